Context: an optimization exercise on an open-source flow, tuned for small area and a short achievable clock period. The choices shown serve that exercise and are no tape-out recipe.
Only simulation tests tie the RTL to the original design; equivalence was not proved.
Order is by start time. A run may have started before the one above it ended, and the first run may already hold edits.
The series may have gaps, and a smaller design here may also do less where the tests do not look.
No activity file was given, so power comes from the tool's default toggle rates.

[design/flow/design.v]
package enigma_pkg;
  localparam int WORD_W      = 6;
  localparam int ROTOR_DEPTH = 64;
  localparam int PLUG_DEPTH  = 32;
  typedef logic [WORD_W-1:0] word_t;
  typedef enum logic [1:0] {
    TBL_ROTOR_A   = 2'd0,
    TBL_PLUGBOARD = 2'd1,
    TBL_ROTOR_B   = 2'd2
  } table_sel_e;
  typedef enum logic [1:0] {
    SW_INVERT      = 2'd0,
    SW_REVERSE     = 2'd1,
    SW_SWAP_PAIRS  = 2'd2,
    SW_SWAP_HALVES = 2'd3
  } sw_mode_e;
  localparam word_t LFSR_SEED = 6'b000001;
  localparam logic [ROTOR_DEPTH*WORD_W-1:0] ROTOR_B_STEP = {
    6'd33, 6'd0, 6'd20, 6'd41, 6'd27, 6'd31, 6'd45, 6'd12,
    6'd7, 6'd37, 6'd1, 6'd62, 6'd52, 6'd35, 6'd19, 6'd50,
    6'd59, 6'd36, 6'd4, 6'd15, 6'd11, 6'd30, 6'd39, 6'd51,
    6'd46, 6'd53, 6'd3, 6'd5, 6'd44, 6'd9, 6'd16, 6'd49,
    6'd55, 6'd60, 6'd34, 6'd14, 6'd63, 6'd32, 6'd2, 6'd54,
    6'd40, 6'd8, 6'd47, 6'd22, 6'd6, 6'd57, 6'd13, 6'd26,
    6'd38, 6'd18, 6'd29, 6'd21, 6'd24, 6'd58, 6'd28, 6'd10,
    6'd43, 6'd23, 6'd48, 6'd42, 6'd17, 6'd25, 6'd61, 6'd56
  };
endpackage
`timescale 1ns/1ps
module enigma_ctrl (
  input  logic              clk,
  input  logic              srst_n,
  input  logic              load,
  input  logic              encrypt,
  input  logic [1:0]        table_idx,
  input  enigma_pkg::word_t code_in,
  output enigma_pkg::word_t word_q,
  output logic              enc_valid_q,
  output enigma_pkg::word_t load_word,
  output logic              pb_we,
  output logic              ra_we,
  output logic              rb_we
);
  enigma_pkg::table_sel_e table_sel;
  enigma_pkg::word_t      word_r;
  assign table_sel = enigma_pkg::table_sel_e'(table_idx);
  always_ff @(posedge clk) begin
    if (!srst_n) begin
      enc_valid_q <= 1'b0;
      pb_we       <= 1'b0;
      ra_we       <= 1'b0;
      rb_we       <= 1'b0;
    end else begin
      enc_valid_q <= encrypt;
      pb_we       <= load && (table_sel == enigma_pkg::TBL_PLUGBOARD);
      ra_we       <= load && (table_sel == enigma_pkg::TBL_ROTOR_A);
      rb_we       <= load && (table_sel == enigma_pkg::TBL_ROTOR_B);
    end
  end
  always_ff @(posedge clk) begin
    word_r <= code_in;
  end
  assign word_q    = word_r;
  assign load_word = word_r;
endmodule
`timescale 1ns/1ps
module plugboard (
  input  logic              clk,
  input  logic              srst_n,
  input  logic              we,
  input  enigma_pkg::word_t load_word,
  input  enigma_pkg::word_t in_word,
  input  logic              in_valid,
  output enigma_pkg::word_t out_word,
  output logic              out_valid
);
  localparam int N = enigma_pkg::PLUG_DEPTH;
  enigma_pkg::word_t mem [N];
  logic [N-1:0]      match;
  logic [N-1:0]      below;
  logic [N-1:0]      first_q;
  logic              hit_q;
  enigma_pkg::word_t word_q;
  logic              valid_q;
  enigma_pkg::word_t swap_word;
  always_ff @(posedge clk) begin
    if (we) begin
      mem[0] <= load_word;
      for (int i = 1; i < N; i++) begin
        mem[i] <= mem[i-1];
      end
    end
  end
  always_comb begin
    for (int i = 0; i < N; i++) begin
      match[i] = (mem[i] == in_word);
    end
    below[0] = 1'b0;
    for (int i = 1; i < N; i++) begin
      below[i] = below[i-1] | match[i-1];
    end
  end
  always_ff @(posedge clk) begin
    first_q <= match & ~below;
    hit_q   <= |match;
    word_q  <= in_word;
  end
  always_comb begin
    swap_word = hit_q ? '0 : word_q;
    for (int i = 0; i < N; i++) begin
      swap_word = swap_word | (mem[i ^ 1] & {enigma_pkg::WORD_W{first_q[i]}});
    end
  end
  always_ff @(posedge clk) begin
    if (!srst_n) begin
      valid_q   <= 1'b0;
      out_valid <= 1'b0;
    end else begin
      valid_q   <= in_valid;
      out_valid <= valid_q;
    end
  end
  always_ff @(posedge clk) begin
    out_word <= swap_word;
  end
endmodule
`timescale 1ns/1ps
module rotor_a (
  input  logic              clk,
  input  logic              srst_n,
  input  logic              we,
  input  enigma_pkg::word_t load_word,
  input  enigma_pkg::word_t in_word,
  input  logic              in_valid,
  output enigma_pkg::word_t out_word,
  output logic              out_valid
);
  enigma_pkg::word_t mem [enigma_pkg::ROTOR_DEPTH];
  enigma_pkg::word_t offset;
  enigma_pkg::word_t rd_addr;
  enigma_pkg::word_t rd_word;
  enigma_pkg::word_t off_step [4];
  always_ff @(posedge clk) begin
    if (we) begin
      mem[enigma_pkg::ROTOR_DEPTH-1] <= load_word;
      for (int i = 0; i < enigma_pkg::ROTOR_DEPTH - 1; i++) begin
        mem[i] <= mem[i+1];
      end
    end
  end
  assign rd_addr = in_word + offset;
  assign rd_word = mem[rd_addr];
  always_comb begin
    for (int k = 0; k < 4; k++) begin
      off_step[k] = offset + enigma_pkg::word_t'(k);
    end
  end
  always_ff @(posedge clk) begin
    if (!srst_n) begin
      offset    <= '0;
      out_valid <= 1'b0;
    end else begin
      out_valid <= in_valid;
      if (in_valid) begin
        offset <= off_step[rd_word[1:0]];
      end
    end
  end
  always_ff @(posedge clk) begin
    out_word <= rd_word;
  end
endmodule
`timescale 1ns/1ps
module bit_switch (
  input  logic              clk,
  input  logic              srst_n,
  input  enigma_pkg::word_t in_word,
  input  logic              in_valid,
  input  logic              step_next,
  output enigma_pkg::word_t out_idx,
  output logic              out_valid
);
  enigma_pkg::sw_mode_e mode;
  enigma_pkg::sw_mode_e mode_nxt;
  enigma_pkg::word_t    sw_word;
  enigma_pkg::word_t    step_word;
  always_comb begin
    case (mode)
      enigma_pkg::SW_INVERT:   sw_word = ~in_word;
      enigma_pkg::SW_REVERSE: begin
        sw_word = {in_word[0], in_word[1], in_word[2],
                   in_word[3], in_word[4], in_word[5]};
      end
      enigma_pkg::SW_SWAP_PAIRS: begin
        sw_word = {in_word[4], in_word[5], in_word[2],
                   in_word[3], in_word[0], in_word[1]};
      end
      default: begin
        sw_word = {in_word[2], in_word[1], in_word[0],
                   in_word[5], in_word[4], in_word[3]};
      end
    endcase
  end
  assign step_word = enigma_pkg::ROTOR_B_STEP[sw_word*enigma_pkg::WORD_W +: enigma_pkg::WORD_W];
  always_comb begin
    case (mode)
      enigma_pkg::SW_INVERT:     mode_nxt = enigma_pkg::sw_mode_e'(~in_word[1:0]);
      enigma_pkg::SW_REVERSE:    mode_nxt = enigma_pkg::sw_mode_e'({in_word[4], in_word[5]});
      enigma_pkg::SW_SWAP_PAIRS: mode_nxt = enigma_pkg::sw_mode_e'({in_word[0], in_word[1]});
      default:                   mode_nxt = enigma_pkg::sw_mode_e'({in_word[4], in_word[3]});
    endcase
  end
  always_ff @(posedge clk) begin
    if (!srst_n) begin
      mode      <= enigma_pkg::SW_INVERT;
      out_valid <= 1'b0;
    end else begin
      out_valid <= in_valid;
      if (in_valid) begin
        mode <= mode_nxt;
      end
    end
  end
  always_ff @(posedge clk) begin
    out_idx <= step_next ? step_word : sw_word;
  end
endmodule
`timescale 1ns/1ps
module rotor_b (
  input  logic              clk,
  input  logic              srst_n,
  input  logic              we,
  input  logic              we_next,
  input  enigma_pkg::word_t load_word,
  input  enigma_pkg::word_t in_idx,
  input  logic              in_valid,
  output enigma_pkg::word_t out_word,
  output logic              out_valid
);
  localparam int D = enigma_pkg::ROTOR_DEPTH;
  localparam int W = enigma_pkg::WORD_W;
  enigma_pkg::word_t mem     [D];
  enigma_pkg::word_t mem_nxt [D];
  enigma_pkg::word_t rd_idx;
  logic [3:0]        step_q;    
  logic [1:0]        xor_q;     
  logic              hold_q;    
  assign rd_idx    = in_idx ^ W'(xor_q);
  assign out_word  = mem[rd_idx];
  assign out_valid = in_valid;
  always_ff @(posedge clk) begin
    if (!srst_n) begin
      step_q <= '0;
      xor_q  <= '0;
      hold_q <= 1'b1;
    end else begin
      for (int k = 0; k < 4; k++) begin
        step_q[k] <= in_valid && (out_word[1:0] == 2'(k));
      end
      xor_q  <= in_valid ? out_word[1:0] : 2'd0;
      hold_q <= !in_valid && !we_next;
    end
  end
  always_comb begin
    for (int i = 0; i < D; i++) begin
      mem_nxt[i] = (mem[i] & {W{hold_q}})
                 | ((i == D - 1 ? load_word : mem[(i + 1) % D]) & {W{we}});
      for (int k = 0; k < 4; k++) begin
        mem_nxt[i] = mem_nxt[i]
                   | (mem[enigma_pkg::ROTOR_B_STEP[i*W +: W] ^ W'(k)] & {W{step_q[k]}});
      end
    end
  end
  always_ff @(posedge clk) begin
    for (int i = 0; i < D; i++) begin
      mem[i] <= mem_nxt[i];
    end
  end
endmodule
`timescale 1ns/1ps
module whitening (
  input  logic              clk,
  input  logic              srst_n,
  input  enigma_pkg::word_t in_word,
  input  logic              in_valid,
  output enigma_pkg::word_t code_out,
  output logic              code_valid
);
  enigma_pkg::word_t lfsr;
  always_ff @(posedge clk) begin
    if (!srst_n) begin
      lfsr       <= enigma_pkg::LFSR_SEED;
      code_valid <= 1'b0;
    end else begin
      code_valid <= in_valid;
      if (in_valid) begin
        lfsr <= {lfsr[4:0], lfsr[4] ^ lfsr[5]};
      end
    end
  end
  always_ff @(posedge clk) begin
    code_out <= in_word ^ lfsr;
  end
endmodule
`timescale 1ns/1ps
module enigma_top (
  input  logic              clk,
  input  logic              srst_n,
  input  logic              load,
  input  logic              encrypt,
  input  logic [1:0]        table_idx,
  input  enigma_pkg::word_t code_in,
  output enigma_pkg::word_t code_out,
  output logic              code_valid
);
  enigma_pkg::word_t word_q;
  enigma_pkg::word_t load_word;
  enigma_pkg::word_t pb_word;
  enigma_pkg::word_t ra_word;
  enigma_pkg::word_t sw_idx;
  enigma_pkg::word_t rb_word;
  logic              enc_valid_q;
  logic              pb_we;
  logic              ra_we;
  logic              rb_we;
  logic              rb_we_next;
  logic              pb_valid;
  logic              ra_valid;
  logic              sw_valid;
  logic              rb_valid;
  enigma_ctrl i_enigma_ctrl (
    .clk         (clk),
    .srst_n      (srst_n),
    .load        (load),
    .encrypt     (encrypt),
    .table_idx   (table_idx),
    .code_in     (code_in),
    .word_q      (word_q),
    .enc_valid_q (enc_valid_q),
    .load_word   (load_word),
    .pb_we       (pb_we),
    .ra_we       (ra_we),
    .rb_we       (rb_we)
  );
  assign rb_we_next = load && (table_idx == 2'd2);
  plugboard i_plugboard (
    .clk       (clk),
    .srst_n    (srst_n),
    .we        (pb_we),
    .load_word (load_word),
    .in_word   (word_q),
    .in_valid  (enc_valid_q),
    .out_word  (pb_word),
    .out_valid (pb_valid)
  );
  rotor_a i_rotor_a (
    .clk       (clk),
    .srst_n    (srst_n),
    .we        (ra_we),
    .load_word (load_word),
    .in_word   (pb_word),
    .in_valid  (pb_valid),
    .out_word  (ra_word),
    .out_valid (ra_valid)
  );
  bit_switch i_bit_switch (
    .clk       (clk),
    .srst_n    (srst_n),
    .in_word   (ra_word),
    .in_valid  (ra_valid),
    .step_next (sw_valid),
    .out_idx   (sw_idx),
    .out_valid (sw_valid)
  );
  rotor_b i_rotor_b (
    .clk       (clk),
    .srst_n    (srst_n),
    .we        (rb_we),
    .we_next   (rb_we_next),
    .load_word (load_word),
    .in_idx    (sw_idx),
    .in_valid  (sw_valid),
    .out_word  (rb_word),
    .out_valid (rb_valid)
  );
  whitening i_whitening (
    .clk        (clk),
    .srst_n     (srst_n),
    .in_word    (rb_word),
    .in_valid   (rb_valid),
    .code_out   (code_out),
    .code_valid (code_valid)
  );
endmodule
[design/flow/run.sh]
#!/bin/bash
# synth_recipe.tcl (not shown) runs the flow's synth.tcl, then flattens the netlist and writes it again
# the make line also repeats each setting of config.mk as NAME=value (left out here)
make -C /OpenROAD-flow-scripts/flow DESIGN_CONFIG=/design/flow/config.mk WORK_HOME=/design/flow/orfs CLKGATE_MAP_FILE= SYNTH_SCRIPT=/design/flow/synth_recipe.tcl finish
[design/flow/config.mk]
export PLATFORM = sky130hd
export DESIGN_NAME = enigma_top
export DESIGN_NICKNAME = enigma_top
export VERILOG_FILES = /design/flow/design.v
export SDC_FILE = /design/flow/constraint.sdc
export NUM_CORES = 4
export LEC_CHECK = 0
export CAP_MARGIN = 20
export CORE_MARGIN = 2
export CORE_UTILIZATION = 20
export PLACE_DENSITY = 0.35
export SLEW_MARGIN = 20
[design/flow/constraint.sdc]
create_clock -name core_clock -period 5.5 [get_ports {clk}]
set_input_delay 1.1000 -clock core_clock [delete_from_list [all_inputs] [get_ports {clk}]]
set_output_delay 1.1000 -clock core_clock [all_outputs]
set_load 0.01 [all_outputs]
==> flow_summary.json, run 1 <==
{
  "min-delay-path-class": "register to register",
  "placement.cell_area_mm2": 0.0537,
  "number_of_storage_elements_in_the_synthesis_netlist": 1059,
  "ys.warnings.count": 11,
  "grt.total_usage_pct": 17.2,
  "worst-r2r-setup-slack_ns": 0.51,
  "most_frequently_used_cell_type_in_the_post_synthesis_netlist": "sky130_fd_sc_hd__a22oi_1",
  "finalClockSkew_ns": 0.0421,
  "setup_repair_after_global_routing_missed_its_margin": "no",
  "fillers": 26100,
  "htree_levels": 4,
  "setup.worst_path.start_class": "register",
  "cts_resized": 0,
  "critPathMaxFanout": 13,
  "tightestPinTransition_ns": 1.20,
  "crit_type": "register to register",
  "p_leak_nw": 18.4,
  "holdCritStartpoint": "i_rotor_a.mem[25][2]$_DFFE_PP_",
  "hold_viol_final": 0,
  "setup_viol": 0,
  "worstPathArrival_ns": 5.66,
  "cts_tree": "done",
  "min_to": "i_rotor_a.mem[24][2]$_DFFE_PP_",
  "rows": 182,
  "finalWirelength_um": 225000,
  "worst_ep_required_time_ns": 6.17,
  "maxSlewHeadroom_pct": 19.4,
  "synth-edff-count": 576,
  "hpwl_um": 144000,
  "via_total_after_detailed_routing": 42500,
  "maximum_number_of_pins_on_one_net_before_global_route_repair": 181,
  "design.die.area_mm2": 0.252,
  "synth_top_area_share_pct": 34.9,
  "cts.root.buffer_cell": "sky130_fd_sc_hd__clkbuf_16",
  "drv_cap": 0,
  "routed_via_density": 5.44,
  "syn_to_final_growth_pct": 16.9,
  "ctsHoldBuffers": 0,
  "ys_async_sr_fraction_pct": 0,
  "final_nets": 4429,
  "hold-worst-slack_ns": 0.432,
  "design.core.area_mm2": 0.246,
  "layout-drive-gt1-share_pct": 8.66,
  "worst_r2r_endpoint": "i_rotor_a.offset[5]$_SDFFE_PN0P_",
  "route.detailed.wl_per_inst_um": 28.8,
  "fp.dieW_um": 502,
  "vias_in_the_first_global_route": 41200,
  "count_of_buffers_inserted_at_the_top_level_ports": 18,
  "syn-instance-count": 4476,
  "antenna_left": 0,
  "initial_utilization_pct": 20.1,
  "cp-end-kind": "register",
  "antenna_found_initial": 9,
  "reg2reg_depth": 15,
  "postLayoutCellArea_mm2": 0.0579,
  "min_period_over_period_pct": 90.7,
  "insertion_delay_ns": 0.78,
  "post-place-ws_ns": 0.579,
  "synth-seq-area-share_pct": 54.5,
  "cts-buffers-inserted": 130,
  "fmax_ghz": 0.201,
  "cts.reportedPaths.clkPinSlew_ns": 0.06,
  "wire_length_of_the_first_global_routing_pass_um": 322000,
  "tritoncts_num_sinks": 1059,
  "cts.path.max_buffers": 3,
  "finalWeightedCongestion": 0.868,
  "synth.net_count": 4507,
  "synthFlopType": "sky130_fd_sc_hd__edfxtp_1",
  "most_frequent_cells_after_synthesis": "1254 x sky130_fd_sc_hd__a22oi_1, 576 x sky130_fd_sc_hd__edfxtp_1, 485 x sky130_fd_sc_hd__nand3_1",
  "reg2reg_from": "i_rotor_a.offset[2]$_SDFFE_PN0P_",
  "power_density_relative_to_cell_area_mw_per_mm2": 379,
  "synth_area_leaders": "sky130_fd_sc_hd__edfxtp_1 35%, sky130_fd_sc_hd__dfxtp_1 20%, sky130_fd_sc_hd__a22oi_1 19%, sky130_fd_sc_hd__nand3_1 4.9%, sky130_fd_sc_hd__xor2_1 2.4%",
  "timing.setup.tns_ns": 0,
  "post-route-drc-count": 0,
  "period_minus_slack_ns": 4.99,
  "synth_area_per_cell_um2": 11.1,
  "run_status": "complete, no violations",
  "final-max-slew-violation-count": 0,
  "drt_pre_antenna_iters": 6,
  "die_h_um": 502,
  "detailedRoute.firstIterationViolations": 5998,
  "io-pin-count": 19,
  "finish.utilization_pct": 23.5,
  "vdd_drop_max_mv": 0.284,
  "yosysUniqueCellTypes": 93,
  "yosysTopAreaCell": "sky130_fd_sc_hd__edfxtp_1",
  "setup_buffers_after_cts": 0,
  "postLayoutSetupSlackWorst_ns": 0.513,
  "synth_area_mm2": 0.0495,
  "grt_remaining_overflow": 0,
  "min_delay_path_depth": 0
}
## stage by stage
step                      instances  power, mW
after global placement         7578       13.4
after floorplan                4476       11.5
after detailed placement       7578       13.4
after CTS                      7814       22.1
final                          7815       21.9
after global routing           7815       22.8
## kinds of logic after synthesis
group | share of synthesized area, %
AO/OA/AOI/OAI | 27.0
flip-flops | 54.5
AND/OR/NAND/NOR | 10.1
buffers and inverters | 3.08
XOR/XNOR | 3.78
multiplexers | 1.02
adder cells (fa/ha/maj) | 0.510
## worst max path at each step
stage,endpoint,cells after the start,startpoint
after global placement,i_rotor_a.offset[4]$_SDFFE_PN0P_,15,i_rotor_a.offset[0]$_SDFFE_PN0P_
final,i_rotor_a.offset[5]$_SDFFE_PN0P_,15,i_rotor_a.offset[2]$_SDFFE_PN0P_
after floorplan,i_rotor_a.mem[0][0]$_DFFE_PP_,0,i_enigma_ctrl.ra_we$_SDFF_PN0_
after CTS,i_rotor_a.offset[5]$_SDFFE_PN0P_,14,i_rotor_a.offset[0]$_SDFFE_PN0P_
after detailed placement,i_rotor_a.offset[5]$_SDFFE_PN0P_,14,i_rotor_a.offset[0]$_SDFFE_PN0P_
after global routing,i_rotor_a.offset[4]$_SDFFE_PN0P_,16,i_rotor_a.offset[2]$_SDFFE_PN0P_
## worst max-delay path: stages, from the launching register on
cell	delay, ns
sky130_fd_sc_hd__dfxtp_1	0.38
sky130_fd_sc_hd__ha_1	0.59
sky130_fd_sc_hd__or2_1	0.35
sky130_fd_sc_hd__a21o_1	0.58
sky130_fd_sc_hd__nand2_2	0.34
sky130_fd_sc_hd__buf_4	0.27
sky130_fd_sc_hd__a32o_1	0.25
sky130_fd_sc_hd__a32oi_1	0.21
sky130_fd_sc_hd__o2111ai_1	0.16
sky130_fd_sc_hd__a211o_1	0.33
sky130_fd_sc_hd__mux2i_1	0.30
sky130_fd_sc_hd__nor2_1	0.12
sky130_fd_sc_hd__ha_1	0.28
sky130_fd_sc_hd__a21o_1	0.20
sky130_fd_sc_hd__and3_1	0.18
sky130_fd_sc_hd__o311ai_1	0.31
## area by class of cell
class                   instances  area, µm²  area share [%]
inverters                      21       78.8           0.136
multi-input cells            3032      21100            36.5
clock buffers                 179       3570            6.17
repair buffers                154       1360            2.36
diodes                          1       2.50         0.00432
clock inverters                57        593            1.02
well taps                    3312       4140            7.16
flip-flops and latches       1059      27000            46.7
## registers in the layout, indices dropped and copies added, names as in the netlist, 32 cells and up
name                 flops
i_rotor_b.mem          384
i_rotor_a.mem          384
i_plugboard.first_q     32
i_plugboard.mem        192
## placed cells by master, fill, tap and decap left out, types with 13 or more instances in the layout
cell and count:
sky130_fd_sc_hd__a211oi_1 20, sky130_fd_sc_hd__a21oi_1 57, sky130_fd_sc_hd__a221oi_1 70, sky130_fd_sc_hd__a222oi_1 55
sky130_fd_sc_hd__a22o_1 66, sky130_fd_sc_hd__a22oi_1 1254, sky130_fd_sc_hd__a31oi_1 18, sky130_fd_sc_hd__a32o_1 13
sky130_fd_sc_hd__a32oi_1 40, sky130_fd_sc_hd__and2_1 15, sky130_fd_sc_hd__buf_12 13, sky130_fd_sc_hd__buf_4 123
sky130_fd_sc_hd__clkbuf_1 38, sky130_fd_sc_hd__clkbuf_16 132, sky130_fd_sc_hd__clkdlybuf4s50_1 18, sky130_fd_sc_hd__clkinv_1 17
sky130_fd_sc_hd__clkinv_2 17, sky130_fd_sc_hd__dfxtp_1 469, sky130_fd_sc_hd__edfxtp_1 576, sky130_fd_sc_hd__ha_1 17
sky130_fd_sc_hd__inv_1 21, sky130_fd_sc_hd__mux2i_1 32, sky130_fd_sc_hd__nand2_1 175, sky130_fd_sc_hd__nand2b_1 16
sky130_fd_sc_hd__nand3_1 485, sky130_fd_sc_hd__nand4_1 49, sky130_fd_sc_hd__nor2_1 117, sky130_fd_sc_hd__nor3_1 26
sky130_fd_sc_hd__nor4_1 43, sky130_fd_sc_hd__o211ai_1 17, sky130_fd_sc_hd__o21ai_0 41, sky130_fd_sc_hd__xnor2_1 71
sky130_fd_sc_hd__xor2_1 135
## per-layer routing
layer / share of wire [%] / vias up / GRT usage (%)
met5: 0.023 / - / 0
met4: 3.1 / 10 / 5.38
met3: 7.2 / 382 / 3.30
met2: 45 / 1965 / 26.3
met1: 45 / 21900 / 24.3
li1: - / 18200 / -
## power breakdown
part           switching (mW)  internal [mW]  total (mW)
Clock                    3.73           4.88        8.61
Combinational            2.97           1.32        4.29
Sequential              0.496           8.55        9.04
==> run 2: changes to the inputs <==
--- a/design/flow/design.v
+++ b/design/flow/design.v
@@ -135,39 +135,68 @@
   output enigma_pkg::word_t out_word,
   output logic              out_valid
 );
-  enigma_pkg::word_t mem [enigma_pkg::ROTOR_DEPTH];
-  enigma_pkg::word_t offset;
-  enigma_pkg::word_t rd_addr;
-  enigma_pkg::word_t rd_word;
-  enigma_pkg::word_t off_step [4];
+  localparam int D = enigma_pkg::ROTOR_DEPTH;
+  localparam int W = enigma_pkg::WORD_W;
+  enigma_pkg::word_t mem [D];
+  logic [1:0]        mem_lo [D];
+  logic [W-3:0]      mem_hi [D];
+  enigma_pkg::word_t off_lag;     
+  logic [1:0]        step_q;      
+  logic [1:0]        step;
+  enigma_pkg::word_t base_q;      
+  logic              v1_q;
+  enigma_pkg::word_t addr;
+  logic              c2;
+  logic              ones;        
+  enigma_pkg::word_t addr_q;      
+  logic              v2_q;
+  logic [1:0]        lo_q;
   always_ff @(posedge clk) begin
     if (we) begin
-      mem[enigma_pkg::ROTOR_DEPTH-1] <= load_word;
-      for (int i = 0; i < enigma_pkg::ROTOR_DEPTH - 1; i++) begin
+      mem[D-1] <= load_word;
+      for (int i = 0; i < D - 1; i++) begin
         mem[i] <= mem[i+1];
       end
     end
   end
-  assign rd_addr = in_word + offset;
-  assign rd_word = mem[rd_addr];
   always_comb begin
-    for (int k = 0; k < 4; k++) begin
-      off_step[k] = offset + enigma_pkg::word_t'(k);
+    for (int i = 0; i < D; i++) begin
+      mem_lo[i] = mem[i][1:0];
+      mem_hi[i] = mem[i][W-1:2];
     end
   end
+  always_comb begin
+    addr[0] = base_q[0] ^ step_q[0];
+    addr[1] = base_q[1] ^ step_q[1] ^ (base_q[0] & step_q[0]);
+    c2      = (base_q[1] & step_q[1])
+            | ((base_q[1] | step_q[1]) & base_q[0] & step_q[0]);
+    ones = 1'b1;
+    for (int i = 2; i < W; i++) begin
+      addr[i] = base_q[i] ^ (c2 & ones);
+      ones    = ones & base_q[i];
+    end
+  end
+  assign step = v1_q ? mem_lo[addr] : 2'd0;
   always_ff @(posedge clk) begin
     if (!srst_n) begin
-      offset    <= '0;
+      off_lag   <= '0;
+      step_q    <= '0;
+      v1_q      <= 1'b0;
+      v2_q      <= 1'b0;
       out_valid <= 1'b0;
     end else begin
-      out_valid <= in_valid;
-      if (in_valid) begin
-        offset <= off_step[rd_word[1:0]];
-      end
+      off_lag   <= off_lag + enigma_pkg::word_t'(step_q);
+      step_q    <= step;
+      v1_q      <= in_valid;
+      v2_q      <= v1_q;
+      out_valid <= v2_q;
     end
   end
   always_ff @(posedge clk) begin
-    out_word <= rd_word;
+    base_q   <= in_word + off_lag + enigma_pkg::word_t'(step_q);
+    addr_q   <= addr;
+    lo_q     <= mem_lo[addr];
+    out_word <= {mem_hi[addr_q], lo_q};
   end
 endmodule
 `timescale 1ns/1ps
==> design/flow/config.mk (replaced) <==
export PLATFORM = sky130hd
export DESIGN_NAME = enigma_top
export DESIGN_NICKNAME = enigma_top
export VERILOG_FILES = /design/flow/design.v
export SDC_FILE = /design/flow/constraint.sdc
export NUM_CORES = 4
export LEC_CHECK = 0
export ABC_CLOCK_PERIOD_IN_PS = 1800
export CAP_MARGIN = 20
export CORE_MARGIN = 2
export CORE_UTILIZATION = 40
export PLACE_DENSITY = 0.6
export SETUP_SLACK_MARGIN = 3.2
export SLEW_MARGIN = 20
==> run 2 against run 1 <==
  * Critical endpoint is now i_rotor_a.step_q[0]$_SDFF_PN0_
  * Sequential power increased by 2.2%
  * Final area increased by 6.2%
  * Register-to-register slack improved by 2.0 ns
  * Critical path depth decreased by 1
  * Via count increased by 8.5%
  * Wire length decreased by 14%
  * Largest cell class unchanged
  * Core utilization increased by 25 points
==> flow_summary.json, run 2 <==
{
  "post-place-ws_ns": 1.86,
  "layout-drive-gt1-share_pct": 18.5,
  "post-route-drc-count": 0,
  "finalClockSkew_ns": 0.0634,
  "synth_area_mm2": 0.0511,
  "layout_commonest_cell": "sky130_fd_sc_hd__a22oi_1",
  "finalWirelength_um": 194000,
  "grt_remaining_overflow": 0,
  "syn-instance-count": 4663,
  "critPathMaxFanout": 14,
  "setup.worst_path.start_class": "register",
  "detailedRoute.firstIterationViolations": 9275,
  "cts.root.buffer_cell": "sky130_fd_sc_hd__clkbuf_16",
  "fillers": 11300,
  "yosysTopAreaCell": "sky130_fd_sc_hd__edfxtp_1",
  "drv_cap": 0,
  "gr_util_met2_pct": 40.9,
  "gr-usage-met1_pct": 40.1,
  "crit_type": "register to register",
  "most_frequent_cells_after_synthesis": "1243 x sky130_fd_sc_hd__a22oi_1, 576 x sky130_fd_sc_hd__edfxtp_1, 501 x sky130_fd_sc_hd__dfxtp_1",
  "worst-r2r-setup-slack_ns": 2.49,
  "tritoncts_num_sinks": 1077,
  "hold_viol_final": 0,
  "synth_area_per_cell_um2": 11.0,
  "reg2reg_depth": 14,
  "p_leak_nw": 20.8,
  "final_nets": 4833,
  "synth-seq-area-share_pct": 53.5,
  "grt.total_usage_pct": 28.2,
  "min_to": "i_rotor_a.out_word[0]$_DFF_P_",
  "vias_in_the_first_global_route": 42700,
  "die_h_um": 361,
  "grt.met3_usage_pct": 6.73,
  "timing.setup.tns_ns": 0,
  "routed_via_density": 7.04,
  "layout_common_cells": "1237 x sky130_fd_sc_hd__a22oi_1, 576 x sky130_fd_sc_hd__edfxtp_1, 494 x sky130_fd_sc_hd__nand3_1",
  "fp.dieW_um": 361,
  "vdd_drop_max_mv": 0.281,
  "min-delay-path-class": "register to register",
  "cts-buffers-inserted": 115,
  "run_status": "complete, no violations",
  "maxSlewHeadroom_pct": 23.0,
  "setup_repair_after_global_routing_missed_its_margin": "yes",
  "min_period_over_period_pct": 54.7,
  "reg2reg_from": "i_rotor_a.step_q[1]$_SDFF_PN0_",
  "yosysUniqueCellTypes": 93,
  "via_total_after_detailed_routing": 46100,
  "maximum_number_of_pins_on_one_net_before_global_route_repair": 206,
  "design.core.area_mm2": 0.127,
  "ys_async_sr_fraction_pct": 0,
  "worstPathArrival_ns": 3.65,
  "tightestPinTransition_ns": 1.16,
  "top_regs": "i_rotor_a.mem: 384 flops, i_rotor_b.mem: 384 flops, i_plugboard.mem: 192 flops",
  "power_density_relative_to_cell_area_mw_per_mm2": 389,
  "synth-edff-count": 576,
  "period_minus_slack_ns": 3.01,
  "wire_length_of_the_first_global_routing_pass_um": 286000,
  "syn_to_final_growth_pct": 20.3,
  "drt_pre_antenna_iters": 9,
  "worst_ep_required_time_ns": 6.15,
  "initial_utilization_pct": 40.2,
  "synth_area_leaders": "sky130_fd_sc_hd__edfxtp_1 34%, sky130_fd_sc_hd__dfxtp_1 20%, sky130_fd_sc_hd__a22oi_1 18%, sky130_fd_sc_hd__nand3_1 4.9%, sky130_fd_sc_hd__clkbuf_1 2.4%",
  "io-pin-count": 19,
  "cts.reportedPaths.clkPinSlew_ns": 0.06,
  "register_area_mm2": 0.0275,
  "rows": 131,
  "route.detailed.wl_per_inst_um": 29.6,
  "cts.path.max_buffers": 3,
  "busiest_layer": "met2",
  "synth.net_count": 4702,
  "setup_viol": 0,
  "antenna_found_initial": 4,
  "cp-end-kind": "register",
  "multi_input_comb_area_mm2": 0.0234,
  "ys.warnings.count": 12,
  "design.die.area_mm2": 0.131,
  "synth_top_area_share_pct": 33.9,
  "number_of_storage_elements_in_the_synthesis_netlist": 1077,
  "hold-worst-slack_ns": 0.381,
  "postLayoutSetupSlackWorst_ns": 2.49,
  "power_mw": 23.9,
  "most_frequently_used_cell_type_in_the_post_synthesis_netlist": "sky130_fd_sc_hd__a22oi_1",
  "cts_tree": "done",
  "insertion_delay_ns": 0.77,
  "final-max-slew-violation-count": 0,
  "antenna_left": 0,
  "finalWeightedCongestion": 0.958,
  "min_delay_path_depth": 0,
  "worst_r2r_endpoint": "i_rotor_a.step_q[0]$_SDFF_PN0_",
  "fmax_ghz": 0.332,
  "htree_levels": 3,
  "count_of_buffers_inserted_at_the_top_level_ports": 18,
  "synthFlopType": "sky130_fd_sc_hd__edfxtp_1",
  "holdCritStartpoint": "i_rotor_a.lo_q[0]$_DFF_P_",
  "hpwl_um": 114000
}
## run 2: cell types whose count changed in the layout (fill, tap and decap cells not counted), sizes merged, moves of 20 or more
cell   delta
a31oi    +29
a32oi    -25
buf     +265
nor2     -26
nor3     +27
xnor2    +20
## run 2: final cells by class
| cell class | count | share of cell area (%) |
|---|---|---|
| tap | 1662 | 3.38 |
| timing repair inverter | 2 | 0.0224 |
| clock buffer | 161 | 5.39 |
| antenna | 1 | 0.00407 |
| inverter | 31 | 0.259 |
| clock inverter | 52 | 0.998 |
| multi-input combinational | 3148 | 38.1 |
| timing repair buffer | 419 | 7.15 |
| sequential | 1077 | 44.7 |
## run 2: critical path, cell delays in order (launching register included)
cell and delay [ns]:
sky130_fd_sc_hd__dfxtp_4 0.36, sky130_fd_sc_hd__inv_4 0.05, sky130_fd_sc_hd__ha_1 0.11, sky130_fd_sc_hd__and3b_2 0.20, sky130_fd_sc_hd__or2_4 0.23, sky130_fd_sc_hd__ha_4 0.33, sky130_fd_sc_hd__buf_12 0.14, sky130_fd_sc_hd__nor2b_4 0.39
sky130_fd_sc_hd__nand3_1 0.13, sky130_fd_sc_hd__a21oi_1 0.16, sky130_fd_sc_hd__nor3_1 0.07, sky130_fd_sc_hd__a31oi_1 0.25, sky130_fd_sc_hd__o21ai_0 0.13, sky130_fd_sc_hd__and3_4 0.25, sky130_fd_sc_hd__nor3b_2 0.14
## run 2: worst max-delay path by stage
stage	from	endpoint	cells past startpoint
2_1_floorplan	i_enigma_ctrl.ra_we$_SDFF_PN0_	i_rotor_a.mem[0][0]$_DFFE_PP_	0
3_3_place_gp	i_rotor_a.step_q[1]$_SDFF_PN0_	i_rotor_a.step_q[0]$_SDFF_PN0_	12
3_5_place_dp	i_bit_switch.out_idx[2]$_DFF_P_	i_rotor_b.step_q[2]$_SDFF_PN0_	8
4_1_cts	i_rotor_a.step_q[1]$_SDFF_PN0_	i_rotor_a.step_q[0]$_SDFF_PN0_	14
5_1_grt	i_rotor_a.step_q[1]$_SDFF_PN0_	i_rotor_a.step_q[0]$_SDFF_PN0_	14
6_report	i_rotor_a.step_q[1]$_SDFF_PN0_	i_rotor_a.step_q[0]$_SDFF_PN0_	14
## run 2: metrics by stage
stage | util, % | instances | cell area, µm²
finish | 48.3 | 6553 | 61400
global route | 48.3 | 6552 | 61400
CTS | 47.2 | 6453 | 60000
detailed placement | 41.3 | 6004 | 52600
global placement | 41.3 | 6004 | 52600
floorplan | - | 4663 | 51300
## run 2: power by group
group          switching, mW  leakage [nW]  internal, mW
Combinational           3.75          9.54          2.87
Clock                   3.42          1.91          4.64
Sequential             0.528          9.31          8.71
Total                   7.70          20.8          16.2
## run 2: cells by family (layout without fill, tap and decap cells)
| logic type | Yosys count | in the layout | share of synthesized area, % |
|---|---|---|---|
| AO/OA/AOI/OAI | 1766 | 1768 | 26.1 |
| flip-flops | 1077 | 1077 | 53.5 |
| AND/OR/NAND/NOR | 1071 | 1073 | 10.8 |
| buffers and inverters | 442 | 665 | 3.65 |
| XOR/XNOR | 215 | 215 | 3.75 |
| multiplexers | 65 | 65 | 1.49 |
| adder cells (fa/ha/maj) | 27 | 27 | 0.720 |
| other | 0 | 1 | 0 |
## run 2: layer usage
metal / part of all wire (%) / vias up
met5: 0.0062 / -
met4: 4.9 / 2
met3: 12 / 704
met2: 43 / 3555
met1: 40 / 22600
li1: - / 19200
## run 2: repair_timing
item                                    CTS  global route
resized for setup                       348           134
hold buffers                              0             0
cloned                                   13             5
setup buffers                           223            94
pin swaps                               120            85
endpoints found under the setup margin   57           134
==> run 3: changes to the inputs <==
==> design/flow/flow/run.sh (new file) <==
#!/bin/bash
# Standard layout, except that synthesis leaves adders to ABC instead of
# mapping them onto the library's full/half adder cells (ADDER_MAP_FILE
# empty skips extract_fa and the adder techmap). Registers are untouched.
set -euo pipefail
bash standard.sh ADDER_MAP_FILE= finish > standard.log 2>&1
==> design/flow/standard.sh (new file) <==
#!/bin/bash
# synth_recipe.tcl (not shown) runs the flow's synth.tcl, then flattens the netlist and writes it again
# the make line also repeats each setting of config.mk as NAME=value (left out here)
make -C /OpenROAD-flow-scripts/flow DESIGN_CONFIG=/design/flow/config.mk WORK_HOME=/design/flow/orfs CLKGATE_MAP_FILE= SYNTH_SCRIPT=/design/flow/synth_recipe.tcl "${@:-finish}"
removed: design/flow/run.sh
==> run 3 against run 2 <==
  * Still clean on timing, DRC and antenna
  * Maximum frequency up 12%
  * Sequential cell count is the same
  * Final cell count decreased by 0.79%
  * First-iteration DRC count is 14% lower
  * Power is 0.17% higher
  * Critical endpoint is now i_whitening.code_out[3]$_DFF_P_
  * Highest routed layer unchanged
==> flow_summary.json, run 3 <==
{
  "via_total_after_detailed_routing": 45800,
  "final_nets": 4760,
  "p_leak_nw": 20.6,
  "layout_common_cells": "1226 x sky130_fd_sc_hd__a22oi_1, 576 x sky130_fd_sc_hd__edfxtp_1, 455 x sky130_fd_sc_hd__dfxtp_1",
  "diodes": 0,
  "most_frequently_used_cell_type_in_the_post_synthesis_netlist": "sky130_fd_sc_hd__a22oi_1",
  "critPathMaxFanout": 5,
  "maxSlewHeadroom_pct": 24.7,
  "worst_r2r_endpoint": "i_whitening.code_out[3]$_DFF_P_",
  "worst-r2r-setup-slack_ns": 2.82,
  "post-route-drc-count": 0,
  "die_h_um": 361,
  "crit_type": "register to register",
  "design.core.area_mm2": 0.126,
  "vdd_drop_max_mv": 0.328,
  "power_density_relative_to_cell_area_mw_per_mm2": 389,
  "cts.path.max_buffers": 3,
  "timing.setup.tns_ns": 0,
  "reg2reg_from": "i_rotor_b.xor_q[1]$_SDFF_PN0_",
  "min-delay-path-class": "register to register",
  "placement.cell_area_mm2": 0.0526,
  "synth.net_count": 4647,
  "drt_pre_antenna_iters": 11,
  "drv_cap": 0,
  "design.die.area_mm2": 0.130,
  "yosysUniqueCellTypes": 85,
  "tritoncts_num_sinks": 1077,
  "ctsHoldBuffers": 0,
  "hold-worst-slack_ns": 0.386,
  "final-max-slew-violation-count": 0,
  "wire_length_of_the_first_global_routing_pass_um": 282000,
  "cp-end-kind": "register",
  "holdCritStartpoint": "i_rotor_a.lo_q[0]$_DFF_P_",
  "synth-seq-area-share_pct": 53.6,
  "initial_utilization_pct": 40.4,
  "period_minus_slack_ns": 2.68,
  "fmax_ghz": 0.373,
  "number_of_storage_elements_in_the_synthesis_netlist": 1077,
  "synth-edff-count": 576,
  "run_status": "complete, no violations",
  "setup_viol": 0,
  "finalWeightedCongestion": 0.958,
  "min_delay_path_depth": 0,
  "reg2reg_depth": 10,
  "setup_repair_after_global_routing_missed_its_margin": "yes",
  "synthFlopType": "sky130_fd_sc_hd__edfxtp_1",
  "layout-drive-gt1-share_pct": 19.0,
  "finalClockSkew_ns": 0.0440,
  "io-pin-count": 19,
  "synth_area_per_cell_um2": 11.0,
  "layout_commonest_cell": "sky130_fd_sc_hd__a22oi_1",
  "cts-buffers-inserted": 117,
  "postLayoutCellArea_mm2": 0.0616,
  "cts.reportedPaths.clkPinSlew_ns": 0.07,
  "top_regs": "i_rotor_a.mem: 384 flops, i_rotor_b.mem: 384 flops, i_plugboard.mem: 192 flops",
  "rows": 130,
  "insertion_delay_ns": 0.76,
  "setup.worst_path.start_class": "register",
  "synth_top_area_share_pct": 33.9,
  "vias_in_the_first_global_route": 42300,
  "antenna_found_initial": 2,
  "worst_ep_required_time_ns": 6.12,
  "hpwl_um": 112000,
  "tightestPinTransition_ns": 1.13,
  "grt.total_usage_pct": 27.6,
  "yosysTopAreaCell": "sky130_fd_sc_hd__edfxtp_1",
  "synth_area_mm2": 0.0510,
  "antenna_left": 0,
  "min_period_over_period_pct": 48.7,
  "grt_remaining_overflow": 0,
  "fp.dieW_um": 361,
  "htree_levels": 3,
  "detailedRoute.firstIterationViolations": 7950,
  "maximum_number_of_pins_on_one_net_before_global_route_repair": 187,
  "cts_tree": "done",
  "synth_area_leaders": "sky130_fd_sc_hd__edfxtp_1 34%, sky130_fd_sc_hd__dfxtp_1 20%, sky130_fd_sc_hd__a22oi_1 18%, sky130_fd_sc_hd__nand3_1 4.5%, sky130_fd_sc_hd__clkbuf_1 2.6%",
  "routed_via_density": 7.05,
  "route.detailed.wl_per_inst_um": 29.6,
  "cts.root.buffer_cell": "sky130_fd_sc_hd__clkbuf_16",
  "fillers": 11000,
  "worstPathArrival_ns": 3.30,
  "syn_to_final_growth_pct": 20.8,
  "finalWirelength_um": 192000,
  "ys.warnings.count": 12,
  "min_to": "i_rotor_a.out_word[0]$_DFF_P_",
  "most_frequent_cells_after_synthesis": "1234 x sky130_fd_sc_hd__a22oi_1, 576 x sky130_fd_sc_hd__edfxtp_1, 501 x sky130_fd_sc_hd__dfxtp_1",
  "hold_viol_final": 0,
  "syn-instance-count": 4635,
  "count_of_buffers_inserted_at_the_top_level_ports": 18,
  "ys_async_sr_fraction_pct": 0
}
[run 3: how the worst max path moves through the flow]
| stage | startpoint | slack [ns] | to | depth (start not counted) |
|---|---|---|---|---|
| 5_1_grt | i_rotor_b.xor_q[1]$_SDFF_PN0_ | 2.77 | i_whitening.code_out[3]$_DFF_P_ | 12 |
| 4_1_cts | i_bit_switch.out_idx[1]$_DFF_P_ | 2.86 | i_rotor_b.step_q[0]$_SDFF_PN0_ | 11 |
| 3_5_place_dp | i_enigma_ctrl.word_r[2]$_DFF_P_ | 1.92 | i_plugboard.hit_q$_DFF_P_ | 8 |
| 6_report | i_rotor_b.xor_q[1]$_SDFF_PN0_ | 2.82 | i_whitening.code_out[3]$_DFF_P_ | 10 |
| 3_3_place_gp | i_enigma_ctrl.word_r[5]$_DFF_P_ | 1.99 | i_plugboard.hit_q$_DFF_P_ | 8 |
| 2_1_floorplan | i_enigma_ctrl.ra_we$_SDFF_PN0_ | 2.18 | i_rotor_a.mem[0][0]$_DFFE_PP_ | 0 |
[run 3: report_power, final]
part           switching (mW)  leakage [nW]  internal (mW)  total [mW]
combinational            3.41          9.29           2.60        6.01
clock                    3.52          2.04           5.08        8.61
sequential              0.630          9.31           8.72        9.35
[run 3: stage by stage]
step                cells  util [%]  power [mW]  worst slack (ns)
floorplan            4635         -        11.8              2.18
global placement     5951      41.7        13.2              1.99
detailed placement   5951      41.7        13.3              1.92
CTS                  6372      47.4        23.1              2.86
global route         6501      48.8        24.6              2.77
finish               6501      48.8        24.0              2.82
[run 3: layout make-up]
type	instances	area, µm²	area share (%)
clock inverter	69	918	1.49
sequential	1077	27500	44.7
inverter	30	138	0.224
multi-input combinational	3101	23500	38.1
timing repair buffer	418	4180	6.79
tap	1650	2060	3.35
clock buffer	153	3300	5.35
timing repair inverter	3	20.0	0.0325
[run 3: what timing repair did]
action / in CTS / in global routing
gates resized for setup: 299 / 173
endpoints found under the hold margin: 0 / 0
gates cloned: 12 / 7
endpoints found under the setup margin: 126 / 171
pin swaps: 109 / 119
setup buffers: 187 / 122
[run 3: cells by family (layout without fill, tap and decap cells)]
| group | after synthesis | after routing | synth area share, % |
|---|---|---|---|
| xor gates and xnor gates | 227 | 229 | 3.99 |
| AOI/OAI and AO/OA | 1791 | 1791 | 26.7 |
| DFF | 1077 | 1077 | 53.6 |
| and+or+nand+nor | 1021 | 1022 | 10.6 |
| adders and majority gates | 5 | 5 | 0.0982 |
| muxes | 53 | 54 | 1.40 |
| buffers and inverters | 461 | 673 | 3.61 |
[run 3: worst max-delay path, cell delays in order (launching register included)]
cell                       delay, ns
sky130_fd_sc_hd__dfxtp_4        0.38
sky130_fd_sc_hd__xnor2_4        0.27
sky130_fd_sc_hd__buf_6          0.18
sky130_fd_sc_hd__buf_6          0.12
sky130_fd_sc_hd__nor3_4         0.05
sky130_fd_sc_hd__buf_6          0.14
sky130_fd_sc_hd__a222oi_1       0.34
sky130_fd_sc_hd__a31oi_1        0.15
sky130_fd_sc_hd__a2111o_1       0.31
sky130_fd_sc_hd__or4_1          0.45
sky130_fd_sc_hd__and3_1         0.15
[run 3: metal layers]
metal / wire length, µm / share of wire [%] / vias up / track usage (%)
met3: 20900 / 11 / 645 / 5.56
met4: 8660 / 4.5 / 2 / 10.9
met5: 18 / 0.0094 / - / 0
li1: - / - / 19200 / -
met2: 83500 / 43 / 3265 / 40.8
met1: 79100 / 41 / 22700 / 39.7
==> run 4: changes to the inputs <==
--- a/design/flow/design.v
+++ b/design/flow/design.v
@@ -270,12 +270,18 @@
   localparam int W = enigma_pkg::WORD_W;
   enigma_pkg::word_t mem     [D];
   enigma_pkg::word_t mem_nxt [D];
-  enigma_pkg::word_t rd_idx;
+  enigma_pkg::word_t quad [4];   
+  logic [1:0]        rd_lo;
   logic [3:0]        step_q;    
   logic [1:0]        xor_q;     
   logic              hold_q;    
-  assign rd_idx    = in_idx ^ W'(xor_q);
-  assign out_word  = mem[rd_idx];
+  always_comb begin
+    for (int j = 0; j < 4; j++) begin
+      quad[j] = mem[{in_idx[W-1:2], 2'(j)}];
+    end
+  end
+  assign rd_lo     = in_idx[1:0] ^ xor_q;
+  assign out_word  = quad[rd_lo];
   assign out_valid = in_valid;
   always_ff @(posedge clk) begin
     if (!srst_n) begin
--- a/design/flow/config.mk
+++ b/design/flow/config.mk
@@ -9,6 +9,8 @@
 export CAP_MARGIN = 20
 export CORE_MARGIN = 2
 export CORE_UTILIZATION = 40
+export CTS_CLUSTER_DIAMETER = 100
+export CTS_CLUSTER_SIZE = 20
 export PLACE_DENSITY = 0.6
 export SETUP_SLACK_MARGIN = 3.2
 export SLEW_MARGIN = 20
==> run 4 against run 3 <==
  * Clock skew fell by 0.0047 ns
  * Critical endpoint is now i_rotor_b.step_q[0]$_SDFF_PN0_
  * Sequential power fell by 2%
  * Global-route usage fell by 1.2 points
  * Highest routed layer unchanged
  * Critical path type unchanged
  * Combinational power fell by 29%
==> flow_summary.json, run 4 <==
{
  "vdd_drop_max_mv": 0.319,
  "synth_area_leaders": "sky130_fd_sc_hd__edfxtp_1 34%, sky130_fd_sc_hd__dfxtp_1 20%, sky130_fd_sc_hd__a22oi_1 19%, sky130_fd_sc_hd__nand3_1 4.5%, sky130_fd_sc_hd__clkbuf_1 2.4%",
  "period_minus_slack_ns": 2.41,
  "antenna_found_initial": 5,
  "layout_common_cells": "1241 x sky130_fd_sc_hd__a22oi_1, 576 x sky130_fd_sc_hd__edfxtp_1, 460 x sky130_fd_sc_hd__dfxtp_1",
  "run_status": "complete, no violations",
  "yosysTopAreaCell": "sky130_fd_sc_hd__edfxtp_1",
  "finalWirelength_um": 180000,
  "power_density_relative_to_cell_area_mw_per_mm2": 325,
  "crit_type": "register to register",
  "vias_in_the_first_global_route": 39300,
  "synth.net_count": 4502,
  "design.die.area_mm2": 0.128,
  "most_frequent_cells_after_synthesis": "1245 x sky130_fd_sc_hd__a22oi_1, 576 x sky130_fd_sc_hd__edfxtp_1, 501 x sky130_fd_sc_hd__dfxtp_1",
  "final-max-slew-violation-count": 0,
  "diodes": 0,
  "cts_tree": "done",
  "grt.total_usage_pct": 26.4,
  "htree_levels": 2,
  "numPlacedInstances": 5813,
  "synth-edff-count": 576,
  "wire_length_of_the_first_global_routing_pass_um": 263000,
  "synth_area_per_cell_um2": 11.2,
  "ctsHoldBuffers": 0,
  "tightestPinTransition_ns": 1.18,
  "post-route-drc-count": 0,
  "routed_via_density": 7.01,
  "setup_repair_after_global_routing_missed_its_margin": "yes",
  "most_frequently_used_cell_type_in_the_post_synthesis_netlist": "sky130_fd_sc_hd__a22oi_1",
  "layout_commonest_cell": "sky130_fd_sc_hd__a22oi_1",
  "synth-seq-area-share_pct": 54.4,
  "syn-instance-count": 4490,
  "p_leak_nw": 18.3,
  "syn_to_final_growth_pct": 12.0,
  "detailedRoute.firstIterationViolations": 7845,
  "fmax_ghz": 0.416,
  "yosysUniqueCellTypes": 91,
  "number_of_storage_elements_in_the_synthesis_netlist": 1077,
  "insertion_delay_ns": 0.74,
  "stdcell_count": 6096,
  "min_period_over_period_pct": 43.7,
  "synth_top_area_share_pct": 34.4,
  "critPathMaxFanout": 8,
  "min-delay-path-class": "register to register",
  "antenna_left": 0,
  "timing.setup.tns_ns": 0,
  "final_nets": 4421,
  "top_regs": "i_rotor_a.mem: 384 flops, i_rotor_b.mem: 384 flops, i_plugboard.mem: 192 flops",
  "fp.dieW_um": 358,
  "route.detailed.wl_per_inst_um": 29.5,
  "ys_async_sr_fraction_pct": 0,
  "rows": 130,
  "maxSlewHeadroom_pct": 21.0,
  "finalClockSkew_ns": 0.0393,
  "cp-end-kind": "register",
  "layout-drive-gt1-share_pct": 12.6,
  "grt_remaining_overflow": 0,
  "hpwl_um": 107000,
  "synth_area_mm2": 0.0502,
  "hold_viol_final": 0,
  "setup.worst_path.start_class": "register",
  "cts.reportedPaths.clkPinSlew_ns": 0.09,
  "initial_utilization_pct": 40.2,
  "count_of_buffers_inserted_at_the_top_level_ports": 18,
  "via_total_after_detailed_routing": 42700,
  "finalWeightedCongestion": 0.979,
  "synthFlopType": "sky130_fd_sc_hd__edfxtp_1",
  "power_mw": 18.3,
  "cts.path.max_buffers": 3,
  "design.core.area_mm2": 0.125,
  "worstPathArrival_ns": 3.05,
  "die_h_um": 358,
  "ys.warnings.count": 13,
  "cts.root.buffer_cell": "sky130_fd_sc_hd__clkbuf_16",
  "io-pin-count": 19,
  "drv_cap": 0,
  "cts-buffers-inserted": 60,
  "worst_ep_required_time_ns": 6.14,
  "tritoncts_num_sinks": 1077,
  "setup_viol": 0,
  "maximum_number_of_pins_on_one_net_before_global_route_repair": 194,
  "drt_pre_antenna_iters": 10
}
[run 4: changes by cell type after synthesis, moves of 12 or more]
| cell | before | now |
|---|---|---|
| sky130_fd_sc_hd__nor2_1 | 62 | 78 |
| sky130_fd_sc_hd__a22o_1 | 48 | 80 |
| sky130_fd_sc_hd__a211oi_1 | 30 | 13 |
| sky130_fd_sc_hd__clkbuf_1 | 356 | 325 |
| sky130_fd_sc_hd__nand2_1 | 164 | 127 |
| sky130_fd_sc_hd__nor3_1 | 57 | 33 |
| sky130_fd_sc_hd__o22ai_1 | 19 | 7 |
| sky130_fd_sc_hd__and4_1 | 30 | 5 |
| sky130_fd_sc_hd__a41oi_1 | 15 | 3 |
| sky130_fd_sc_hd__nand4_1 | 63 | 49 |
| sky130_fd_sc_hd__o221ai_1 | 3 | 21 |
| sky130_fd_sc_hd__and2_1 | 28 | 14 |
[run 4: cell type report]
| cell class | count | area [µm²] |
|---|---|---|
| clock buffers | 91 | 1620 |
| clock inverters | 8 | 119 |
| repair buffers | 260 | 2730 |
| flip-flops and latches | 1077 | 27500 |
| well taps | 1650 | 2060 |
| fillers | 11400 | 68800 |
| inverters | 29 | 135 |
| multi-input cells | 2981 | 22100 |
[run 4: cells by family (layout without fill, tap and decap cells)]
| kind of cell | count (synthesis) | after routing | synth area share [%] |
|---|---|---|---|
| flip-flops | 1077 | 1077 | 54.4 |
| AO/OA/AOI/OAI | 1760 | 1760 | 26.7 |
| adder cells (fa/ha/maj) | 5 | 5 | 0.0997 |
| buffers and inverters | 437 | 388 | 3.52 |
| AND/OR/NAND/NOR | 917 | 921 | 9.70 |
| XOR/XNOR | 230 | 230 | 4.06 |
| multiplexers | 64 | 65 | 1.49 |
[run 4: what timing repair did]
item | CTS | global route
hold endpoints to repair | 0 | 0
setup buffers | 105 | 70
cloned | 1 | 8
pin swaps | 33 | 51
endpoints found under the setup margin | 61 | 100
gates resized for setup | 196 | 138
[run 4: path summary, 6_finish.rpt]
kind / start / endpoint / slack, ns / cells after the start
max: i_bit_switch.out_idx[5]$_DFF_P_ / i_rotor_b.step_q[0]$_SDFF_PN0_ / 3.09 / 10
min: i_rotor_a.lo_q[1]$_DFF_P_ / i_rotor_a.out_word[1]$_DFF_P_ / 0.40 / 0
max reg2reg: i_bit_switch.out_idx[5]$_DFF_P_ / i_rotor_b.step_q[0]$_SDFF_PN0_ / 3.09 / 10
min reg2reg: i_rotor_a.lo_q[1]$_DFF_P_ / i_rotor_a.out_word[1]$_DFF_P_ / 0.40 / 0
[run 4: critical path, cell delays in order (launching register included)]
cell	delay, ns
sky130_fd_sc_hd__dfxtp_4	0.38
sky130_fd_sc_hd__buf_8	0.14
sky130_fd_sc_hd__buf_6	0.11
sky130_fd_sc_hd__and4b_4	0.19
sky130_fd_sc_hd__buf_12	0.15
sky130_fd_sc_hd__a222oi_1	0.40
sky130_fd_sc_hd__a21boi_2	0.22
sky130_fd_sc_hd__nand4_1	0.10
sky130_fd_sc_hd__o221ai_1	0.16
sky130_fd_sc_hd__and4_4	0.30
sky130_fd_sc_hd__and3_1	0.16
[run 4: power breakdown]
group	switching [mW]	leakage, nW	total, mW	internal (mW)
Combinational	2.51	8.12	4.24	1.73
Sequential	0.486	9.31	9.17	8.69
Clock	2.77	0.833	4.87	2.09
Total	5.77	18.3	18.3	12.5
[run 4: metal layers]
layer	GRT usage, %	vias up	share of wire (%)
met5	0	-	0.035
met4	8.18	8	3.2
li1	-	18200	-
met1	39.0	21300	42
met3	5.24	410	11
met2	38.7	2806	44
[run 4: metrics by stage]
stage | setup WS (ns) | cell area (µm²) | hold slack, ns | utilization [%]
after global placement | 2.29 | 51600 | 0.387 | 41.3
after detailed placement | 2.19 | 51600 | 0.365 | 41.3
after global routing | 3.02 | 56200 | 0.405 | 45.0
final | 3.09 | 56200 | 0.397 | 45.0
after floorplan | 2.18 | 50200 | 0.310 | -
after CTS | 3.10 | 54900 | 0.405 | 43.9
==> run 5: changes to the inputs <==
--- a/design/flow/config.mk
+++ b/design/flow/config.mk
@@ -8,9 +8,9 @@
 export ABC_CLOCK_PERIOD_IN_PS = 1800
 export CAP_MARGIN = 20
 export CORE_MARGIN = 2
-export CORE_UTILIZATION = 40
-export CTS_CLUSTER_DIAMETER = 100
-export CTS_CLUSTER_SIZE = 20
-export PLACE_DENSITY = 0.6
+export CORE_UTILIZATION = 55
+export CTS_CLUSTER_DIAMETER = 80
+export CTS_CLUSTER_SIZE = 24
+export PLACE_DENSITY = 0.7
 export SETUP_SLACK_MARGIN = 3.2
 export SLEW_MARGIN = 20
==> run 5 against run 4 <==
  * Sequential cell count did not move
  * Clock skew fell by 0.0067 ns
  * Still clean on timing, DRC and antenna
  * Via count rose by 0.96%
  * Non-clock buffer count fell by 19
  * Die area fell by 27%
  * Sequential power rose by 0.4%
  * Final area fell by 1.6%
  * Critical endpoint is now i_rotor_a.step_q[0]$_SDFF_PN0_
  * Register-to-register slack barely moved
  * First-iteration DRC count rose by 5.0%
==> flow_summary.json, run 5 <==
{
  "power_mw": 17.9,
  "drv_cap": 0,
  "ys_async_sr_fraction_pct": 0,
  "vias_in_the_first_global_route": 39300,
  "layout-drive-gt1-share_pct": 11.9,
  "period_minus_slack_ns": 2.42,
  "initial_utilization_pct": 55.6,
  "crit_type": "register to register",
  "drt_pre_antenna_iters": 9,
  "min-delay-path-class": "register to register",
  "most_frequently_used_cell_type_in_the_post_synthesis_netlist": "sky130_fd_sc_hd__a22oi_1",
  "die_h_um": 306,
  "yosysTopAreaCell": "sky130_fd_sc_hd__edfxtp_1",
  "cts_tree": "done",
  "cts-buffers-inserted": 54,
  "antenna_left": 0,
  "synth_area_mm2": 0.0502,
  "synth.net_count": 4502,
  "numPlacedInstances": 5333,
  "maximum_number_of_pins_on_one_net_before_global_route_repair": 206,
  "rows": 110,
  "top_regs": "i_rotor_a.mem: 384 flops, i_rotor_b.mem: 384 flops, i_plugboard.mem: 192 flops",
  "final_nets": 4396,
  "finish.utilization_pct": 61.3,
  "route.detailed.wl_per_inst_um": 30.6,
  "antenna_found_initial": 2,
  "design.die.area_mm2": 0.0937,
  "synth-seq-area-share_pct": 54.4,
  "critPathMaxFanout": 8,
  "ctsHoldBuffers": 0,
  "finalWirelength_um": 171000,
  "fmax_ghz": 0.414,
  "cts.path.max_buffers": 3,
  "synthFlopType": "sky130_fd_sc_hd__edfxtp_1",
  "fp.dieW_um": 306,
  "tritoncts_num_sinks": 1077,
  "finalClockSkew_ns": 0.0326,
  "post-place-ws_ns": 2.12,
  "layout_common_cells": "1241 x sky130_fd_sc_hd__a22oi_1, 576 x sky130_fd_sc_hd__edfxtp_1, 461 x sky130_fd_sc_hd__dfxtp_1",
  "hpwl_um": 100000,
  "routed_via_density": 7.70,
  "postLayoutSetupSlackWorst_ns": 3.08,
  "insertion_delay_ns": 0.71,
  "layout_commonest_cell": "sky130_fd_sc_hd__a22oi_1",
  "grt_remaining_overflow": 0,
  "design.core.area_mm2": 0.0903,
  "ys.warnings.count": 13,
  "htree_levels": 2,
  "timing.setup.tns_ns": 0,
  "cts.root.buffer_cell": "sky130_fd_sc_hd__clkbuf_16",
  "number_of_storage_elements_in_the_synthesis_netlist": 1077,
  "setup.worst_path.start_class": "register",
  "run_status": "complete, no violations",
  "worstPathArrival_ns": 3.00,
  "finalWeightedCongestion": 0.986,
  "wire_length_of_the_first_global_routing_pass_um": 252000,
  "syn-instance-count": 4490,
  "diodes": 0,
  "stdcell_count": 5598,
  "most_frequent_cells_after_synthesis": "1245 x sky130_fd_sc_hd__a22oi_1, 576 x sky130_fd_sc_hd__edfxtp_1, 501 x sky130_fd_sc_hd__dfxtp_1",
  "placement.cell_area_mm2": 0.0510,
  "count_of_buffers_inserted_at_the_top_level_ports": 18,
  "via_total_after_detailed_routing": 43100,
  "yosysUniqueCellTypes": 91,
  "io-pin-count": 19,
  "setup_repair_after_global_routing_missed_its_margin": "yes",
  "synth-edff-count": 576,
  "tightestPinTransition_ns": 1.20,
  "synth_area_per_cell_um2": 11.2,
  "syn_to_final_growth_pct": 10.2,
  "cts.reportedPaths.clkPinSlew_ns": 0.09,
  "synth_area_leaders": "sky130_fd_sc_hd__edfxtp_1 34%, sky130_fd_sc_hd__dfxtp_1 20%, sky130_fd_sc_hd__a22oi_1 19%, sky130_fd_sc_hd__nand3_1 4.5%, sky130_fd_sc_hd__clkbuf_1 2.4%",
  "detailedRoute.firstIterationViolations": 8237,
  "maxSlewHeadroom_pct": 20.3,
  "worst_ep_required_time_ns": 6.08,
  "hold_viol_final": 0,
  "synth_top_area_share_pct": 34.4,
  "cp-end-kind": "register",
  "power_density_relative_to_cell_area_mw_per_mm2": 324,
  "post-route-drc-count": 0,
  "p_leak_nw": 18.1,
  "setup_viol": 0,
  "min_period_over_period_pct": 44.0,
  "grt.total_usage_pct": 34.4,
  "vdd_drop_max_mv": 0.314,
  "postLayoutCellArea_mm2": 0.0553,
  "final-max-slew-violation-count": 0,
  "hold-worst-slack_ns": 0.397
}
-- run 5: report_power, final --
part	switching [mW]	leakage [nW]	total [mW]	internal [mW]
Sequential	0.521	9.31	9.21	8.69
Combinational	2.34	8.00	4.00	1.66
Clock	2.74	0.794	4.71	1.97
-- run 5: cells by family after synthesis --
group | Yosys count | synth area share (%)
muxes | 64 | 1.49
xor gates and xnor gates | 230 | 4.06
adders and majority gates | 5 | 0.0997
and+or+nand+nor | 917 | 9.70
DFF | 1077 | 54.4
AOI/OAI and AO/OA | 1760 | 26.7
buffers and inverters | 437 | 3.52
-- run 5: final timing paths --
path                               start                              to  slack (ns)  cells after the start
max          i_rotor_a.base_q[1]$_DFF_P_  i_rotor_a.step_q[0]$_SDFF_PN0_        3.08                      9
min            i_rotor_a.lo_q[0]$_DFF_P_   i_rotor_a.out_word[0]$_DFF_P_        0.40                      0
max reg2reg  i_rotor_a.base_q[1]$_DFF_P_  i_rotor_a.step_q[0]$_SDFF_PN0_        3.08                      9
min reg2reg    i_rotor_a.lo_q[0]$_DFF_P_   i_rotor_a.out_word[0]$_DFF_P_        0.40                      0
-- run 5: routing by layer --
layer	wire [µm]	global-route usage, %
met4	7720	13.7
met1	67100	50.0
met2	75600	50.9
met3	20900	6.30
met5	21	0
-- run 5: timing repair --
item                       in CTS  in global routing
gates cloned                    3                  7
pin swaps                      21                 52
resized for setup             183                111
setup buffers                  78                 83
setup endpoints to repair      62                356
-- run 5: critical path, cell delays in order, from the launching register on --
cell                       delay [ns]
sky130_fd_sc_hd__dfxtp_4         0.40
sky130_fd_sc_hd__buf_6           0.11
sky130_fd_sc_hd__nand3b_1        0.15
sky130_fd_sc_hd__buf_4           0.17
sky130_fd_sc_hd__a21oi_1         0.10
sky130_fd_sc_hd__or2_4           0.31
sky130_fd_sc_hd__a222oi_1        0.39
sky130_fd_sc_hd__nand3_1         0.18
sky130_fd_sc_hd__a311oi_2        0.38
sky130_fd_sc_hd__a211oi_2        0.11
-- run 5: final cells by class --
class / instances / area, µm²
clock buffer: 82 / 1490
clock inverter: 12 / 170
fill: 7171 / 34900
inverter: 29 / 131
multi-input combinational: 2981 / 22100
sequential: 1077 / 27500
tap: 1176 / 1470
timing repair buffer: 241 / 2540
==> run 6: changes to the inputs <==
==> design/flow/config.mk (replaced) <==
export PLATFORM = sky130hd
export DESIGN_NAME = enigma_top
export DESIGN_NICKNAME = enigma_top
export VERILOG_FILES = /design/flow/design.v
export SDC_FILE = /design/flow/constraint.sdc
export NUM_CORES = 4
export LEC_CHECK = 0
export ABC_CLOCK_PERIOD_IN_PS = 1800
export CAP_MARGIN = 20
export CORE_MARGIN = 2
export CORE_UTILIZATION = 50
export CTS_CLUSTER_DIAMETER = 100
export CTS_CLUSTER_SIZE = 20
export PLACE_DENSITY = 0.65
export SETUP_SLACK_MARGIN = 3.3
export SLEW_MARGIN = 20
==> run 6 against run 5 <==
  * Maximum frequency up 1.4%
  * Critical endpoint is now i_rotor_a.lo_q[1]$_DFF_P_
  * Sequential share of layout area fell by 1.8 points
  * Critical path type unchanged
  * Largest cell class unchanged
  * Still clean
  * Sequential cell count unchanged
  * Synthesized cell count is the same
  * Non-clock buffer count rose by 123
  * Count of clock-buffer cells in the layout is 14 higher
  * Power is 5.6% higher
  * First-iteration DRC count rose by 4.7%
  * Die area rose by 9.9%
  * Wire length increased by 4.5%
  * Critical path depth fell by 1
==> flow_summary.json, run 6 <==
{
  "run_status": "complete, no violations",
  "antenna_found_initial": 6,
  "most_frequently_used_cell_type_in_the_post_synthesis_netlist": "sky130_fd_sc_hd__a22oi_1",
  "cts.root.buffer_cell": "sky130_fd_sc_hd__clkbuf_16",
  "cp-end-kind": "register",
  "postLayoutSetupSlackWorst_ns": 3.12,
  "worst_r2r_endpoint": "i_rotor_a.lo_q[1]$_DFF_P_",
  "power_density_relative_to_cell_area_mw_per_mm2": 329,
  "synth_area_mm2": 0.0502,
  "vias_in_the_first_global_route": 40000,
  "holdCritStartpoint": "i_rotor_a.lo_q[1]$_DFF_P_",
  "reg2reg_depth": 8,
  "grt.total_usage_pct": 32.5,
  "worst_ep_required_time_ns": 6.11,
  "routed_via_density": 7.47,
  "synthFlopType": "sky130_fd_sc_hd__edfxtp_1",
  "initial_utilization_pct": 50.3,
  "ys.warnings.count": 13,
  "post-route-drc-count": 0,
  "number_of_storage_elements_in_the_synthesis_netlist": 1077,
  "fmax_ghz": 0.420,
  "wire_length_of_the_first_global_routing_pass_um": 262000,
  "tritoncts_num_sinks": 1077,
  "period_minus_slack_ns": 2.38,
  "min_period_over_period_pct": 43.3,
  "worstPathArrival_ns": 3.00,
  "p_sw_share_pct": 31.7,
  "synth_area_leaders": "sky130_fd_sc_hd__edfxtp_1 34%, sky130_fd_sc_hd__dfxtp_1 20%, sky130_fd_sc_hd__a22oi_1 19%, sky130_fd_sc_hd__nand3_1 4.5%, sky130_fd_sc_hd__clkbuf_1 2.4%",
  "via_total_after_detailed_routing": 43700,
  "cts-buffers-inserted": 60,
  "top_regs": "i_rotor_a.mem: 384 flops, i_rotor_b.mem: 384 flops, i_plugboard.mem: 192 flops",
  "timing.setup.tns_ns": 0,
  "synth-edff-count": 576,
  "min_delay_path_depth": 0,
  "p_leak_nw": 19.0,
  "route.detailed.wl_per_inst_um": 30.6,
  "tightestPinTransition_ns": 1.17,
  "min-delay-path-class": "register to register",
  "io-pin-count": 19,
  "ctsHoldBuffers": 0,
  "ys_async_sr_fraction_pct": 0,
  "setup_repair_after_global_routing_missed_its_margin": "yes",
  "cts.reportedPaths.clkPinSlew_ns": 0.09,
  "setup_viol": 0,
  "synth-seq-area-share_pct": 54.4,
  "rows": 116,
  "setup.worst_path.start_class": "register",
  "reg2reg_from": "i_rotor_a.base_q[2]$_DFF_P_",
  "finalWirelength_um": 179000,
  "p_int_mw": 12.9,
  "hold_viol_final": 0,
  "crit_type": "register to register",
  "critical_path.startpoint": "i_rotor_a.base_q[2]$_DFF_P_",
  "min_to": "i_rotor_a.out_word[1]$_DFF_P_",
  "fraction_of_power_consumed_by_combinational_cells_pct": 26.0,
  "vdd_drop_max_mv": 0.239,
  "finalClockSkew_ns": 0.0397,
  "critical-path-max-stage-delay_ns": 0.47,
  "hpwl_um": 101000,
  "die_h_um": 321,
  "worst_path_max_delay_cell": "sky130_fd_sc_hd__a222oi_1",
  "cts.path.max_buffers": 3,
  "power.share.sequential_pct": 48.4,
  "diodes": 0,
  "critPathMaxFanout": 13,
  "grt_remaining_overflow": 0,
  "detailedRoute.firstIterationViolations": 8622,
  "clkPwrFrac_pct": 25.6,
  "final-max-slew-violation-count": 0,
  "yosysTopAreaCell": "sky130_fd_sc_hd__edfxtp_1",
  "fp.dieW_um": 321,
  "insertion_delay_ns": 0.73,
  "maxSlewHeadroom_pct": 22.2,
  "post-place-ws_ns": 2.11,
  "maximum_number_of_pins_on_one_net_before_global_route_repair": 246,
  "placement.cell_area_mm2": 0.0513,
  "antenna_left": 0,
  "final_nets": 4529,
  "cts_tree": "done",
  "yosysUniqueCellTypes": 91,
  "synth.net_count": 4502,
  "postLayoutCellArea_mm2": 0.0574,
  "design.die.area_mm2": 0.103,
  "layout-drive-gt1-share_pct": 15.8,
  "htree_levels": 2,
  "drv_cap": 0,
  "design.core.area_mm2": 0.0999,
  "finalWeightedCongestion": 0.975,
  "syn_to_final_growth_pct": 14.4,
  "layout_commonest_cell": "sky130_fd_sc_hd__a22oi_1",
  "most_frequent_cells_after_synthesis": "1245 x sky130_fd_sc_hd__a22oi_1, 576 x sky130_fd_sc_hd__edfxtp_1, 501 x sky130_fd_sc_hd__dfxtp_1",
  "count_of_buffers_inserted_at_the_top_level_ports": 18,
  "synth_area_per_cell_um2": 11.2,
  "drt_pre_antenna_iters": 9,
  "worst-r2r-setup-slack_ns": 3.12,
  "layout_common_cells": "1237 x sky130_fd_sc_hd__a22oi_1, 576 x sky130_fd_sc_hd__edfxtp_1, 458 x sky130_fd_sc_hd__dfxtp_1",
  "syn-instance-count": 4490,
  "list_of_cells_traversed_by_the_critical_path": "buf_12, nor2b_4, a22oi_2, o21bai_4, a222oi_1, a41oi_2, nor4_4, a21oi_1",
  "power.net_switching_mw": 5.99,
  "synth_top_area_share_pct": 34.4
}
==> run 6: worst max path at each step <==
stage	to	slack (ns)	cells past startpoint
floorplan	i_rotor_a.mem[0][0]$_DFFE_PP_	2.18	0
global placement	i_rotor_b.step_q[0]$_SDFF_PN0_	2.16	7
detailed placement	i_rotor_b.step_q[0]$_SDFF_PN0_	2.11	7
CTS	code_out[0]	3.12	1
global route	i_rotor_a.step_q[0]$_SDFF_PN0_	3.05	7
finish	i_rotor_a.lo_q[1]$_DFF_P_	3.12	8
==> run 6: timing repair <==
| action | in CTS | in global routing |
|---|---|---|
| pin swaps | 73 | 95 |
| gates cloned | 13 | 15 |
| setup buffers | 155 | 109 |
| endpoints found under the setup margin | 132 | 381 |
| gates resized for setup | 250 | 179 |
==> run 6: layer usage <==
layer / vias up / GRT usage, % / wire (µm)
met4: 6 / 13.8 / 8470
met1: 21500 / 46.7 / 70500
met3: 598 / 4.84 / 19500
met2: 3180 / 49.1 / 80600
li1: 18400 / - / -
met5: - / 0 / 40
==> run 6: through the flow <==
| step | util [%] | power (mW) | hold slack, ns | instances |
|---|---|---|---|---|
| after global placement | 51.3 | 12.3 | 0.417 | 5460 |
| after floorplan | - | 11.2 | 0.310 | 4490 |
| after CTS | 55.6 | 18.1 | 0.435 | 5732 |
| after detailed placement | 51.3 | 12.4 | 0.418 | 5460 |
| after global routing | 57.5 | 19.5 | 0.433 | 5857 |
| final | 57.5 | 18.9 | 0.433 | 5857 |
==> run 6: kinds of logic after synthesis <==
logic type | share of synthesized area, %
XOR/XNOR | 4.06
adder cells (fa/ha/maj) | 0.0997
buffers and inverters | 3.52
flip-flops | 54.4
multiplexers | 1.49
AND/OR/NAND/NOR | 9.70
AO/OA/AOI/OAI | 26.7
==> run 6: cell type report <==
cell class	instances	area, µm²
inverter	29	139
clock buffer	96	1640
fill	8290	42400
timing repair buffer	364	3980
tap	1298	1620
clock inverter	8	98.8
sequential	1077	27500
multi-input combinational	2985	22500
==> run 6: power by group through the flow <==
stage	clock, mW	combinational (mW)	sequential [mW]
floorplan	0	2.14	9.06
global placement	0	2.96	9.39
detailed placement	0	2.97	9.39
CTS	4.92	4.06	9.14
global route	5.18	5.10	9.18
finish	4.85	4.92	9.15
==> run 6: worst max-delay path, delay by kind of cell, from the launching register on <==
family                 cells  cell delay, ns
AOI/OAI and AO/OA          5            1.20
buffers and inverters      1            0.16
DFF                        1            0.38
and+or+nand+nor            2            0.51
==> run 7: changes to the inputs <==
--- a/design/flow/config.mk
+++ b/design/flow/config.mk
@@ -8,9 +8,10 @@
 export ABC_CLOCK_PERIOD_IN_PS = 1800
 export CAP_MARGIN = 20
 export CORE_MARGIN = 2
-export CORE_UTILIZATION = 50
+export CORE_UTILIZATION = 40
 export CTS_CLUSTER_DIAMETER = 100
 export CTS_CLUSTER_SIZE = 20
-export PLACE_DENSITY = 0.65
-export SETUP_SLACK_MARGIN = 3.3
+export PLACE_DENSITY = 0.6
+export SETUP_SLACK_MARGIN = 3.2
 export SLEW_MARGIN = 20
+export TNS_END_PERCENT = 10
==> run 7 against run 6 <==
  * Still clean
  * Core utilization decreased by 13 points
  * Sequential share of layout area is 1.2 points higher
  * Register-to-register slack lost 0.07 ns
  * Hold slack worse by 0.0092 ns
  * Sequential power increased by 0.4%
  * Power is 4.4% lower
  * Maximum frequency fell by 2.7%
  * Worst setup slack got worse by 0.066 ns
  * Die area grew 25%
  * Non-clock buffer count fell by 107
  * Global-route usage down 6.5 points
  * Final area down 2.4%
  * Critical path type unchanged
==> flow_summary.json, run 7 <==
{
  "timing.setup.tns_ns": 0,
  "route.detailed.wl_per_inst_um": 28.9,
  "drv_cap": 0,
  "cts.path.max_buffers": 3,
  "power.net_switching_mw": 5.66,
  "post-route-drc-count": 0,
  "vdd_drop_max_mv": 0.298,
  "design.die.area_mm2": 0.128,
  "ctsHoldBuffers": 0,
  "worst_path_max_delay_cell": "sky130_fd_sc_hd__or4_4",
  "antenna_left": 0,
  "setup_viol": 0,
  "min-delay-path-class": "register to register",
  "final_nets": 4415,
  "ys_async_sr_fraction_pct": 0,
  "fmax_ghz": 0.408,
  "synthFlopType": "sky130_fd_sc_hd__edfxtp_1",
  "synth_top_area_share_pct": 34.4,
  "clkPwrFrac_pct": 27.0,
  "layout_commonest_cell": "sky130_fd_sc_hd__a22oi_1",
  "p_int_mw": 12.4,
  "htree_levels": 2,
  "p_sw_share_pct": 31.3,
  "critical-path-max-stage-delay_ns": 0.56,
  "insertion_delay_ns": 0.74,
  "worst_ep_required_time_ns": 6.14,
  "most_frequently_used_cell_type_in_the_post_synthesis_netlist": "sky130_fd_sc_hd__a22oi_1",
  "cts.reportedPaths.clkPinSlew_ns": 0.09,
  "final-max-slew-violation-count": 0,
  "via_total_after_detailed_routing": 42700,
  "finalWeightedCongestion": 0.944,
  "most_frequent_cell_on_the_critical_path": "sky130_fd_sc_hd__a311oi_2",
  "cts_tree": "done",
  "count_of_buffers_inserted_at_the_top_level_ports": 18,
  "most_frequent_cells_after_synthesis": "1245 x sky130_fd_sc_hd__a22oi_1, 576 x sky130_fd_sc_hd__edfxtp_1, 501 x sky130_fd_sc_hd__dfxtp_1",
  "antenna_found_initial": 3,
  "power.share.sequential_pct": 50.8,
  "rows": 130,
  "reg2reg_from": "i_rotor_a.step_q[1]$_SDFF_PN0_",
  "min_period_over_period_pct": 44.5,
  "number_of_storage_elements_in_the_synthesis_netlist": 1077,
  "critPathBufInv": 1,
  "layout-drive-gt1-share_pct": 12.0,
  "cts-buffers-inserted": 60,
  "hpwl_um": 105000,
  "p_leak_nw": 18.2,
  "grt.total_usage_pct": 26.0,
  "postLayoutSetupSlackWorst_ns": 3.05,
  "list_of_cells_traversed_by_the_critical_path": "clkbuf_16, or4_4, a21oi_4, a222oi_1, o211a_1, a311oi_2, a311oi_2, a211oi_2",
  "post-place-ws_ns": 2.19,
  "critical_path.startpoint": "i_rotor_a.step_q[1]$_SDFF_PN0_",
  "wire_length_of_the_first_global_routing_pass_um": 261000,
  "grt_remaining_overflow": 0,
  "critical_path.endpoint": "i_rotor_a.step_q[0]$_SDFF_PN0_",
  "finalWirelength_um": 176000,
  "fraction_of_power_consumed_by_combinational_cells_pct": 22.2,
  "die_h_um": 358,
  "layout_common_cells": "1240 x sky130_fd_sc_hd__a22oi_1, 576 x sky130_fd_sc_hd__edfxtp_1, 460 x sky130_fd_sc_hd__dfxtp_1",
  "setup_repair_after_global_routing_missed_its_margin": "yes",
  "hold_viol_final": 0,
  "syn_to_final_growth_pct": 11.6,
  "yosysTopAreaCell": "sky130_fd_sc_hd__edfxtp_1",
  "fp.dieW_um": 358,
  "critical_path_cell_count": 8,
  "initial_utilization_pct": 40.2,
  "synth_area_mm2": 0.0502,
  "maximum_number_of_pins_on_one_net_before_global_route_repair": 218,
  "crit_type": "register to register",
  "synth-edff-count": 576,
  "worstPathArrival_ns": 3.09,
  "cts.root.buffer_cell": "sky130_fd_sc_hd__clkbuf_16",
  "run_status": "complete, no violations",
  "power_density_relative_to_cell_area_mw_per_mm2": 323,
  "critPathMaxFanout": 13,
  "io-pin-count": 19,
  "synth_area_leaders": "sky130_fd_sc_hd__edfxtp_1 34%, sky130_fd_sc_hd__dfxtp_1 20%, sky130_fd_sc_hd__a22oi_1 19%, sky130_fd_sc_hd__nand3_1 4.5%, sky130_fd_sc_hd__clkbuf_1 2.4%",
  "period_minus_slack_ns": 2.45,
  "syn-instance-count": 4490,
  "worst-r2r-setup-slack_ns": 3.05,
  "finalClockSkew_ns": 0.0394,
  "drt_pre_antenna_iters": 10,
  "setup.worst_path.start_class": "register",
  "tightestPinTransition_ns": 1.20,
  "worst_r2r_endpoint": "i_rotor_a.step_q[0]$_SDFF_PN0_",
  "cp-end-kind": "register",
  "reg2reg_depth": 8,
  "vias_in_the_first_global_route": 39200,
  "detailedRoute.firstIterationViolations": 7710,
  "diodes": 0,
  "design.core.area_mm2": 0.125,
  "top_regs": "i_rotor_a.mem: 384 flops, i_rotor_b.mem: 384 flops, i_plugboard.mem: 192 flops",
  "synth.net_count": 4502,
  "routed_via_density": 7.01,
  "ys.warnings.count": 13,
  "yosysUniqueCellTypes": 91,
  "cp_top_family": "compound AO/OA/AOI/OAI gates",
  "maxSlewHeadroom_pct": 19.9,
  "tritoncts_num_sinks": 1077,
  "synth-seq-area-share_pct": 54.4,
  "synth_area_per_cell_um2": 11.2
}
## run 7: cell counts after synthesis
No cell type changed its count.
## run 7: final cells by class
class | count | area [µm²]
clock buffer | 96 | 1650
fill | 11400 | 69000
inverter | 29 | 131
multi-input combinational | 2978 | 22000
timing repair buffer | 257 | 2620
sequential | 1077 | 27500
tap | 1650 | 2060
clock inverter | 6 | 115
## run 7: timing repair
action	in CTS	in global routing
cloned	3	5
pin swaps	20	53
setup buffers	94	72
resized for setup	183	97
endpoints found under the setup margin	63	176
## run 7: cells by family (layout without fill, tap and decap cells)
kind of cell	count (synthesis)	after routing	share of synthesized area (%)
fa+ha+maj	5	5	0.0997
buf+inv	437	388	3.52
simple gates	917	918	9.70
mux	64	65	1.49
xor+xnor	230	230	4.06
flops	1077	1077	54.4
compound gates	1760	1760	26.7
## run 7: how the worst min path moves through the flow
stage,start,endpoint,slack (ns),cells after the start
after floorplan,i_rotor_a.lo_q[0]$_DFF_P_,i_rotor_a.out_word[0]$_DFF_P_,0.31,0
after global placement,i_rotor_a.lo_q[1]$_DFF_P_,i_rotor_a.out_word[1]$_DFF_P_,0.42,0
after detailed placement,i_rotor_a.lo_q[0]$_DFF_P_,i_rotor_a.out_word[0]$_DFF_P_,0.40,0
after CTS,i_rotor_a.lo_q[0]$_DFF_P_,i_rotor_a.out_word[0]$_DFF_P_,0.42,0
after global routing,i_rotor_a.lo_q[1]$_DFF_P_,i_rotor_a.out_word[1]$_DFF_P_,0.44,0
final,i_plugboard.out_valid$_SDFF_PN0_,i_rotor_a.v1_q$_SDFF_PN0_,0.42,1
## run 7: metal layers
| layer | vias to the layer above | GRT usage [%] | wire length (µm) |
|---|---|---|---|
| met3 | 398 | 4.61 | 18700 |
| li1 | 18200 | - | - |
| met4 | 6 | 7.72 | 5780 |
| met1 | 21400 | 38.4 | 73900 |
| met5 | - | 0 | 46 |
| met2 | 2790 | 38.7 | 77400 |
## run 7: power by group through the flow
stage / registers, mW / logic (mW) / clock network, mW
2_1_floorplan: 9.07 / 2.11 / 0
3_3_place_gp: 9.41 / 2.96 / 0
3_5_place_dp: 9.41 / 2.97 / 0
4_1_cts: 9.18 / 3.59 / 4.98
5_1_grt: 9.22 / 4.22 / 5.24
6_report: 9.19 / 4.02 / 4.88
## run 7: stage by stage
stage / utilization (%) / instance area, µm² / instances / hold slack, ns / total power [mW]
3_3_place_gp: 41.3 / 51700 / 5816 / 0.416 / 12.4
4_1_cts: 43.9 / 54900 / 6016 / 0.424 / 17.7
3_5_place_dp: 41.3 / 51700 / 5817 / 0.403 / 12.4
6_report: 44.8 / 56100 / 6093 / 0.424 / 18.1
2_1_floorplan: - / 50200 / 4490 / 0.310 / 11.2
5_1_grt: 44.8 / 56100 / 6093 / 0.440 / 18.7

## static timing again, ports no longer ideal
Ports are ideal in the flow. The routed layouts listed here were re-timed in OpenROAD. Step 1 assumes that a clkbuf_16 drives the clock port and a buf_2 every other input. Step 2 also shifts input and output timing later by t, the mid clock arrival at the registers, as if the neighbouring blocks saw the same clock. Slacks: ideal ports / drivers / drivers and shift; pairs: ideal ports / drivers.
| run | t (ns) | setup WS [ns] | worst setup path at the end | worst slew at a driven data input, ns |
|---|---|---|---|---|
| run 1 | 0.859 | 0.513 / 0.513 / 0.513 | register to register | 0.07 |
| run 2 | 0.822 | 2.492 / 2.492 / 2.492 | register to register | 0.03 |
| run 3 | 0.811 | 2.821 / 2.821 / 2.294 | input to register | 0.04 |
| run 4 | 0.796 | 3.095 / 3.048 / 2.574 | input to register | 0.06 |
| run 5 | 0.764 | 3.082 / 3.068 / 2.732 | input to register | 0.04 |
| run 6 | 0.788 | 3.116 / 3.082 / 2.784 | input to register | 0.03 |
| run 7 | 0.788 | 3.051 / 3.051 / 2.829 | input to register | 0.04 |
After both steps every run listed still meets setup and hold. For run 3, which loses most, drivers alone change the setup slack by 0.000 ns; drivers and shift together by -0.527 ns.
